Source: an optimization exercise on an open RTL-to-GDS flow (aim: small area). Production flows keep margins and buffers that such runs may drop.
RTL that was checked went through simulation tests only; none was proved equivalent to the original.
Runs are listed by start time; runs that overlapped did not see each other's results, and the first one shown may already differ from the original design.
The series may have gaps, and a smaller design here may also do less where the tests do not look.
For run 2, only the layout was checked, not whether the RTL still works.
Power is estimated from default activity; no workload was simulated.

$ cat run.sh
#!/bin/bash
# synth_recipe.tcl (not shown) runs the flow's synth.tcl, then flattens the netlist and writes it again
# the make line also repeats each setting of config.mk as NAME=value (left out here)
make -C /OpenROAD-flow-scripts/flow DESIGN_CONFIG=/design/flow/config.mk WORK_HOME=/design/flow/orfs CLKGATE_MAP_FILE= SYNTH_SCRIPT=/design/flow/synth_recipe.tcl finish
$ cat config.mk
export PLATFORM = sky130hd
export DESIGN_NAME = decode
export DESIGN_NICKNAME = decode
export VERILOG_FILES = /design/flow/design.v
export SDC_FILE = /design/flow/constraint.sdc
export NUM_CORES = 4
export LEC_CHECK = 0
export CAP_MARGIN = 20
export CORE_MARGIN = 2
export CORE_UTILIZATION = 40
export SLEW_MARGIN = 20
$ cat design.v
package rv32i_types;
    localparam int num_regs = 32;                    
    typedef logic [31:0] rv32i_word;                 
    typedef logic [4:0]  rv32i_reg;                  
    typedef enum logic [6:0] {
        op_lui   = 7'b0110111,
        op_auipc = 7'b0010111,
        op_jal   = 7'b1101111,
        op_jalr  = 7'b1100111,
        op_br    = 7'b1100011,
        op_load  = 7'b0000011,
        op_store = 7'b0100011,
        op_imm   = 7'b0010011,
        op_reg   = 7'b0110011,
        op_csr   = 7'b1110011                        
    } rv32i_opcode;
    typedef enum logic [2:0] {
        alu_add = 3'b000,
        alu_sll = 3'b001,
        alu_sra = 3'b010,
        alu_sub = 3'b011,
        alu_xor = 3'b100,
        alu_srl = 3'b101,
        alu_or  = 3'b110,
        alu_and = 3'b111
    } alu_ops;
    typedef enum logic [2:0] {
        beq  = 3'b000,
        bne  = 3'b001,
        blt  = 3'b100,
        bge  = 3'b101,
        bltu = 3'b110,
        bgeu = 3'b111
    } branch_funct3;
    typedef enum logic [2:0] {
        f3_add  = 3'b000,                            
        f3_sll  = 3'b001,
        f3_slt  = 3'b010,
        f3_sltu = 3'b011,
        f3_xor  = 3'b100,
        f3_sr   = 3'b101,                            
        f3_or   = 3'b110,
        f3_and  = 3'b111
    } arith_funct3;
    typedef enum logic [2:0] {
        f3_lb  = 3'b000,
        f3_lh  = 3'b001,
        f3_lw  = 3'b010,
        f3_lbu = 3'b100,
        f3_lhu = 3'b101
    } load_funct3;
    typedef enum logic [2:0] {
        f3_sb = 3'b000,
        f3_sh = 3'b001,
        f3_sw = 3'b010
    } store_funct3;
    typedef enum logic {
        alumux1_rs1 = 1'b0,
        alumux1_pc  = 1'b1
    } alumux1_sel_t;
    typedef enum logic [2:0] {
        alumux2_i_imm = 3'd0,
        alumux2_u_imm = 3'd1,
        alumux2_b_imm = 3'd2,
        alumux2_s_imm = 3'd3,
        alumux2_j_imm = 3'd4,
        alumux2_rs2   = 3'd5
    } alumux2_sel_t;
    typedef enum logic [3:0] {
        rf_alu_out  = 4'd0,
        rf_br_en    = 4'd1,                          
        rf_u_imm    = 4'd2,
        rf_lw       = 4'd3,
        rf_pc_plus4 = 4'd4,
        rf_lb       = 4'd5,
        rf_lbu      = 4'd6,
        rf_lh       = 4'd7,
        rf_lhu      = 4'd8
    } regfilemux_sel_t;
    typedef enum logic {
        cmpmux_rs2   = 1'b0,
        cmpmux_i_imm = 1'b1
    } cmpmux_sel_t;
    typedef struct packed {
        rv32i_opcode     opcode;
        alu_ops          aluop;
        branch_funct3    cmpop;
        alumux1_sel_t    alumux1_sel;
        alumux2_sel_t    alumux2_sel;
        regfilemux_sel_t regfilemux_sel;
        cmpmux_sel_t     cmpmux_sel;
        logic            load_regfile;
        logic            mem_read;
        logic            mem_write;
        logic [3:0]      mem_byte_enable;            
    } rv32i_control_word;
    typedef struct packed {
        rv32i_word         pc;
        rv32i_word         i_imm;
        rv32i_word         s_imm;
        rv32i_word         b_imm;
        rv32i_word         u_imm;
        rv32i_word         j_imm;
        rv32i_word         rs1;                      
        rv32i_word         rs2;
        rv32i_reg          rd;
        logic [2:0]        funct3;
        rv32i_control_word ctrl;
        logic              valid;
    } stage_regs;
endpackage
`timescale 1ns/100ps
module ir (
    input  rv32i_types::rv32i_word   in,         
    output logic [2:0]               funct3,
    output logic [6:0]               funct7,
    output rv32i_types::rv32i_opcode opcode,
    output rv32i_types::rv32i_word   i_imm,
    output rv32i_types::rv32i_word   s_imm,
    output rv32i_types::rv32i_word   b_imm,
    output rv32i_types::rv32i_word   u_imm,
    output rv32i_types::rv32i_word   j_imm,
    output rv32i_types::rv32i_reg    rs1,
    output rv32i_types::rv32i_reg    rs2,
    output rv32i_types::rv32i_reg    rd
);
    assign opcode = rv32i_types::rv32i_opcode'(in[6:0]);    
    assign rd     = in[11:7];
    assign funct3 = in[14:12];
    assign rs1    = in[19:15];
    assign rs2    = in[24:20];
    assign funct7 = in[31:25];
    assign i_imm = {{21{in[31]}}, in[30:20]};
    assign s_imm = {{21{in[31]}}, in[30:25], in[11:7]};
    assign b_imm = {
        {20{in[31]}},                            
        in[7],                                   
        in[30:25],                               
        in[11:8],                                
        1'b0
    };
    assign u_imm = {in[31:12], 12'h000};
    assign j_imm = {
        {12{in[31]}},                            
        in[19:12],                               
        in[20],                                  
        in[30:21],                               
        1'b0
    };
endmodule
`timescale 1ns/100ps
module control_rom (
    input  rv32i_types::rv32i_opcode        opcode,
    input  logic [2:0]                      funct3,
    input  logic [6:0]                      funct7,
    output rv32i_types::rv32i_control_word  ctrl
);
    always_comb begin
        ctrl        = '0;                                
        ctrl.opcode = opcode;                            
        case (opcode)
            rv32i_types::op_lui: begin
                ctrl.load_regfile   = 1'b1;
                ctrl.regfilemux_sel = rv32i_types::rf_u_imm;
            end
            rv32i_types::op_auipc: begin
                ctrl.aluop          = rv32i_types::alu_add;
                ctrl.alumux1_sel    = rv32i_types::alumux1_pc;
                ctrl.alumux2_sel    = rv32i_types::alumux2_u_imm;
                ctrl.load_regfile   = 1'b1;
                ctrl.regfilemux_sel = rv32i_types::rf_alu_out;
            end
            rv32i_types::op_jal: begin
                ctrl.aluop          = rv32i_types::alu_add;     
                ctrl.alumux1_sel    = rv32i_types::alumux1_pc;
                ctrl.alumux2_sel    = rv32i_types::alumux2_j_imm;
                ctrl.load_regfile   = 1'b1;
                ctrl.regfilemux_sel = rv32i_types::rf_pc_plus4;   
            end
            rv32i_types::op_jalr: begin
                ctrl.aluop          = rv32i_types::alu_add;     
                ctrl.alumux1_sel    = rv32i_types::alumux1_rs1;
                ctrl.alumux2_sel    = rv32i_types::alumux2_i_imm;
                ctrl.load_regfile   = 1'b1;
                ctrl.regfilemux_sel = rv32i_types::rf_pc_plus4;
            end
            rv32i_types::op_br: begin
                ctrl.aluop       = rv32i_types::alu_add;        
                ctrl.alumux1_sel = rv32i_types::alumux1_pc;
                ctrl.alumux2_sel = rv32i_types::alumux2_b_imm;
                ctrl.cmpop       = rv32i_types::branch_funct3'(funct3);
                ctrl.cmpmux_sel  = rv32i_types::cmpmux_rs2;
            end
            rv32i_types::op_load: begin
                ctrl.aluop        = rv32i_types::alu_add;       
                ctrl.alumux2_sel  = rv32i_types::alumux2_i_imm;
                ctrl.mem_read     = 1'b1;
                ctrl.load_regfile = 1'b1;
                case (funct3)
                    rv32i_types::f3_lb: begin
                        ctrl.regfilemux_sel  = rv32i_types::rf_lb;
                        ctrl.mem_byte_enable = 4'b0001;
                    end
                    rv32i_types::f3_lbu: begin
                        ctrl.regfilemux_sel  = rv32i_types::rf_lbu;
                        ctrl.mem_byte_enable = 4'b0001;
                    end
                    rv32i_types::f3_lh: begin
                        ctrl.regfilemux_sel  = rv32i_types::rf_lh;
                        ctrl.mem_byte_enable = 4'b0011;
                    end
                    rv32i_types::f3_lhu: begin
                        ctrl.regfilemux_sel  = rv32i_types::rf_lhu;
                        ctrl.mem_byte_enable = 4'b0011;
                    end
                    default: begin                               
                        ctrl.regfilemux_sel  = rv32i_types::rf_lw;
                        ctrl.mem_byte_enable = 4'b1111;
                    end
                endcase
            end
            rv32i_types::op_store: begin
                ctrl.aluop       = rv32i_types::alu_add;        
                ctrl.alumux2_sel = rv32i_types::alumux2_s_imm;
                ctrl.mem_write   = 1'b1;
                case (funct3)
                    rv32i_types::f3_sb: ctrl.mem_byte_enable = 4'b0001;
                    rv32i_types::f3_sh: ctrl.mem_byte_enable = 4'b0011;
                    default:            ctrl.mem_byte_enable = 4'b1111;
                endcase
            end
            rv32i_types::op_imm, rv32i_types::op_reg: begin
                ctrl.load_regfile   = 1'b1;
                ctrl.regfilemux_sel = rv32i_types::rf_alu_out;
                ctrl.alumux2_sel    = (opcode == rv32i_types::op_reg) ?
                                      rv32i_types::alumux2_rs2 :
                                      rv32i_types::alumux2_i_imm;
                ctrl.cmpmux_sel     = (opcode == rv32i_types::op_reg) ?
                                      rv32i_types::cmpmux_rs2 :
                                      rv32i_types::cmpmux_i_imm;
                case (funct3)
                    rv32i_types::f3_add: begin
                        ctrl.aluop = (opcode == rv32i_types::op_reg && funct7[5]) ?
                                     rv32i_types::alu_sub : rv32i_types::alu_add;
                    end
                    rv32i_types::f3_sr: begin
                        ctrl.aluop = funct7[5] ? rv32i_types::alu_sra :
                                                 rv32i_types::alu_srl;
                    end
                    rv32i_types::f3_slt: begin
                        ctrl.cmpop          = rv32i_types::blt;   
                        ctrl.regfilemux_sel = rv32i_types::rf_br_en;
                    end
                    rv32i_types::f3_sltu: begin
                        ctrl.cmpop          = rv32i_types::bltu;
                        ctrl.regfilemux_sel = rv32i_types::rf_br_en;
                    end
                    default: ctrl.aluop = rv32i_types::alu_ops'(funct3);   
                endcase
            end
            default: ;                                   
        endcase
    end
endmodule
`timescale 1ns/100ps
module regfile (
    input  logic                   clk,
    input  logic                   rst_n,
    input  logic                   load,         
    input  rv32i_types::rv32i_word in,           
    input  rv32i_types::rv32i_reg  src_a,
    input  rv32i_types::rv32i_reg  src_b,
    input  rv32i_types::rv32i_reg  dest,
    output rv32i_types::rv32i_word reg_a,
    output rv32i_types::rv32i_word reg_b
);
    rv32i_types::rv32i_word data [rv32i_types::num_regs];
    always_ff @(posedge clk or negedge rst_n) begin
        if (!rst_n) begin
            for (int k = 0; k < rv32i_types::num_regs; k++) begin
                data[k] <= '0;                   
            end
        end else if (load && (dest != '0)) begin
            data[dest] <= in;
        end
    end
    assign reg_a = data[src_a];
    assign reg_b = data[src_b];
endmodule
`timescale 1ns/100ps
module decode (
    input  logic         clk,
    input  logic         rst_n,
    input  logic [31:0]  rdata_a,      
    input  logic [31:0]  pc,           
    input  logic         resp_a,       
    input  logic         resp_b,       
    input  logic [31:0]  cache_out,    
    input  logic         ld_regfile,   
    input  logic [4:0]   rd,           
    output logic [293:0] regs_out      
);
    logic                           load_all;
    rv32i_types::rv32i_word         i_imm;
    rv32i_types::rv32i_word         s_imm;
    rv32i_types::rv32i_word         b_imm;
    rv32i_types::rv32i_word         u_imm;
    rv32i_types::rv32i_word         j_imm;
    rv32i_types::rv32i_reg          reg_rd;       
    rv32i_types::rv32i_reg          src_a;
    rv32i_types::rv32i_reg          src_b;
    rv32i_types::rv32i_word         reg_a;
    rv32i_types::rv32i_word         reg_b;
    rv32i_types::rv32i_control_word ctrl;
    rv32i_types::rv32i_opcode       ir_op;
    logic [2:0]                     funct3;
    logic [6:0]                     funct7;
    rv32i_types::stage_regs         stage;        
    assign load_all = resp_a | resp_b;            
    ir u_ir (
        .in     (rdata_a),
        .funct3 (funct3),                         
        .funct7 (funct7),                         
        .opcode (ir_op),
        .i_imm  (i_imm),
        .s_imm  (s_imm),
        .b_imm  (b_imm),
        .u_imm  (u_imm),
        .j_imm  (j_imm),
        .rs1    (src_a),                          
        .rs2    (src_b),
        .rd     (reg_rd)
    );
    control_rom u_rom (
        .opcode (ir_op),
        .funct3 (funct3),
        .funct7 (funct7),
        .ctrl   (ctrl)
    );
    regfile u_regfile (
        .clk   (clk),
        .rst_n (rst_n),
        .load  (ld_regfile),                      
        .in    (cache_out),
        .src_a (src_a),
        .src_b (src_b),
        .dest  (rd),                              
        .reg_a (reg_a),
        .reg_b (reg_b)
    );
    always_comb begin
        stage        = '0;
        stage.pc     = pc;
        stage.i_imm  = i_imm;
        stage.s_imm  = s_imm;
        stage.b_imm  = b_imm;
        stage.u_imm  = u_imm;
        stage.j_imm  = j_imm;
        stage.rs1    = reg_a;                     
        stage.rs2    = reg_b;
        stage.rd     = reg_rd;
        stage.funct3 = funct3;
        stage.ctrl   = ctrl;
        stage.valid  = 1'b1;                      
    end
    rv32i_types::stage_regs         stage_q;      
    always_ff @(posedge clk or negedge rst_n) begin
        if (!rst_n) begin
            stage_q <= '0;                        
        end else if (load_all) begin
            stage_q <= stage;
        end
    end
    assign regs_out = stage_q;
endmodule
$ cat constraint.sdc
create_clock -name core_clock -period 5.0 [get_ports {clk}]
set_input_delay 1.0000 -clock core_clock [delete_from_list [all_inputs] [get_ports {clk}]]
set_output_delay 1.0000 -clock core_clock [all_outputs]
set_load 0.01 [all_outputs]
==> results of run 1 <==
==> cells in the final DEF, fill, tap and decap left out, types with 22 or more instances in the layout <==
cell type and n:
nand3_1 108, dfrtp_1 1173, diode_2 33, o21ai_0 93, nor4_1 57, a2111oi_0 98, mux2_2 992, o21ai_1 42
nor2_1 35, and3_1 292, a221oi_1 22, clkbuf_16 143, clkdlybuf4s50_1 365, or3_1 25, buf_12 61, buf_4 188
nand2_1 363, nor2_4 71, a21oi_1 73, nor3_1 30, clkbuf_8 31, nand4_1 136, a22oi_1 705
==> report_power, final <==
part	internal [mW]	switching [mW]
clock	6.52	4.35
combinational	2.04	1.99
sequential	11.2	1.86
==> cell type report <==
type	count	area, µm²	share of cell area (%)
Sequential cell	1174	29400	42.3
Multi-Input combinational cell	3335	26300	37.8
Timing Repair Buffer	638	6470	9.32
Clock buffer	195	4080	5.88
Tap cell	1917	2400	3.45
Clock inverter	47	732	1.05
Antenna cell	33	82.6	0.119
Inverter	9	33.8	0.0486
==> state kept, by name, indices dropped and copies added (netlist names) <==
name            cells
stage_q           150
u_regfile.data   1024
==> critical path, delay by kind of cell <==
| kind | cells | cell delay (ps) |
|---|---|---|
| compound gates | 2 | 260 |
| simple gates | 4 | 2120 |
| buf+inv | 4 | 1260 |
==> how the worst max path moves through the flow <==
stage | start | endpoint | slack (ps) | depth (start not counted)
finish | rdata_a[18] | stage_q[88] | 1040 | 10
global route | stage_q[261] | regs_out[244] | 1300 | 1
CTS | rdata_a[16] | stage_q[99] | 1270 | 8
detailed placement | rdata_a[16] | stage_q[99] | 430 | 8
global placement | rdata_a[16] | stage_q[82] | 490 | 8
floorplan | stage_q[261] | regs_out[123] | 2230 | 1
==> through the flow <==
| step | cell area [µm²] | util, % | hold slack, ps | std cells |
|---|---|---|---|---|
| final | 69500 | 47.8 | 73.2 | 7348 |
| after global routing | 69400 | 47.8 | 134 | 7323 |
| after CTS | 69400 | 47.8 | 235 | 7312 |
| after detailed placement | 64500 | 44.4 | 360 | 7070 |
| after global placement | 64500 | 44.4 | 359 | 7065 |
| after floorplan | 58400 | - | 421 | 5187 |
==> cells by family after synthesis <==
| family | after synthesis | share of synthesized area [%] |
|---|---|---|
| AOI/OAI and AO/OA | 1099 | 13.5 |
| and+or+nand+nor | 1219 | 11.0 |
| DFF | 1174 | 50.3 |
| muxes | 1003 | 19.3 |
| buffers and inverters | 678 | 5.81 |
| other | 1 | 0.00643 |
==> routing by layer <==
layer | vias up | part of all wire (%) | track usage [%]
li1 | 19562 | - | -
met5 | - | 0.031 | 0.292
met1 | 26530 | 37 | 50.9
met2 | 5136 | 41 | 56.1
met3 | 1604 | 14 | 15.2
met4 | 12 | 8.4 | 26.8
==> metrics.cfg, run 1 <==
[cts]
cts_resized = 0
htreeDepth = 4
postCtsSetupRepairBufs = 0
clk_pin_slew_ps = 60
cts-root-buf = clkbuf_16
clock_latency_ps = 820
clock_sinks = 1174
cts_tree = done
postCtsHoldBufs = 0
cts_max_path_buffers = 3
cts_buffers = 136

[sta]
finalCritPeriodShare_pct = 79.2
rsz0062_at_grt = false
worstMarginPinSlew_ps = 1390
worst_slack_ps = 1040
setup_viol = 0
tns_ps = 0
skew_ps = 46.9
fmax_mhz = 253
slew_headroom_pct = 7.16
hold_violations = 0
slew_viol_final = 0
period_needed_ps = 3960

[floorplanning]
core_area_um2 = 145000
die_w_um = 386
die_height_um = 386
rows = 140
dieArea_um2 = 149000
start_util_pct = 40.2
io_pins = 400

[pwr]
ir_drop_mv = 0.305
power_mw = 28.0
power_leakage_nw = 30.8
power_density_nw_per_um2 = 403

[placement]
dp_slack_ps = 429
gp_congestion = 0.981
numPortBuffers = 385
hpwl_um = 187000

[logic_synthesis]
synth_ff_type = dfrtp_1
postSynthAreaPerCell_um2 = 11.3
synthCells = 5174
synth-edff-count = 0
ys_ff_latch = 1174
synthTopCellsByArea = dfrtp_1, mux2_2, a22oi_1, and3_1, nand2_1
post-synth-top-area-cell = dfrtp_1
syn-cell-area_um2 = 58400
synth.top_cell.area_share_pct = 50.3
seq_area_frac_synth_pct = 50.3
synthArstFlopShare_pct = 100
yosysWarnings = 4
synth_cell_types = 69
synthTopCellsByCount = dfrtp_1, mux2_2, a22oi_1
synth.most_common_cell = dfrtp_1

[setup_path]
critPathArrivalTime_ps = 4690
rr_worst_depth = 5
path_cells = buf_2 -> buf_4 -> nor2_1 -> and3_2 -> buf_4 -> buf_4 -> a22oi_1 -> nand4_1 -> nor3_1 -> a21oi_1
end_kind = flop
critical_path_class = input pin to flop
reg2reg_slack_ps = 2690
cp_slowest_cell = nor2_1
crit_fanout = 26
r2r-end = stage_q[40]
cp_common_cell = buf_4
critical_path.max_stage_delay_ps = 1050
r2r-start = u_regfile.data[16][2]
critPathRequiredTime_ps = 5730
start_kind = input pin

[worst_hold_path]
hold_path.class = input pin to asynchronous set/reset pin

[global_routing]
antenna_found_initial = 39
grt_max_degree = 116
grt_pass1_wl_um = 412000
overflow = 0
track_usage_pct = 40.0
grt_pass1_vias = 49578

[detailed_routing]
vias_per_cell = 7.19
drtAntennaViolNets = 0
vias = 52844
wl_per_cell_um = 41.5
first_iter_violations = 9532
postRouteWirelength_um = 305000
drc = 0
first_pass_iters = 8

[final_layout]
fin_nets = 5400
nFillCells = 13132
areaGrowthSynthToFinish_pct = 19.0
drive_gt1_share_pct = 30.0

[status]
outcome = timing/DRC/antenna clean

[run]
maxCapViolCount = 0

==> inputs of run 2 (changes only) <==
==> design.v (replaced) <==
package rv32i_types;
    localparam int num_regs = 32;                    
    typedef logic [31:0] rv32i_word;                 
    typedef logic [4:0]  rv32i_reg;                  
    typedef enum logic [6:0] {
        op_lui   = 7'b0110111,
        op_auipc = 7'b0010111,
        op_jal   = 7'b1101111,
        op_jalr  = 7'b1100111,
        op_br    = 7'b1100011,
        op_load  = 7'b0000011,
        op_store = 7'b0100011,
        op_imm   = 7'b0010011,
        op_reg   = 7'b0110011,
        op_csr   = 7'b1110011                        
    } rv32i_opcode;
    typedef enum logic [2:0] {
        alu_add = 3'b000,
        alu_sll = 3'b001,
        alu_sra = 3'b010,
        alu_sub = 3'b011,
        alu_xor = 3'b100,
        alu_srl = 3'b101,
        alu_or  = 3'b110,
        alu_and = 3'b111
    } alu_ops;
    typedef enum logic [2:0] {
        beq  = 3'b000,
        bne  = 3'b001,
        blt  = 3'b100,
        bge  = 3'b101,
        bltu = 3'b110,
        bgeu = 3'b111
    } branch_funct3;
    typedef enum logic [2:0] {
        f3_add  = 3'b000,                            
        f3_sll  = 3'b001,
        f3_slt  = 3'b010,
        f3_sltu = 3'b011,
        f3_xor  = 3'b100,
        f3_sr   = 3'b101,                            
        f3_or   = 3'b110,
        f3_and  = 3'b111
    } arith_funct3;
    typedef enum logic [2:0] {
        f3_lb  = 3'b000,
        f3_lh  = 3'b001,
        f3_lw  = 3'b010,
        f3_lbu = 3'b100,
        f3_lhu = 3'b101
    } load_funct3;
    typedef enum logic [2:0] {
        f3_sb = 3'b000,
        f3_sh = 3'b001,
        f3_sw = 3'b010
    } store_funct3;
    typedef enum logic {
        alumux1_rs1 = 1'b0,
        alumux1_pc  = 1'b1
    } alumux1_sel_t;
    typedef enum logic [2:0] {
        alumux2_i_imm = 3'd0,
        alumux2_u_imm = 3'd1,
        alumux2_b_imm = 3'd2,
        alumux2_s_imm = 3'd3,
        alumux2_j_imm = 3'd4,
        alumux2_rs2   = 3'd5
    } alumux2_sel_t;
    typedef enum logic [3:0] {
        rf_alu_out  = 4'd0,
        rf_br_en    = 4'd1,                          
        rf_u_imm    = 4'd2,
        rf_lw       = 4'd3,
        rf_pc_plus4 = 4'd4,
        rf_lb       = 4'd5,
        rf_lbu      = 4'd6,
        rf_lh       = 4'd7,
        rf_lhu      = 4'd8
    } regfilemux_sel_t;
    typedef enum logic {
        cmpmux_rs2   = 1'b0,
        cmpmux_i_imm = 1'b1
    } cmpmux_sel_t;
    typedef struct packed {
        rv32i_opcode     opcode;
        alu_ops          aluop;
        branch_funct3    cmpop;
        alumux1_sel_t    alumux1_sel;
        alumux2_sel_t    alumux2_sel;
        regfilemux_sel_t regfilemux_sel;
        cmpmux_sel_t     cmpmux_sel;
        logic            load_regfile;
        logic            mem_read;
        logic            mem_write;
        logic [3:0]      mem_byte_enable;            
    } rv32i_control_word;
    typedef struct packed {
        rv32i_word         pc;
        rv32i_word         i_imm;
        rv32i_word         s_imm;
        rv32i_word         b_imm;
        rv32i_word         u_imm;
        rv32i_word         j_imm;
        rv32i_word         rs1;                      
        rv32i_word         rs2;
        rv32i_reg          rd;
        logic [2:0]        funct3;
        rv32i_control_word ctrl;
        logic              valid;
    } stage_regs;
endpackage
`timescale 1ns/100ps
package rv32i_ir;
    function automatic rv32i_types::rv32i_word i_imm(input rv32i_types::rv32i_word in);
        i_imm = {{21{in[31]}}, in[30:20]};
    endfunction
    function automatic rv32i_types::rv32i_word s_imm(input rv32i_types::rv32i_word in);
        s_imm = {{21{in[31]}}, in[30:25], in[11:7]};
    endfunction
    function automatic rv32i_types::rv32i_word b_imm(input rv32i_types::rv32i_word in);
        b_imm = {{20{in[31]}}, in[7], in[30:25], in[11:8], 1'b0};
    endfunction
    function automatic rv32i_types::rv32i_word u_imm(input rv32i_types::rv32i_word in);
        u_imm = {in[31:12], 12'h000};
    endfunction
    function automatic rv32i_types::rv32i_word j_imm(input rv32i_types::rv32i_word in);
        j_imm = {{12{in[31]}}, in[19:12], in[20], in[30:21], 1'b0};
    endfunction
endpackage
`timescale 1ns/100ps
package rv32i_ctrl;
    function automatic rv32i_types::rv32i_control_word control(
        input rv32i_types::rv32i_opcode opcode,
        input logic [2:0]               funct3,
        input logic [6:0]               funct7
    );
        rv32i_types::rv32i_control_word c;
        c        = '0;                                
        c.opcode = opcode;                            
        case (opcode)
            rv32i_types::op_lui: begin
                c.load_regfile   = 1'b1;
                c.regfilemux_sel = rv32i_types::rf_u_imm;
            end
            rv32i_types::op_auipc: begin
                c.aluop          = rv32i_types::alu_add;
                c.alumux1_sel    = rv32i_types::alumux1_pc;
                c.alumux2_sel    = rv32i_types::alumux2_u_imm;
                c.load_regfile   = 1'b1;
                c.regfilemux_sel = rv32i_types::rf_alu_out;
            end
            rv32i_types::op_jal: begin
                c.aluop          = rv32i_types::alu_add;     
                c.alumux1_sel    = rv32i_types::alumux1_pc;
                c.alumux2_sel    = rv32i_types::alumux2_j_imm;
                c.load_regfile   = 1'b1;
                c.regfilemux_sel = rv32i_types::rf_pc_plus4;   
            end
            rv32i_types::op_jalr: begin
                c.aluop          = rv32i_types::alu_add;     
                c.alumux1_sel    = rv32i_types::alumux1_rs1;
                c.alumux2_sel    = rv32i_types::alumux2_i_imm;
                c.load_regfile   = 1'b1;
                c.regfilemux_sel = rv32i_types::rf_pc_plus4;
            end
            rv32i_types::op_br: begin
                c.aluop       = rv32i_types::alu_add;        
                c.alumux1_sel = rv32i_types::alumux1_pc;
                c.alumux2_sel = rv32i_types::alumux2_b_imm;
                c.cmpop       = rv32i_types::branch_funct3'(funct3);
                c.cmpmux_sel  = rv32i_types::cmpmux_rs2;
            end
            rv32i_types::op_load: begin
                c.aluop        = rv32i_types::alu_add;       
                c.alumux2_sel  = rv32i_types::alumux2_i_imm;
                c.mem_read     = 1'b1;
                c.load_regfile = 1'b1;
                case (funct3)
                    rv32i_types::f3_lb: begin
                        c.regfilemux_sel  = rv32i_types::rf_lb;
                        c.mem_byte_enable = 4'b0001;
                    end
                    rv32i_types::f3_lbu: begin
                        c.regfilemux_sel  = rv32i_types::rf_lbu;
                        c.mem_byte_enable = 4'b0001;
                    end
                    rv32i_types::f3_lh: begin
                        c.regfilemux_sel  = rv32i_types::rf_lh;
                        c.mem_byte_enable = 4'b0011;
                    end
                    rv32i_types::f3_lhu: begin
                        c.regfilemux_sel  = rv32i_types::rf_lhu;
                        c.mem_byte_enable = 4'b0011;
                    end
                    default: begin                               
                        c.regfilemux_sel  = rv32i_types::rf_lw;
                        c.mem_byte_enable = 4'b1111;
                    end
                endcase
            end
            rv32i_types::op_store: begin
                c.aluop       = rv32i_types::alu_add;        
                c.alumux2_sel = rv32i_types::alumux2_s_imm;
                c.mem_write   = 1'b1;
                case (funct3)
                    rv32i_types::f3_sb: c.mem_byte_enable = 4'b0001;
                    rv32i_types::f3_sh: c.mem_byte_enable = 4'b0011;
                    default:            c.mem_byte_enable = 4'b1111;
                endcase
            end
            rv32i_types::op_imm, rv32i_types::op_reg: begin
                c.load_regfile   = 1'b1;
                c.regfilemux_sel = rv32i_types::rf_alu_out;
                c.alumux2_sel    = (opcode == rv32i_types::op_reg) ?
                                      rv32i_types::alumux2_rs2 :
                                      rv32i_types::alumux2_i_imm;
                c.cmpmux_sel     = (opcode == rv32i_types::op_reg) ?
                                      rv32i_types::cmpmux_rs2 :
                                      rv32i_types::cmpmux_i_imm;
                case (funct3)
                    rv32i_types::f3_add: begin
                        c.aluop = (opcode == rv32i_types::op_reg && funct7[5]) ?
                                     rv32i_types::alu_sub : rv32i_types::alu_add;
                    end
                    rv32i_types::f3_sr: begin
                        c.aluop = funct7[5] ? rv32i_types::alu_sra :
                                                 rv32i_types::alu_srl;
                    end
                    rv32i_types::f3_slt: begin
                        c.cmpop          = rv32i_types::blt;   
                        c.regfilemux_sel = rv32i_types::rf_br_en;
                    end
                    rv32i_types::f3_sltu: begin
                        c.cmpop          = rv32i_types::bltu;
                        c.regfilemux_sel = rv32i_types::rf_br_en;
                    end
                    default: c.aluop = rv32i_types::alu_ops'(funct3);   
                endcase
            end
            default: ;                                   
        endcase
        control = c;
    endfunction
endpackage
`timescale 1ns/100ps
module rf_aoi222 (
    input  logic [2:0] a,
    input  logic [2:0] b,
    output logic       y
);
    assign y = ~|(a & b);
endmodule
module rf_aoi22 (
    input  logic [1:0] a,
    input  logic [1:0] b,
    output logic       y
);
    assign y = ~|(a & b);
endmodule
module rf_nand11 (
    input  logic [10:0] n,
    output logic        y
);
    assign y = ~&n;
endmodule
module rf_read_bit (
    input  logic [31:0] sel,
    input  logic [31:0] d,
    output logic        y
);
    logic [10:0] n;
    for (genvar g = 0; g < 10; g++) begin : g_aoi
        rf_aoi222 u_aoi (
            .a (sel[3*g +: 3]),
            .b (d[3*g +: 3]),
            .y (n[g])
        );
    end
    rf_aoi22 u_aoi_last (
        .a (sel[31:30]),
        .b (d[31:30]),
        .y (n[10])
    );
    rf_nand11 u_or (
        .n (n),
        .y (y)
    );
endmodule
`timescale 1ns/100ps
module decode (
    input  logic         clk,
    input  logic         rst_n,
    input  logic [31:0]  rdata_a,      
    input  logic [31:0]  pc,           
    input  logic         resp_a,       
    input  logic         resp_b,       
    input  logic [31:0]  cache_out,    
    input  logic         ld_regfile,   
    input  logic [4:0]   rd,           
    output logic [293:0] regs_out      
);
    logic                           load_all;
    assign load_all = resp_a | resp_b;            
    rv32i_types::rv32i_word         rf_data [1:31];
    logic [31:1]                    rf_written;
    logic [31:1]                    rf_we;
    always_comb begin
        for (int k = 1; k < 32; k++) begin
            rf_we[k] = ld_regfile && (rd == 5'(k));
        end
    end
    always_ff @(posedge clk or negedge rst_n) begin
        if (!rst_n) begin
            rf_written <= '0;
        end else begin
            rf_written <= rf_written | rf_we;
        end
    end
    always_ff @(posedge clk) begin
        for (int k = 1; k < 32; k++) begin
            if (rf_we[k]) rf_data[k] <= cache_out;
        end
    end
    rv32i_types::rv32i_word         pc_q;
    rv32i_types::rv32i_word         instr_q;
    rv32i_types::rv32i_word         rs1_q;
    rv32i_types::rv32i_word         rs2_q;
    logic                           valid_q;
    rv32i_types::rv32i_word         rs1_d;
    rv32i_types::rv32i_word         rs2_d;
    logic [31:0]                    sel_a;
    logic [31:0]                    sel_b;
    always_comb begin
        sel_a[0] = !load_all;
        sel_b[0] = !load_all;
        for (int k = 1; k < 32; k++) begin
            sel_a[k] = load_all && rf_written[k] && (rdata_a[19:15] == 5'(k));
            sel_b[k] = load_all && rf_written[k] && (rdata_a[24:20] == 5'(k));
        end
    end
    for (genvar j = 0; j < 32; j++) begin : g_rd
        logic [31:0] da;
        logic [31:0] db;
        always_comb begin
            da[0] = rs1_q[j];
            db[0] = rs2_q[j];
            for (int k = 1; k < 32; k++) begin
                da[k] = rf_data[k][j];
                db[k] = rf_data[k][j];
            end
        end
        rf_read_bit u_a (.sel(sel_a), .d(da), .y(rs1_d[j]));
        rf_read_bit u_b (.sel(sel_b), .d(db), .y(rs2_d[j]));
    end
    always_ff @(posedge clk or negedge rst_n) begin
        if (!rst_n) begin
            rs1_q <= '0;
            rs2_q <= '0;
        end else begin
            rs1_q <= rs1_d;
            rs2_q <= rs2_d;
        end
    end
    always_ff @(posedge clk or negedge rst_n) begin
        if (!rst_n) begin
            pc_q    <= '0;
            instr_q <= '0;
            valid_q <= 1'b0;
        end else if (load_all) begin
            pc_q    <= pc;
            instr_q <= rdata_a;
            valid_q <= 1'b1;
        end
    end
    rv32i_types::stage_regs         stage;
    always_comb begin
        stage        = '0;
        stage.pc     = pc_q;
        stage.i_imm  = rv32i_ir::i_imm(instr_q);
        stage.s_imm  = rv32i_ir::s_imm(instr_q);
        stage.b_imm  = rv32i_ir::b_imm(instr_q);
        stage.u_imm  = rv32i_ir::u_imm(instr_q);
        stage.j_imm  = rv32i_ir::j_imm(instr_q);
        stage.rs1    = rs1_q;
        stage.rs2    = rs2_q;
        stage.rd     = instr_q[11:7];
        stage.funct3 = instr_q[14:12];
        stage.ctrl   = rv32i_ctrl::control(rv32i_types::rv32i_opcode'(instr_q[6:0]),
                                           instr_q[14:12], instr_q[31:25]);
        stage.valid  = valid_q;
    end
    assign regs_out = stage;
endmodule
--- a/config.mk
+++ b/config.mk
@@ -9,3 +9,4 @@
 export CORE_MARGIN = 2
 export CORE_UTILIZATION = 40
 export SLEW_MARGIN = 20
+export SYNTH_HIERARCHICAL = 1
==> run 2 against run 1 <==
  * Still clean on timing, DRC and antenna
  * Cell area decreased by 20%
  * Routed wire length decreased by 41%
  * Worst setup slack worse by 43 ps
  * Via count fell by 35%
  * Maximum frequency shrank 1.1%
  * Critical path type is now flop to primary output
==> metrics.cfg, run 2 <==
[placement]
numPortBuffers = 385  ; unchanged
hpwl_um = 107000  ; -43%
gp_congestion = 0.911  ; -7.1%
dp.cells = 4445  ; -37%
place_area_um2 = 51900  ; -20%

[pwr]
p_comb_share_pct = 7.6  ; -6.8 points
power_frac_seq_pct = 51.7  ; +4.9 points
p_clk_share_pct = 40.8  ; +2.0 points
power_leakage_nw = 18.3  ; -41%
p_sw_mw = 4.86  ; -41%
ir_drop_mv = 0.311  ; +2.0%
internal_power_mw = 16.6  ; -16%
power_mw = 21.4  ; -23%
power_density_nw_per_um2 = 385  ; -4.6%
switching_share_pct = 22.7  ; -6.6 points

[sta]
finalCritPeriodShare_pct = 80.0  ; +0.86 points
slew_headroom_pct = 19.9  ; +13 points
rsz0062_at_grt = false
slew_viol_final = 0  ; unchanged
fmax_mhz = 250  ; -1.1%
tns_ps = 0  ; unchanged
skew_ps = 13.7  ; -33.2 ps
worstMarginPinSlew_ps = 1200  ; -187 ps
hold_violations = 0  ; unchanged
setup_viol = 0  ; unchanged
period_needed_ps = 4000  ; +43.1 ps

[setup_path]
critPathArrivalTime_ps = 3000  ; -1690 ps
crit_fanout = 11  ; -58%
start_kind = flop
end_kind = primary output
critical_path_class = flop to primary output
reg2reg_slack_ps = 2340  ; -350 ps
critPathRequiredTime_ps = 4000  ; -1730 ps

[detailed_routing]
drc = 0  ; unchanged
vias = 34268  ; -35%
drtAntennaViolNets = 0  ; unchanged
wl_per_cell_um = 38.7  ; -6.8%
postRouteWirelength_um = 181000  ; -41%
first_iter_violations = 9054  ; -5.0%
vias_per_cell = 7.33  ; +1.9%
first_pass_iters = 13  ; +5

[global_routing]
overflow = 0  ; unchanged
grt_pass1_vias = 33028  ; -33%
antenna_found_initial = 17  ; -56%
grt_pass1_wl_um = 247000  ; -40%
grt_max_degree = 97  ; -16%
track_usage_pct = 29.7  ; -10 points

[logic_synthesis]
post-synth-top-area-cell = edfxtp_1
synthCells = 2578  ; -50%
synth.most_common_cell = edfxtp_1
synthArstFlopShare_pct = 13.9  ; -86 points
syn-cell-area_um2 = 45800  ; -21%
synth-edff-count = 992  ; +992
synth_ff_type = edfxtp_1
synth_cell_types = 45  ; -35%
postSynthAreaPerCell_um2 = 17.8  ; +58%
synth.top_cell.area_share_pct = 65.0  ; +15 points
yosysWarnings = 8  ; +4
synthTopCellsByArea = edfxtp_1, a222oi_1, dfrtp_1, buf_4, nand4_1
ys_ff_latch = 1152  ; -1.9%
synthTopCellsByCount = edfxtp_1, a222oi_1, dfrtp_1
seq_area_frac_synth_pct = 73.7  ; +23 points

[cts]
clk_pin_slew_ps = 60  ; about the same
clock_latency_ps = 700  ; -120 ps
htreeDepth = 3  ; -1
postCtsHoldBufs = 0  ; unchanged
postCtsSetupRepairBufs = 0  ; unchanged
cts_max_path_buffers = 3  ; unchanged
cts_resized = 0  ; unchanged
cts_tree = done
clock_sinks = 1152  ; -1.9%
cts_buffers = 116  ; -15%
cts-root-buf = clkbuf_16

[final_layout]
final_cell_mix = edfxtp_1, a222oi_1, clkdlybuf4s50_1, dfrtp_1, nand4_1
nFillCells = 9482  ; -28%
fin_nets = 3159  ; -42%
final_common_cell = edfxtp_1
drive_gt1_share_pct = 16.6  ; -13 points
largest_reg_flops = 992  ; -3.1%
regMostFlops = rf_data
final_cell_area_um2 = 55700  ; -20%
final_cells = 4674  ; -36%
multi_input_area_um2 = 11200  ; -58%
regArea_um2 = 33800  ; +15%
areaGrowthSynthToFinish_pct = 21.5

[floorplanning]
start_util_pct = 40.2  ; about the same
core_area_um2 = 114000  ; -21%
die_w_um = 342  ; -11%
io_pins = 400  ; unchanged
rows = 124  ; -11%
die_height_um = 342  ; -11%
dieArea_um2 = 117000  ; -21%

[worst_hold_path]
hold_path.class = input pin to asynchronous set/reset pin

[status]
outcome = timing/DRC/antenna clean

[run]
maxCapViolCount = 0  ; unchanged

-- run 2: final cells by class --
type	count	area share, %
antenna	6	0.0270
clock buffer	153	5.72
clock inverter	68	1.18
inverter	1	0.00674
multi-input combinational	1273	20.0
sequential	1152	60.7
tap	1512	3.40
timing repair buffer	509	8.96
-- run 2: cell families after synthesis --
family | synth area share (%)
and+or+nand+nor | 5.84
xor gates and xnor gates | 0.0191
buffers and inverters | 2.60
AOI/OAI and AO/OA | 16.2
muxes | 1.55
DFF | 73.7
other | 0.00818
-- run 2: metal layers --
metal	GRT usage [%]	wire [µm]
met5	0	92
met4	16.8	11000
met3	10.0	28600
met2	45.1	79700
met1	37.4	61200
-- run 2: power groups by stage --
stage	Sequential [mW]	Clock (mW)	Combinational, mW
after floorplan	11.2	0	0.651
after global placement	11.2	0	1.59
after detailed placement	11.3	0	1.61
after CTS	11.1	8.82	1.61
after global routing	11.1	9.21	1.70
final	11.1	8.73	1.62
-- run 2: worst max-delay path, cell delays in order, from the launching register on --
cell and delay [ps]:
dfrtp_1 500, nand4bb_4 340, nor4_1 650, and3_1 270, clkdlybuf4s50_1 540
-- run 2: path summary, 6_finish.rpt --
path / startpoint / endpoint / depth (start not counted)
setup / recovery: instr_q[2] / regs_out[12] / 4
hold / removal: rst_n / rs1_q[1] / 1
setup reg to reg: rf_written[13] / rs1_q[4] / 5
hold reg to reg: rf_written[14] / rf_written[14] / 1
max in group asynchronous: rst_n / rs1_q[12] / 2
min in group core_clock: rf_written[14] / rf_written[14] / 1
-- run 2: modules after synthesis, one instance, submodules excluded, a selection --
module	cells inside	copies in the design
decode	1618	1
rf_nand11	4	64
rf_aoi22	1	64
rf_aoi222	1	640
-- run 2: stage by stage --
stage          worst slack, ps  hold slack (ps)  utilization (%)
2_1_floorplan             1740              434                -
3_3_place_gp               510              463             45.5
3_5_place_dp               501              467             45.5
4_1_cts                    963              290             48.9
5_1_grt                    900              320             48.8
6_report                   999              297             48.8
==> inputs of run 3 (changes only) <==
--- a/design.v
+++ b/design.v
@@ -250,15 +250,15 @@
 );
     assign y = ~|(a & b);
 endmodule
-module rf_aoi22 (
-    input  logic [1:0] a,
-    input  logic [1:0] b,
-    output logic       y
+module rf_nand2 (
+    input  logic a,
+    input  logic b,
+    output logic y
 );
-    assign y = ~|(a & b);
+    assign y = ~(a & b);
 endmodule
-module rf_nand11 (
-    input  logic [10:0] n,
+module rf_nand12 (
+    input  logic [11:0] n,
     output logic        y
 );
     assign y = ~&n;
@@ -268,7 +268,7 @@
     input  logic [31:0] d,
     output logic        y
 );
-    logic [10:0] n;
+    logic [11:0] n;
     for (genvar g = 0; g < 10; g++) begin : g_aoi
         rf_aoi222 u_aoi (
             .a (sel[3*g +: 3]),
@@ -276,12 +276,14 @@
             .y (n[g])
         );
     end
-    rf_aoi22 u_aoi_last (
-        .a (sel[31:30]),
-        .b (d[31:30]),
-        .y (n[10])
-    );
-    rf_nand11 u_or (
+    for (genvar g = 10; g < 12; g++) begin : g_nand
+        rf_nand2 u_nand (
+            .a (sel[20 + g]),
+            .b (d[20 + g]),
+            .y (n[g])
+        );
+    end
+    rf_nand12 u_or (
         .n (n),
         .y (y)
     );
==> flow/run.sh (new file) <==
#!/bin/bash
# Standard layout (standard.sh: the ORFS flow, from synthesis to the
# final DEF) with three ORFS settings changed:
#  - the port buffers are the smallest buffer cell instead of a delay cell;
#  - clock tree synthesis uses clkbuf_8 cells and inserts no dummy loads.
# The synthesis, floorplan, power grid, tap cells and routing are standard.
set -o pipefail
cp standard.sh standard_sh.txt
export BUFFER_PORTS_ARGS="-buffer_cell sky130_fd_sc_hd__buf_1"
export CTS_ARGS="-sink_clustering_enable -repair_clock_nets -dont_use_dummy_load -buf_list sky130_fd_sc_hd__clkbuf_8"
bash standard.sh > standard.log 2>&1
==> standard.sh (new file) <==
#!/bin/bash
# synth_recipe.tcl (not shown) runs the flow's synth.tcl, then flattens the netlist and writes it again
# the make line also repeats each setting of config.mk as NAME=value (left out here)
make -C /OpenROAD-flow-scripts/flow DESIGN_CONFIG=/design/flow/config.mk WORK_HOME=/design/flow/orfs CLKGATE_MAP_FILE= SYNTH_SCRIPT=/design/flow/synth_recipe.tcl "${@:-finish}"
--- a/config.mk
+++ b/config.mk
@@ -7,6 +7,6 @@
 export LEC_CHECK = 0
 export CAP_MARGIN = 20
 export CORE_MARGIN = 2
-export CORE_UTILIZATION = 40
+export CORE_UTILIZATION = 60
 export SLEW_MARGIN = 20
 export SYNTH_HIERARCHICAL = 1
removed: run.sh
==> run 3 against run 2 <==
  * Maximum frequency up 9.9%
  * Flip-flop and latch count unchanged
  * Via count up 0.52%
  * Sequential share of layout area up 5.6 points
  * Synthesized cell count up 2.5%
  * Core utilization up 19 points
  * Largest cell class unchanged
==> metrics.cfg, run 3 <==
[setup_path]
start_kind = input pin
critPathArrivalTime_ps = 4350  ; +1350 ps
critPathRequiredTime_ps = 5710  ; +1710 ps
critical_path_class = input pin to flop
end_kind = flop
crit_fanout = 13  ; +2

[sta]
worst_slack_ps = 1360  ; +360 ps
setup_viol = 0  ; unchanged
finalCritPeriodShare_pct = 72.8  ; -7.2 points
fmax_mhz = 275  ; +9.9%
slew_headroom_pct = 8.56  ; -11 points
rsz0062_at_grt = false
hold_violations = 0  ; unchanged
worstMarginPinSlew_ps = 1370  ; +171 ps
slew_viol_final = 0  ; unchanged
skew_ps = 71.2  ; +57.4 ps
tns_ps = 0  ; unchanged
period_needed_ps = 3640  ; -360 ps

[floorplanning]
dieArea_um2 = 78200  ; -33%
rows = 101  ; -19%
die_w_um = 280  ; -18%
start_util_pct = 60.3  ; +20 points
io_pins = 400  ; unchanged
core_area_um2 = 75600  ; -34%
die_height_um = 280  ; -18%

[logic_synthesis]
yosysWarnings = 8  ; unchanged
post-synth-top-area-cell = edfxtp_1
synth_cell_types = 44  ; -2.2%
synth.top_cell.area_share_pct = 65.4  ; +0.34 points
ys_ff_latch = 1152  ; unchanged
synthTopCellsByCount = edfxtp_1, a222oi_1, nand4_1
synthCells = 2642  ; +2.5%
synthArstFlopShare_pct = 13.9  ; unchanged
postSynthAreaPerCell_um2 = 17.3  ; -2.9%
synth_ff_type = edfxtp_1
synthTopCellsByArea = edfxtp_1, a222oi_1, dfrtp_1, nand4_1, buf_4
seq_area_frac_synth_pct = 74.1  ; +0.39 points
syn-cell-area_um2 = 45600  ; -0.52%
synth-edff-count = 992  ; unchanged
synth.most_common_cell = edfxtp_1

[global_routing]
grt_pass1_wl_um = 233000  ; -5.9%
grt_max_degree = 88  ; -9.3%
grt_pass1_vias = 32865  ; -0.49%
track_usage_pct = 42.6  ; +13 points
overflow = 0  ; unchanged
antenna_found_initial = 10  ; -7

[final_layout]
areaGrowthSynthToFinish_pct = 11.8
final_cell_mix = edfxtp_1, a222oi_1, buf_1, nand4_1, clkbuf_8
fin_nets = 3280  ; +3.8%
largest_reg_flops = 992  ; unchanged
final_util_pct = 67.4  ; +19 points
final_common_cell = edfxtp_1
regMostFlops = rf_data
final_cell_area_um2 = 51000  ; -8.5%
drive_gt1_share_pct = 14.8  ; -1.8 points

[placement]
gp_congestion = 0.940  ; +3.1%
hpwl_um = 99500  ; -6.9%
place_area_um2 = 48400  ; -6.7%
dp_slack_ps = 767  ; +267 ps
numPortBuffers = 385  ; unchanged

[cts]
htreeDepth = 4  ; +1
clock_latency_ps = 840  ; +140 ps
cts_tree = done
clk_pin_slew_ps = 60  ; about the same
postCtsSetupRepairBufs = 0  ; unchanged
postCtsHoldBufs = 0  ; unchanged
cts_buffers = 179  ; +54%
cts_max_path_buffers = 3  ; unchanged
cts_resized = 0  ; unchanged
cts-root-buf = clkbuf_8
clock_sinks = 1152  ; unchanged

[run]
maxCapViolCount = 0  ; unchanged

[detailed_routing]
postRouteWirelength_um = 170000  ; -5.7%
first_iter_violations = 9402  ; +3.8%
vias = 34447  ; +0.52%
drc = 0  ; unchanged
wl_per_cell_um = 41.0  ; +6.1%
vias_per_cell = 8.29  ; +13%
drtAntennaViolNets = 0  ; unchanged
first_pass_iters = 14  ; +1

[worst_hold_path]
hold_path.class = input pin to asynchronous set/reset pin

[status]
outcome = timing/DRC/antenna clean

[pwr]
power_density_nw_per_um2 = 367  ; -4.7%
ir_drop_mv = 0.270  ; -13%
power_leakage_nw = 16.6  ; -9.0%
power_mw = 18.7  ; -13%

[run 3: logic make-up after synthesis]
group / after synthesis / share of synthesized area [%]
flops: 1152 / 74.1
other cells: 1 / 0.00823
buf+inv: 166 / 2.61
mux: 63 / 1.56
compound gates: 674 / 14.6
simple gates: 585 / 7.10
xor+xnor: 1 / 0.0192
[run 3: per-layer routing]
layer / wire, µm / global-route usage [%] / up-vias
li1: - / - / 13090
met1: 55100 / 54.5 / 16793
met2: 74800 / 63.0 / 3779
met3: 29400 / 15.7 / 773
met4: 11000 / 24.6 / 12
met5: 77 / 0 / -
[run 3: Yosys stat by module, one instance, submodules excluded, excerpt]
module     copies in the design  flip-flops and latches
rf_nand2                    128                       0
rf_nand12                    64                       0
rf_aoi222                   640                       0
decode                        1                    1152
[run 3: worst paths after layout]
check,start,end,slack [ps],cells past startpoint
min in group core_clock,pc[29],pc_q[29],390,2
hold reg to reg,rf_written[19],rf_written[19],490,1
setup reg to reg,rf_written[24],rs2_q[26],2120,5
hold / removal,rst_n,pc_q[13],220,1
setup / recovery,resp_b,rs2_q[26],1360,8
max in group asynchronous,rst_n,rf_written[8],3540,2
[run 3: per-stage QoR]
stage	std cells	hold WS (ps)
floorplan	2655	434
global placement	3968	469
detailed placement	3969	467
CTS	4148	200
global route	4152	226
finish	4156	221
[run 3: power by group]
part           leakage (nW)  switching [mW]  internal (mW)
combinational          4.47           0.840          0.411
sequential             10.9           0.299           10.8
clock                  1.29            3.23           3.14
total                  16.6            4.37           14.3
[run 3: worst max-delay path: stages]
cell and delay (ps):
buf_1 130, o21ai_0 610, nor3b_1 180, and3_1 620, buf_4 420, a222oi_1 390, nand4_1 480, or3_1 490
[run 3: cell type report]
type | count | area (µm²)
Antenna cell | 6 | 15.0
Clock buffer | 179 | 2460
Sequential cell | 1152 | 33800
Inverter | 1 | 3.75
Fill cell | 5213 | 24600
Tap cell | 978 | 1220
Multi-Input combinational cell | 1337 | 10900
Timing Repair Buffer | 503 | 2540
==> inputs of run 4 (changes only) <==
==> flow/run.sh (replaced) <==
#!/bin/bash
# Standard layout (standard.sh: the ORFS flow, from synthesis to the
# final DEF) with these ORFS settings changed:
#  - the port buffers are the smallest buffer cell instead of a delay cell;
#  - clock tree synthesis uses clkbuf_8 cells, larger sink clusters and no
#    dummy loads.
# The synthesis, floorplan, power grid, tap cells and routing are standard.
set -o pipefail
cp standard.sh standard_sh.txt
export BUFFER_PORTS_ARGS="-buffer_cell sky130_fd_sc_hd__buf_1"
export CTS_ARGS="-sink_clustering_enable -repair_clock_nets -dont_use_dummy_load -buf_list sky130_fd_sc_hd__clkbuf_8 -sink_clustering_size 16 -sink_clustering_max_diameter 45"
bash standard.sh > standard.log 2>&1
==> config.mk (replaced) <==
export PLATFORM = sky130hd
export DESIGN_NAME = decode
export DESIGN_NICKNAME = decode
export VERILOG_FILES = /design/flow/design.v
export SDC_FILE = /design/flow/constraint.sdc
export NUM_CORES = 4
export LEC_CHECK = 0
export CAP_MARGIN = 0
export CORE_MARGIN = 2
export CORE_UTILIZATION = 70
export SLEW_MARGIN = 0
export SYNTH_HIERARCHICAL = 1
==> run 4 against run 3 <==
  * The layout now fails its checks (capacitance limit, slew limit)
  * Worst hold slack got worse by 36 ps
  * Global-route usage rose by 4.9 points
  * Core utilization rose by 9.7 points
  * Register-to-register slack improved by 50 ps
  * Final cell count fell by 4.9%
  * Synthesized cell count did not move
  * Sequential share of layout area rose by 1.7 points
  * Sequential power barely moved
  * Synthesized area did not move
  * Flip-flop and latch count did not move
==> metrics.cfg, run 4 <==
[final_layout]
regMostFlops = rf_data
nFillCells = 3754  ; -28%
largest_reg_flops = 992  ; unchanged
final_cells = 3954  ; -4.9%
fin_nets = 3203  ; -2.3%
final_cell_area_um2 = 49700  ; -2.4%
final_cell_mix = edfxtp_1, a222oi_1, buf_1, nand4_1, dfrtp_1
final_util_pct = 77.1  ; +9.7 points
areaGrowthSynthToFinish_pct = 9.09
final_common_cell = edfxtp_1
drive_gt1_share_pct = 11.1  ; -3.7 points

[global_routing]
grt_pass1_vias = 33577  ; +2.2%
antenna_found_initial = 9  ; -1
grt_use_met1_pct = 56.8  ; +2.3 points
grt_use_met3_pct = 19.7  ; +4.0 points
use_met2_pct = 69.1  ; +6.0 points
grt_max_degree = 83  ; -5.7%
overflow = 0  ; unchanged
track_usage_pct = 47.5  ; +4.9 points
grt-busiest-layer = met2
grt_pass1_wl_um = 224000  ; -3.8%

[setup_path]
critPathArrivalTime_ps = 4240  ; -110 ps
r2r-start = rf_written[5]
start_kind = input pin
r2r-end = rs1_q[6]
crit_fanout = 22  ; +9
critical_path_class = input pin to flop
end_kind = flop
rr_worst_depth = 5  ; unchanged
reg2reg_slack_ps = 2170  ; +50 ps
critPathRequiredTime_ps = 5640  ; -70 ps

[floorplanning]
io_pins = 400  ; unchanged
core_area_um2 = 64500  ; -15%
start_util_pct = 70.7  ; +10 points
rows = 93  ; -7.9%
dieArea_um2 = 67200  ; -14%
die_w_um = 259  ; -7.3%
die_height_um = 259  ; -7.3%

[logic_synthesis]
yosysWarnings = 8  ; unchanged
synthTopCellsByArea = edfxtp_1, a222oi_1, dfrtp_1, nand4_1, buf_4
postSynthAreaPerCell_um2 = 17.3  ; unchanged
synthTopCellsByCount = edfxtp_1, a222oi_1, nand4_1
seq_area_frac_synth_pct = 74.1  ; unchanged
synth.most_common_cell = edfxtp_1
synth_ff_type = edfxtp_1
syn-cell-area_um2 = 45600  ; unchanged
synth-edff-count = 992  ; unchanged
ys_ff_latch = 1152  ; unchanged
synthArstFlopShare_pct = 13.9  ; unchanged
post-synth-top-area-cell = edfxtp_1
synthCells = 2642  ; unchanged
synth_cell_types = 44  ; unchanged
synth.top_cell.area_share_pct = 65.4  ; unchanged

[sta]
finalCritPeriodShare_pct = 72.1  ; -0.73 points
worstMarginPinSlew_ps = 1640  ; +272 ps
slew_viol_final = 17  ; +17
tns_ps = 0  ; unchanged
fmax_mhz = 277  ; +1.0%
skew_ps = 70.2  ; -0.915 ps
slew_headroom_pct = -9.54  ; -18 points
setup_viol = 0  ; unchanged
rsz0062_at_grt = false
period_needed_ps = 3600  ; -36.6 ps
hold_violations = 0  ; unchanged
worst_slack_ps = 1400  ; +36.6 ps
whs_ps = 185  ; -36.0 ps

[cts]
clock_latency_ps = 780  ; -60 ps
cts-root-buf = clkbuf_8
postCtsHoldBufs = 0  ; unchanged
clock_sinks = 1152  ; unchanged
htreeDepth = 3  ; -1
cts_buffers = 109  ; -39%
cts_resized = 0  ; unchanged
clk_pin_slew_ps = 80  ; +20 ps
postCtsSetupRepairBufs = 0  ; unchanged
cts_max_path_buffers = 3  ; unchanged
cts_tree = done

[detailed_routing]
postRouteWirelength_um = 163000  ; -4.6%
wl_per_cell_um = 41.1  ; +0.23%
vias_per_cell = 8.75  ; +5.6%
drc = 0  ; unchanged
first_iter_violations = 10318  ; +9.7%
first_pass_iters = 20  ; +6
drtAntennaViolNets = 0  ; unchanged
vias = 34594  ; +0.43%

[pwr]
power_density_nw_per_um2 = 343  ; -6.5%
power_leakage_nw = 16.0  ; -3.7%
ir_drop_mv = 0.288  ; +6.5%
power_mw = 17.1  ; -8.7%

[placement]
numPortBuffers = 385  ; unchanged
dp.cells = 3841  ; -3.2%
place_area_um2 = 48200  ; -0.40%
hpwl_um = 94200  ; -5.3%
dp_slack_ps = 913  ; +146 ps
gp_congestion = 0.931  ; -0.97%

[run]
maxCapViolCount = 1  ; +1

[status]
outcome = complete, but fails checks
so.violations = capacitance limit, slew limit

[worst_hold_path]
hold_path.class = input pin to asynchronous set/reset pin

run 4: cell counts after synthesis:
No cell type changed its count.
run 4: metal layers:
layer	share of wire (%)	vias up
met2	43	4239
met4	9.6	12
met5	0.076	-
li1	-	12938
met3	19	1128
met1	29	16277
run 4: Yosys stat by module (local to each module, per instance), a selection:
module     area (µm²)  flops+latches  copies in the design  cells
rf_aoi222        10.0              0                   640      1
rf_nand12        25.0              0                    64      4
decode          37100           1152                     1   1618
rf_nand2         3.75              0                   128      1
run 4: logic make-up (layout without fill, tap and decap cells):
group,after synthesis,count (layout),synth area share (%)
mux,63,63,1.56
simple gates,585,585,7.10
xor+xnor,1,1,0.0192
buf+inv,166,606,2.61
compound gates,674,674,14.6
other cells,1,18,0.00823
flops,1152,1152,74.1
run 4: power by group:
| group | switching [mW] | internal (mW) | total [mW] | leakage (nW) |
|---|---|---|---|---|
| Clock | 2.91 | 1.93 | 4.84 | 0.784 |
| Combinational | 0.804 | 0.406 | 1.21 | 4.36 |
| Sequential | 0.256 | 10.7 | 11.0 | 10.9 |
| Total | 3.97 | 13.1 | 17.1 | 16.0 |
run 4: worst max path at each step:
stage,start,endpoint,slack [ps],cells past startpoint
after global routing,resp_b,rs1_q[6],1470,8
after global placement,resp_b,rs1_q[25],1020,8
final,resp_b,rs1_q[6],1400,8
after floorplan,rd[2],rf_data[3][0],1740,3
after detailed placement,resp_b,rs1_q[6],910,8
after CTS,instr_q[2],regs_out[12],1600,4
run 4: area by class of cell:
type	count	area, µm²	share of cell area, %
Sequential cell	1152	33800	68.0
Timing Repair Buffer	496	2460	4.94
Clock buffer	109	1500	3.02
Tap cell	855	1070	2.15
Multi-Input combinational cell	1337	10900	21.9
Antenna cell	4	10.0	0.0201
Inverter	1	3.75	0.00755
run 4: critical path, stage by stage:
cell      delay (ps)
buf_1            120
nor2_4           510
nor3_1           200
and3_1           770
buf_4            560
a222oi_1         450
nand4_1          190
or3_1            390
==> inputs of run 5 (changes only) <==
==> config.mk (replaced) <==
export PLATFORM = sky130hd
export DESIGN_NAME = decode
export DESIGN_NICKNAME = decode
export VERILOG_FILES = /design/flow/design.v
export SDC_FILE = /design/flow/constraint.sdc
export NUM_CORES = 4
export LEC_CHECK = 0
export CAP_MARGIN = 20
export CORE_MARGIN = 2
export CORE_UTILIZATION = 65
export SLEW_MARGIN = 20
export SYNTH_HIERARCHICAL = 1
==> run 5 against run 4 <==
  * The run now finishes clean
  * Synthesized cell count stayed put
  * Register-to-register slack barely moved
  * Maximum frequency decreased by 1.6%
  * Final cell count is 2.9% higher
  * Total power rose by 2.3%
  * Flip-flop and latch count unchanged
  * Critical path depth decreased by 1
  * Die area increased by 7.6%
  * Via count rose by 0.62%
  * Critical path type unchanged
  * Largest power group unchanged
  * Highest routed layer unchanged
==> metrics.cfg, run 5 <==
[setup_path]
start_kind = input pin
crit_fanout = 32  ; +45%
critPathTopFamily = simple AND/OR/NAND/NOR gates
cp_slowest_cell = and3_2
rr_worst_depth = 4  ; -1
path_buf_inv = 1  ; -1
end_kind = flop
critPathArrivalTime_ps = 4280  ; +40 ps
critPathRequiredTime_ps = 5620  ; -20 ps
critical_path_depth = 7  ; -1
path_cells = buf_1 -> o21ai_0 -> nor3b_1 -> and3_2 -> a222oi_1 -> nand4_1 -> or3_1
critical_path.max_stage_delay_ps = 670  ; -100 ps
critical_path_class = input pin to flop

[logic_synthesis]
synthTopCellsByCount = edfxtp_1, a222oi_1, nand4_1
synth.most_common_cell = edfxtp_1
synth.top_cell.area_share_pct = 65.4  ; unchanged
post-synth-top-area-cell = edfxtp_1
synthTopCellsByArea = edfxtp_1, a222oi_1, dfrtp_1, nand4_1, buf_4
seq_area_frac_synth_pct = 74.1  ; unchanged
postSynthAreaPerCell_um2 = 17.3  ; unchanged
yosysWarnings = 8  ; unchanged
syn-cell-area_um2 = 45600  ; unchanged
synthArstFlopShare_pct = 13.9  ; unchanged
synth_cell_types = 44  ; unchanged
synth-edff-count = 992  ; unchanged
synth_ff_type = edfxtp_1
synthCells = 2642  ; unchanged
ys_ff_latch = 1152  ; unchanged

[floorplanning]
die_w_um = 269  ; +3.7%
die_height_um = 269  ; +3.7%
dieArea_um2 = 72300  ; +7.6%
core_area_um2 = 69800  ; +8.3%
io_pins = 400  ; unchanged
rows = 97  ; +4.3%
start_util_pct = 65.3  ; -5.4 points

[sta]
fmax_mhz = 273  ; -1.6%
finalCritPeriodShare_pct = 73.3  ; +1.2 points
skew_ps = 99.4  ; +29.2 ps
tns_ps = 0  ; unchanged
hold_violations = 0  ; unchanged
whs_ps = 321  ; +136 ps
slew_viol_final = 0  ; -17
slew_headroom_pct = 11.2  ; +21 points
worstMarginPinSlew_ps = 1330  ; -312 ps
period_needed_ps = 3660  ; +59.5 ps
worst_slack_ps = 1340  ; -59.5 ps
rsz0062_at_grt = false
setup_viol = 0  ; unchanged

[cts]
cts_resized = 0  ; unchanged
cts-root-buf = clkbuf_8
cts_max_path_buffers = 3  ; unchanged
postCtsSetupRepairBufs = 0  ; unchanged
htreeDepth = 3  ; unchanged
postCtsHoldBufs = 0  ; unchanged
clock_latency_ps = 790  ; about the same
cts_buffers = 119  ; +9.2%
clock_sinks = 1152  ; unchanged
cts_tree = done
clk_pin_slew_ps = 80  ; about the same

[final_layout]
nFillCells = 4499  ; +20%
final_cell_area_um2 = 50200  ; +0.99%
drive_gt1_share_pct = 12.6  ; +1.5 points
areaGrowthSynthToFinish_pct = 10.2
regMostFlops = rf_data
final_common_cell = edfxtp_1
largest_reg_flops = 992  ; unchanged
fin_nets = 3227  ; +0.75%
final_cell_mix = edfxtp_1, a222oi_1, buf_1, nand4_1, dfrtp_1

[global_routing]
antenna_found_initial = 9  ; unchanged
grt-busiest-layer = met2
grt_use_met1_pct = 57.4  ; +0.61 points
use_met2_pct = 67.5  ; -1.6 points
grt_pass1_wl_um = 232000  ; +3.4%
grt_pass1_vias = 33295  ; -0.84%
grt_max_degree = 126  ; +52%
grt_use_met3_pct = 18.9  ; -0.83 points
track_usage_pct = 46.3  ; -1.2 points
overflow = 0  ; unchanged

[placement]
hpwl_um = 96000  ; +1.9%
place_area_um2 = 48500  ; +0.66%
numPortBuffers = 385  ; unchanged
gp_congestion = 0.947  ; +1.8%
dp_slack_ps = 862  ; -51.0 ps

[detailed_routing]
wl_per_cell_um = 41.7  ; +1.6%
postRouteWirelength_um = 170000  ; +4.5%
vias_per_cell = 8.56  ; -2.2%
drtAntennaViolNets = 0  ; unchanged
drc = 0  ; unchanged
vias = 34808  ; +0.62%
first_pass_iters = 13  ; -35%
first_iter_violations = 9969  ; -3.4%

[worst_hold_path]
hold_path.class = input pin to asynchronous set/reset pin

[pwr]
ir_drop_mv = 0.288  ; unchanged
power_mw = 17.4  ; +2.3%
power_leakage_nw = 16.2  ; +1.4%
power_density_nw_per_um2 = 347  ; +1.3%

[run]
maxCapViolCount = 0  ; -1

[status]
outcome = timing/DRC/antenna clean

run 5: stage by stage:
step | cells | util [%]
2_1_floorplan | 2655 | -
3_3_place_gp | 3938 | 69.5
3_5_place_dp | 3940 | 69.5
4_1_cts | 4059 | 71.9
5_1_grt | 4060 | 71.9
6_report | 4068 | 72.0
run 5: logic make-up (layout without fill, tap and decap cells):
group	Yosys count	in the layout	synth area share, %
other	1	23	0.00823
muxes	63	63	1.56
xor gates and xnor gates	1	1	0.0192
DFF	1152	1152	74.1
and+or+nand+nor	585	585	7.10
buffers and inverters	166	630	2.61
AOI/OAI and AO/OA	674	674	14.6
run 5: Yosys stat by module (local to each module, per instance), excerpt:
module / times used / flip-flops and latches / cells / area, µm²
decode: 1 / 1152 / 1618 / 37100
rf_aoi222: 640 / 0 / 1 / 10.0
rf_nand12: 64 / 0 / 4 / 25.0
rf_nand2: 128 / 0 / 1 / 3.75
run 5: cell type report:
cell class / instances / area (µm²) / share of cell area, %
multi-input combinational: 1337 / 10900 / 21.7
sequential: 1152 / 33800 / 67.3
antenna: 9 / 22.5 / 0.0448
clock buffer: 119 / 1640 / 3.26
timing repair buffer: 510 / 2680 / 5.34
inverter: 1 / 3.75 / 0.00747
tap: 940 / 1180 / 2.34
run 5: routing by layer:
| layer | vias up | wire, µm |
|---|---|---|
| li1 | 12989 | - |
| met1 | 16785 | 52500 |
| met5 | - | 48 |
| met2 | 4071 | 72800 |
| met4 | 8 | 13500 |
| met3 | 955 | 31100 |
run 5: worst paths after layout:
| kind | start | endpoint | slack, ps |
|---|---|---|---|
| min in group core_clock | rdata_a[6] | instr_q[6] | 440 |
| min reg2reg | rf_written[17] | rf_written[17] | 490 |
| max in group asynchronous | rst_n | rs2_q[3] | 3450 |
| max reg2reg | rf_written[21] | rs2_q[0] | 2170 |
| min | rst_n | pc_q[6] | 320 |
| max | resp_a | rs2_q[0] | 1340 |
run 5: power breakdown:
| part | switching [mW] | internal, mW | total [mW] |
|---|---|---|---|
| logic | 0.858 | 0.417 | 1.27 |
| registers | 0.322 | 10.7 | 11.1 |
| clock network | 3.01 | 2.10 | 5.11 |
==> inputs of run 6 (changes only) <==
--- a/config.mk
+++ b/config.mk
@@ -7,6 +7,6 @@
 export LEC_CHECK = 0
 export CAP_MARGIN = 20
 export CORE_MARGIN = 2
-export CORE_UTILIZATION = 65
+export CORE_UTILIZATION = 60
 export SLEW_MARGIN = 20
 export SYNTH_HIERARCHICAL = 1
==> run 6 against run 5 <==
  * Clock skew fell by 31 ps
  * Worst setup slack got worse by 48 ps
  * Critical path depth is 1 higher
  * Core utilization down 5.4 points
  * Routed wire length is essentially flat
  * Final cell count is 0.91% higher
  * Clock power rose by 4.7%
  * Largest cell class unchanged
  * Highest routed layer unchanged
==> metrics.cfg, run 6 <==
[sta]
tns_ps = 0  ; unchanged
skew_ps = 68.4  ; -31.0 ps
fmax_mhz = 269  ; -1.3%
slew_headroom_pct = 9.97  ; -1.3 points
worstMarginPinSlew_ps = 1350  ; +19.0 ps
worst_slack_ps = 1290  ; -47.6 ps
rsz0062_at_grt = false
setup_viol = 0  ; unchanged
period_needed_ps = 3710  ; +47.6 ps
hold_violations = 0  ; unchanged
slew_viol_final = 0  ; unchanged
finalCritPeriodShare_pct = 74.2  ; +0.95 points

[global_routing]
track_usage_pct = 42.5  ; -3.8 points
grt_max_degree = 88  ; -30%
grt-busiest-layer = met2
grt_pass1_wl_um = 232000  ; +0.18%
antenna_found_initial = 11  ; +2
use_met2_pct = 63.1  ; -4.4 points
grt_use_met3_pct = 15.4  ; -3.5 points
overflow = 0  ; unchanged
grt_use_met1_pct = 54.3  ; -3.1 points
grt_pass1_vias = 32576  ; -2.2%

[final_layout]
nFillCells = 5303  ; +18%
regMostFlops = rf_data
drive_gt1_share_pct = 13.4  ; +0.72 points
areaGrowthSynthToFinish_pct = 10.3
regArea_um2 = 33800  ; unchanged
final_cell_mix = edfxtp_1, a222oi_1, buf_1, nand4_1, dfrtp_1
final_common_cell = edfxtp_1
largest_reg_flops = 992  ; unchanged
final_cell_area_um2 = 50300  ; +0.10%
multi_input_area_um2 = 10900  ; +0.26%
final_util_pct = 66.5  ; -5.4 points
fin_nets = 3230  ; +0.093%

[placement]
place_area_um2 = 48400  ; -0.26%
dp_slack_ps = 767  ; -94.5 ps
gp_congestion = 0.940  ; -0.79%
numPortBuffers = 385  ; unchanged
hpwl_um = 99500  ; +3.6%

[detailed_routing]
first_iter_violations = 9453  ; -5.2%
postRouteWirelength_um = 170000  ; about the same
vias_per_cell = 8.33  ; -2.7%
drc = 0  ; unchanged
wl_per_cell_um = 41.4  ; -0.95%
drtAntennaViolNets = 0  ; unchanged
first_pass_iters = 14  ; +1
vias = 34192  ; -1.8%

[floorplanning]
io_pins = 400  ; unchanged
start_util_pct = 60.3  ; -5.0 points
rows = 101  ; +4.1%
core_area_um2 = 75600  ; +8.3%
die_height_um = 280  ; +4.0%
dieArea_um2 = 78200  ; +8.2%
die_w_um = 280  ; +4.0%

[logic_synthesis]
synthTopCellsByArea = edfxtp_1, a222oi_1, dfrtp_1, nand4_1, buf_4
synth.top_cell.area_share_pct = 65.4  ; unchanged
synth_ff_type = edfxtp_1
seq_area_frac_synth_pct = 74.1  ; unchanged
synthArstFlopShare_pct = 13.9  ; unchanged
post-synth-top-area-cell = edfxtp_1
synth-edff-count = 992  ; unchanged
syn-cell-area_um2 = 45600  ; unchanged
synthCells = 2642  ; unchanged
postSynthAreaPerCell_um2 = 17.3  ; unchanged
synth_cell_types = 44  ; unchanged
synth.most_common_cell = edfxtp_1
ys_ff_latch = 1152  ; unchanged
yosysWarnings = 8  ; unchanged
synthTopCellsByCount = edfxtp_1, a222oi_1, nand4_1

[setup_path]
end_kind = flop
critical_path_class = input pin to flop
rr_worst_depth = 5  ; +1
path_cells = buf_1 -> o21ai_0 -> nor3b_1 -> and3_1 -> buf_4 -> a222oi_1 -> nand4_1 -> or3_1
critical_path.max_stage_delay_ps = 640  ; -30 ps
cp_slowest_cell = o21ai_0
reg2reg_slack_ps = 2080  ; -90 ps
critPathRequiredTime_ps = 5660  ; +40 ps
start_kind = input pin
crit_fanout = 13  ; -59%
critPathArrivalTime_ps = 4370  ; +90 ps

[cts]
clock_latency_ps = 810  ; +20 ps
cts_max_path_buffers = 3  ; unchanged
cts_tree = done
clock_sinks = 1152  ; unchanged
cts-root-buf = clkbuf_8
postCtsSetupRepairBufs = 0  ; unchanged
postCtsHoldBufs = 0  ; unchanged
cts_resized = 0  ; unchanged
cts_buffers = 130  ; +9.2%
clk_pin_slew_ps = 100  ; +20 ps
htreeDepth = 4  ; +1

[pwr]
ir_drop_mv = 0.320  ; +11%
power_density_nw_per_um2 = 351  ; +0.97%
power_leakage_nw = 16.3  ; +0.18%

[worst_hold_path]
hold_path.class = input pin to asynchronous set/reset pin

[status]
outcome = timing/DRC/antenna clean

[run]
maxCapViolCount = 0  ; unchanged

run 6: cell count changes in the layout (fill, tap and decap cells not counted):
cell	before	now
and3_2	10	17
buf_4	102	104
clkbuf_8	119	130
clkbuf_2	17	23
buf_2	4	7
buf_1	363	354
and3_4	0	4
diode_2	9	5
buf_6	2	1
buf_12	21	12
and3_1	55	44
run 6: cell type report:
| type | instances | share of cell area, % |
|---|---|---|
| multi-input combinational | 1337 | 21.7 |
| timing repair buffer | 502 | 5.01 |
| antenna | 5 | 0.0249 |
| sequential | 1152 | 67.2 |
| clock buffer | 130 | 3.56 |
| inverter | 1 | 0.00747 |
| tap | 978 | 2.43 |
run 6: kinds of logic after synthesis:
| group | synth area share (%) |
|---|---|
| flip-flops | 74.1 |
| other | 0.00823 |
| AO/OA/AOI/OAI | 14.6 |
| buffers and inverters | 2.61 |
| XOR/XNOR | 0.0192 |
| AND/OR/NAND/NOR | 7.10 |
| multiplexers | 1.56 |
run 6: routing by layer:
layer  part of all wire [%]  up-vias
met1                     32    16700
met2                     44     3700
li1                       -    12981
met3                     17      803
met5                  0.029        -
met4                    6.6        8
run 6: metrics by stage:
stage          std cells  power, mW  hold WS, ps
2_1_floorplan       2655       11.8          434
3_3_place_gp        3968       12.4          469
3_5_place_dp        3969       12.5          467
4_1_cts             4099       17.6          247
5_1_grt             4102       18.1          293
6_report            4105       17.6          289
run 6: critical path: cells and delay by family:
family | cells | cell delay (ps)
buffers and inverters | 2 | 570
AOI/OAI and AO/OA | 2 | 1030
and+or+nand+nor | 4 | 1760
run 6: Yosys stat by module (local to each module, per instance), excerpt:
| module | copies in the design | flip-flops and latches |
|---|---|---|
| decode | 1 | 1152 |
| rf_nand12 | 64 | 0 |
| rf_aoi222 | 640 | 0 |
| rf_nand2 | 128 | 0 |
run 6: report_power, final:
group	internal, mW	switching [mW]	leakage (nW)	total [mW]
logic	0.411	0.839	4.46	1.25
clock network	2.31	3.04	0.935	5.35
registers	10.7	0.298	10.9	11.0
run 6: final timing paths:
path	start	end
max	resp_b	rs2_q[26]
min	rst_n	rs2_q[4]
max reg2reg	rf_written[24]	rs2_q[26]
min reg2reg	rf_written[19]	rf_written[19]
max in group asynchronous	rst_n	rs2_q[18]
min in group core_clock	pc[3]	pc_q[3]
==> inputs of run 7 (changes only) <==
==> flow/run.sh (replaced) <==
#!/bin/bash
# Standard layout (standard.sh: the ORFS flow, from synthesis to the
# final DEF) with these ORFS settings changed:
#  - the port buffers are the smallest buffer cell instead of a delay cell;
#  - clock tree synthesis uses clkbuf_4 cells, sink clusters of at most 10 and no
#    dummy loads.
# The synthesis, floorplan, power grid, tap cells and routing are standard.
set -o pipefail
cp standard.sh standard_sh.txt
export BUFFER_PORTS_ARGS="-buffer_cell sky130_fd_sc_hd__buf_1"
export CTS_ARGS="-sink_clustering_enable -repair_clock_nets -dont_use_dummy_load -buf_list sky130_fd_sc_hd__clkbuf_4 -sink_clustering_size 10 -sink_clustering_max_diameter 35"
bash standard.sh > standard.log 2>&1
--- a/config.mk
+++ b/config.mk
@@ -7,6 +7,6 @@
 export LEC_CHECK = 0
 export CAP_MARGIN = 20
 export CORE_MARGIN = 2
-export CORE_UTILIZATION = 60
+export CORE_UTILIZATION = 70
 export SLEW_MARGIN = 20
 export SYNTH_HIERARCHICAL = 1
==> run 7 against run 6 <==
  * Flip-flop and latch count did not move
  * Sequential share of layout area rose by 1.0 points
  * Register-to-register slack improved by 190 ps
  * Cell area fell by 1.5%
  * Core utilization rose by 10 points
  * Synthesized area did not move
  * Critical path depth fell by 4
  * Maximum frequency rose by 0.53%
  * Worst setup slack improved by 20 ps
  * Total power fell by 6.1%
  * Die area fell by 14%
  * Largest power group unchanged
  * Highest routed layer unchanged
==> metrics.cfg, run 7 <==
[final_layout]
regMostFlops = rf_data
largest_reg_flops = 992  ; unchanged
final_cell_mix = edfxtp_1, a222oi_1, buf_1, nand4_1, dfrtp_1
areaGrowthSynthToFinish_pct = 8.59
final_common_cell = edfxtp_1
drive_gt1_share_pct = 13.6  ; +0.25 points
final_cell_area_um2 = 49500  ; -1.5%
final_util_pct = 76.8  ; +10 points
fin_nets = 3253  ; +0.71%

[detailed_routing]
wl_per_cell_um = 40.4  ; -2.2%
vias_per_cell = 8.65  ; +3.9%
first_iter_violations = 10019  ; +6.0%
postRouteWirelength_um = 162000  ; -4.5%
vias = 34684  ; +1.4%
first_pass_iters = 15  ; +1
drtAntennaViolNets = 0  ; unchanged
drc = 0  ; unchanged

[run]
maxCapViolCount = 0  ; unchanged

[setup_path]
critPathTopFamily = simple AND/OR/NAND/NOR gates
critPathArrivalTime_ps = 2690  ; -1680 ps
end_kind = primary output
start_kind = flop
critical_path.max_stage_delay_ps = 470  ; -170 ps
crit_fanout = 11  ; -2
critical_path_class = flop to primary output
critPathRequiredTime_ps = 4000  ; -1660 ps
path_buf_inv = 1  ; -1
path_cells = nand4bb_4 -> nor4_1 -> and3_1 -> buf_1
cp_slowest_cell = nor4_1

[sta]
rsz0062_at_grt = false
worst_slack_ps = 1310  ; +19.6 ps
hold_violations = 0  ; unchanged
skew_ps = 92.3  ; +23.9 ps
slew_headroom_pct = 4.25  ; -5.7 points
finalCritPeriodShare_pct = 73.8  ; -0.39 points
worstMarginPinSlew_ps = 1440  ; +85.8 ps
setup_viol = 0  ; unchanged
period_needed_ps = 3690  ; -19.6 ps
tns_ps = 0  ; unchanged
fmax_mhz = 271  ; +0.53%
slew_viol_final = 0  ; unchanged

[global_routing]
antenna_found_initial = 6  ; -5
grt_pass1_vias = 33827  ; +3.8%
overflow = 0  ; unchanged
track_usage_pct = 47.7  ; +5.3 points
grt_pass1_wl_um = 224000  ; -3.5%
grt_max_degree = 83  ; -5.7%

[logic_synthesis]
seq_area_frac_synth_pct = 74.1  ; unchanged
synth-edff-count = 992  ; unchanged
ys_ff_latch = 1152  ; unchanged
post-synth-top-area-cell = edfxtp_1
synth.most_common_cell = edfxtp_1
syn-cell-area_um2 = 45600  ; unchanged
yosysWarnings = 8  ; unchanged
synthArstFlopShare_pct = 13.9  ; unchanged
synth.top_cell.area_share_pct = 65.4  ; unchanged
synth_cell_types = 44  ; unchanged
synth_ff_type = edfxtp_1
postSynthAreaPerCell_um2 = 17.3  ; unchanged
synthTopCellsByCount = edfxtp_1, a222oi_1, nand4_1
synthTopCellsByArea = edfxtp_1, a222oi_1, dfrtp_1, nand4_1, buf_4
synthCells = 2642  ; unchanged

[pwr]
switching_share_pct = 24.0  ; +0.35 points
power_density_nw_per_um2 = 334  ; -4.7%
power_leakage_nw = 16.1  ; -1.3%
p_sw_mw = 3.98  ; -4.7%
p_clk_share_pct = 26.3  ; -4.0 points
power_frac_seq_pct = 66.4  ; +3.8 points
power_mw = 16.6  ; -6.1%
ir_drop_mv = 0.232  ; -27%
p_comb_share_pct = 7.3  ; +0.2 points
internal_power_mw = 12.6  ; -6.6%

[floorplanning]
io_pins = 400  ; unchanged
dieArea_um2 = 67200  ; -14%
core_area_um2 = 64500  ; -15%
rows = 93  ; -7.9%
start_util_pct = 70.7  ; +10 points
die_height_um = 259  ; -7.3%
die_w_um = 259  ; -7.3%

[placement]
numPortBuffers = 385  ; unchanged
hpwl_um = 94400  ; -5.1%
place_area_um2 = 48200  ; -0.36%
dp_slack_ps = 935  ; +167 ps
gp_congestion = 0.931  ; -0.97%

[cts]
clk_pin_slew_ps = 100  ; about the same
postCtsHoldBufs = 1  ; +1
cts-root-buf = clkbuf_4
cts_tree = done
clock_latency_ps = 1060  ; +250 ps
clock_sinks = 1152  ; unchanged
htreeDepth = 4  ; unchanged
cts_buffers = 156  ; +20%
cts_resized = 0  ; unchanged
postCtsSetupRepairBufs = 0  ; unchanged
cts_max_path_buffers = 3  ; unchanged

[worst_hold_path]
hold_path.class = input pin to flop

[status]
outcome = timing/DRC/antenna clean

==> run 7: cell counts after synthesis <==
No cell type changed its count.
==> run 7: cell type report <==
type | count | area, µm²
diodes | 8 | 20.0
clock buffers | 156 | 1170
fillers | 3860 | 15000
inverters | 1 | 3.75
multi-input cells | 1337 | 10900
flip-flops and latches | 1152 | 33800
well taps | 855 | 1070
repair buffers | 499 | 2540
==> run 7: per-stage QoR <==
step,instances,hold slack [ps]
2_1_floorplan,2655,434
3_3_place_gp,3841,465
3_5_place_dp,3842,467
4_1_cts,3999,92.2
5_1_grt,4005,157
6_report,4008,177
==> run 7: power groups by stage <==
stage	sequential (mW)	clock (mW)	combinational, mW
global route	11.0	4.70	1.27
CTS	11.0	4.33	1.18
global placement	11.2	0	1.14
detailed placement	11.2	0	1.18
finish	11.0	4.35	1.21
floorplan	11.2	0	0.645
==> run 7: final timing paths <==
path	endpoint	cells past startpoint	start	slack (ps)
hold reg to reg	valid_q	1	valid_q	490
hold / removal	instr_q[31]	2	rdata_a[31]	180
setup reg to reg	rs1_q[6]	5	rf_written[3]	2270
min in group asynchronous	instr_q[29]	2	rst_n	460
setup / recovery	regs_out[12]	4	instr_q[3]	1310
max in group asynchronous	rf_written[10]	3	rst_n	3610
==> run 7: kinds of logic (layout without fill, tap and decap cells) <==
logic type,Yosys count,after routing,synth area share (%)
AOI/OAI and AO/OA,674,674,14.6
xor gates and xnor gates,1,1,0.0192
buffers and inverters,166,656,2.61
DFF,1152,1152,74.1
muxes,63,63,1.56
other,1,22,0.00823
and+or+nand+nor,585,585,7.10
==> run 7: per-layer routing <==
layer  wire (µm)  part of all wire, %  vias up  global-route usage (%)
met5          13               0.0080        -                       0
met4       15500                  9.6        2                    37.3
met2       69600                   43     4274                    69.0
met3       31100                   19     1096                    19.9
li1            -                    -    13089                       -
met1       45800                   28    16223                    57.2
==> run 7: modules after synthesis (local to each module, per instance), excerpt <==
| module | times used | flip-flops and latches | cell area (µm²) | cells inside |
|---|---|---|---|---|
| rf_nand12 | 64 | 0 | 25.0 | 4 |
| decode | 1 | 1152 | 37100 | 1618 |
| rf_nand2 | 128 | 0 | 3.75 | 1 |
| rf_aoi222 | 640 | 0 | 10.0 | 1 |
==> inputs of run 8 (changes only) <==
--- a/config.mk
+++ b/config.mk
@@ -8,5 +8,6 @@
 export CAP_MARGIN = 20
 export CORE_MARGIN = 2
 export CORE_UTILIZATION = 70
+export PLACE_DENSITY = 0.85
 export SLEW_MARGIN = 20
 export SYNTH_HIERARCHICAL = 1
==> run 8 against run 7 <==
  * Worst hold slack worse by 22 ps
  * Synthesized area is the same
  * Global-route usage grew 1.7 points
  * Sequential power about the same
  * Via count is 4.5% higher
==> metrics.cfg, run 8 <==
[logic_synthesis]
postSynthAreaPerCell_um2 = 17.3  ; unchanged
synthCells = 2642  ; unchanged
syn-cell-area_um2 = 45600  ; unchanged
post-synth-top-area-cell = edfxtp_1
synth_cell_types = 44  ; unchanged
synthTopCellsByArea = edfxtp_1, a222oi_1, dfrtp_1, nand4_1, buf_4
synth.top_cell.area_share_pct = 65.4  ; unchanged
yosysWarnings = 8  ; unchanged
synth_fa_ha_area_share_pct = 0  ; unchanged
synth-simple-area-share_pct = 7.10  ; unchanged
synthXorXnorAreaFrac_pct = 0.0192  ; unchanged
ys_ff_latch = 1152  ; unchanged
synth_ff_type = edfxtp_1
synth.most_common_cell = edfxtp_1
synth_compound_area_share_pct = 14.6  ; unchanged
synth_comb_area_leader = compound AO/OA/AOI/OAI gates
synthArstFlopShare_pct = 13.9  ; unchanged
seq_area_frac_synth_pct = 74.1  ; unchanged
yosys-mux-area-fraction_pct = 1.56  ; unchanged
synth-edff-count = 992  ; unchanged
synthTopCellsByCount = edfxtp_1, a222oi_1, nand4_1

[detailed_routing]
vias_per_cell = 9.03  ; +4.4%
vias = 36245  ; +4.5%
drc = 0  ; unchanged
wl_per_cell_um = 41.9  ; +3.7%
postRouteWirelength_um = 168000  ; +3.9%
first_pass_iters = 22  ; +7
drtAntennaViolNets = 0  ; unchanged
first_iter_violations = 12230  ; +22%

[setup_path]
r2r-start = rf_written[3]
critPathRequiredTime_ps = 4000  ; about the same
critPathArrivalTime_ps = 2650  ; -40 ps
path_buf_inv = 1  ; unchanged
critPathTopFamily = simple AND/OR/NAND/NOR gates
path_cells = or4bb_1 -> a2bb2oi_1 -> nor2_2 -> buf_1
critical_path_class = flop to primary output
cp_slowest_cell = or4bb_1
critical_path_depth = 4  ; unchanged
cp-endpoint = regs_out[21]
start_kind = flop
end_kind = primary output
rr_worst_depth = 5  ; unchanged
crit_start = instr_q[14]
crit_fanout = 16  ; +5
r2r-end = rs1_q[29]
critical_path.max_stage_delay_ps = 620  ; +150 ps
reg2reg_slack_ps = 2170  ; -100 ps

[cts]
postCtsHoldBufs = 1  ; unchanged
htreeDepth = 4  ; unchanged
cts_resized = 0  ; unchanged
cts_max_path_buffers = 3  ; unchanged
cts_buffers = 157  ; +0.64%
clock_latency_ps = 1100  ; +40 ps
clk_pin_slew_ps = 100  ; about the same
postCtsSetupRepairBufs = 0  ; unchanged
cts-root-buf = clkbuf_4
clock_sinks = 1152  ; unchanged
cts_tree = done

[pwr]
power_mw = 16.7  ; +0.61%
power_leakage_nw = 16.0  ; -0.22%
ir_drop_mv = 0.180  ; -23%
power_density_nw_per_um2 = 337  ; +0.78%

[final_layout]
multi_input_area_um2 = 10900  ; about the same
regMostFlops = rf_data
final_common_cell = edfxtp_1
nFillCells = 3521  ; -8.8%
final_cell_area_um2 = 49400  ; -0.17%
fin_nets = 3251  ; -0.061%
final_cell_mix = edfxtp_1, a222oi_1, buf_1, nand4_1, dfrtp_1
areaGrowthSynthToFinish_pct = 8.40
final_util_pct = 76.7  ; -0.13 points
final_cells = 4013  ; +0.12%
drive_gt1_share_pct = 13.7  ; +0.072 points
regArea_um2 = 33800  ; about the same
largest_reg_flops = 992  ; unchanged

[global_routing]
grt_pass1_wl_um = 233000  ; +4.0%
antenna_found_initial = 15  ; +9
overflow = 0  ; unchanged
track_usage_pct = 49.4  ; +1.7 points
grt_pass1_vias = 35241  ; +4.2%
grt_max_degree = 96  ; +16%

[floorplanning]
core_area_um2 = 64500  ; unchanged
start_util_pct = 70.7  ; unchanged
die_w_um = 259  ; unchanged
die_height_um = 259  ; unchanged
dieArea_um2 = 67200  ; unchanged
rows = 93  ; unchanged
io_pins = 400  ; unchanged

[status]
outcome = timing/DRC/antenna clean

[placement]
dp_slack_ps = 811  ; -124 ps
hpwl_um = 95900  ; +1.6%
place_area_um2 = 48100  ; -0.24%
numPortBuffers = 385  ; unchanged
dp.cells = 3839  ; -0.078%
gp_congestion = 0.991  ; +6.5%

[worst_hold_path]
hold_path.class = input pin to flop
hp-start = pc[28]

[sta]
period_needed_ps = 3650  ; -41.3 ps
finalCritPeriodShare_pct = 73.0  ; -0.83 points
slew_headroom_pct = 4.36  ; +0.11 points
hold_violations = 0  ; unchanged
worstMarginPinSlew_ps = 1430  ; -1.70 ps
whs_ps = 155  ; -21.9 ps
worst_slack_ps = 1350  ; +41.3 ps
fmax_mhz = 274  ; +1.1%
setup_viol = 0  ; unchanged
slew_viol_final = 0  ; unchanged
rsz0062_at_grt = false
skew_ps = 147  ; +54.4 ps
tns_ps = 0  ; unchanged

[run]
maxCapViolCount = 0  ; unchanged

-- run 8: changes by cell type in the layout (fill, tap and decap cells not counted), moves of 3 or more --
cell / delta
buf_12: -7
diode_2: +7
buf_4: +5
and3_1: -4
and3_2: +4
buf_2: +3
clkbuf_2: -3
-- run 8: report_power, final --
group	switching [mW]	leakage, nW	internal, mW	total [mW]
clock network	2.91	0.722	1.44	4.35
logic	0.864	4.43	0.408	1.27
registers	0.297	10.9	10.7	11.0
-- run 8: per-layer routing --
layer / vias to the layer above / global-route usage [%] / wire, µm
met5: - / 1.99 / 271
met3: 1524 / 27.2 / 36300
met2: 5126 / 70.5 / 69900
li1: 13114 / - / -
met4: 18 / 34.9 / 16700
met1: 16463 / 56.8 / 45100
-- run 8: per-module statistics from Yosys (local to each module, per instance), a selection --
module	flip-flops and latches	area, µm²
decode	1152	37100
rf_nand12	0	25.0
rf_aoi222	0	10.0
rf_nand2	0	3.75
-- run 8: cell families after synthesis --
kind of cell / count (synthesis)
DFF: 1152
AOI/OAI and AO/OA: 674
and+or+nand+nor: 585
buffers and inverters: 166
muxes: 63
xor gates and xnor gates: 1
other: 1
-- run 8: area by class of cell --
class / instances / share of cell area [%]
diodes: 15 / 0.0760
clock buffers: 157 / 2.39
inverters: 1 / 0.00760
multi-input cells: 1337 / 22.1
flip-flops and latches: 1152 / 68.4
well taps: 855 / 2.17
repair buffers: 496 / 4.91
-- run 8: worst min-delay path by stage --
stage | to | slack, ps | depth (start not counted)
floorplan | valid_q | 430 | 1
global placement | valid_q | 450 | 1
detailed placement | valid_q | 460 | 1
CTS | pc_q[28] | 100 | 2
global route | pc_q[11] | 170 | 2
finish | pc_q[28] | 160 | 2
==> inputs of run 9 (changes only) <==
--- a/config.mk
+++ b/config.mk
@@ -7,7 +7,7 @@
 export LEC_CHECK = 0
 export CAP_MARGIN = 20
 export CORE_MARGIN = 2
-export CORE_UTILIZATION = 70
+export CORE_UTILIZATION = 72
 export PLACE_DENSITY = 0.85
 export SLEW_MARGIN = 20
 export SYNTH_HIERARCHICAL = 1
==> run 9 against run 8 <==
  * Critical path depth stayed put
  * Critical path type unchanged
  * Sequential share of layout area is 0.17 points higher
  * Worst hold slack worse by 31 ps
  * Non-clock buffer count is 3 lower
  * Final cell count is 0.62% lower
  * Worst setup slack worse by 34 ps
  * Cell area is 0.26% lower
  * Synthesized area stayed put
  * Highest routed layer unchanged
  * Global-route usage is 1.3 points lower
==> metrics.cfg, run 9 <==
[global_routing]
grt_max_degree = 77  ; -20%
track_usage_pct = 48.2  ; -1.3 points
use_met2_pct = 69.6  ; -0.90 points
grt_use_met1_pct = 57.9  ; +1.2 points
antenna_found_initial = 7  ; -8
grt_use_met3_pct = 22.0  ; -5.1 points
grt-busiest-layer = met2
grt_pass1_vias = 34820  ; -1.2%
overflow = 0  ; unchanged
grt_pass1_wl_um = 225000  ; -3.3%

[detailed_routing]
vias = 35561  ; -1.9%
vias_per_cell = 8.92  ; -1.3%
drtAntennaViolNets = 0  ; unchanged
wl_per_cell_um = 40.0  ; -4.7%
first_iter_violations = 12156  ; -0.61%
postRouteWirelength_um = 159000  ; -5.3%
drc = 0  ; unchanged
first_pass_iters = 20  ; -9.1%

[logic_synthesis]
ys_ff_latch = 1152  ; unchanged
postSynthAreaPerCell_um2 = 17.3  ; unchanged
synthCells = 2642  ; unchanged
synthArstFlopShare_pct = 13.9  ; unchanged
synth.most_common_cell = edfxtp_1
synthTopCellsByCount = edfxtp_1, a222oi_1, nand4_1
post-synth-top-area-cell = edfxtp_1
synth.top_cell.area_share_pct = 65.4  ; unchanged
synth_ff_type = edfxtp_1
synth_cell_types = 44  ; unchanged
synth-edff-count = 992  ; unchanged
yosysWarnings = 8  ; unchanged
synthTopCellsByArea = edfxtp_1, a222oi_1, dfrtp_1, nand4_1, buf_4
syn-cell-area_um2 = 45600  ; unchanged
seq_area_frac_synth_pct = 74.1  ; unchanged

[setup_path]
critical_path_class = flop to primary output
crit_fanout = 16  ; unchanged
critPathRequiredTime_ps = 4000  ; about the same
end_kind = primary output
critPathArrivalTime_ps = 2680  ; +30 ps
start_kind = flop

[floorplanning]
core_area_um2 = 62900  ; -2.5%
die_height_um = 256  ; -1.4%
die_w_um = 256  ; -1.4%
start_util_pct = 72.5  ; +1.8 points
io_pins = 400  ; unchanged
dieArea_um2 = 65300  ; -2.7%
rows = 92  ; -1.1%

[pwr]
ir_drop_mv = 0.262  ; +46%
power_density_nw_per_um2 = 336  ; -0.26%
power_leakage_nw = 16.0  ; -0.32%

[placement]
dp_slack_ps = 901  ; +89.8 ps
numPortBuffers = 385  ; unchanged
gp_congestion = 0.996  ; +0.41%
hpwl_um = 93000  ; -3.0%

[sta]
whs_ps = 124  ; -30.6 ps
fmax_mhz = 271  ; -0.91%
slew_headroom_pct = 4.66  ; +0.29 points
rsz0062_at_grt = false
slew_viol_final = 0  ; unchanged
worstMarginPinSlew_ps = 1430  ; -4.42 ps
hold_violations = 0  ; unchanged
skew_ps = 130  ; -16.6 ps
worst_slack_ps = 1320  ; -33.6 ps
finalCritPeriodShare_pct = 73.7  ; +0.67 points
setup_viol = 0  ; unchanged
period_needed_ps = 3680  ; +33.6 ps
tns_ps = 0  ; unchanged

[cts]
clk_pin_slew_ps = 100  ; about the same
htreeDepth = 4  ; unchanged
cts_max_path_buffers = 3  ; unchanged
cts-root-buf = clkbuf_4
cts_tree = done
clock_latency_ps = 1130  ; +30 ps
clock_sinks = 1152  ; unchanged
postCtsSetupRepairBufs = 0  ; unchanged
cts_buffers = 151  ; -3.8%

[final_layout]
final_cell_mix = edfxtp_1, a222oi_1, buf_1, nand4_1, dfrtp_1
final_util_pct = 78.4  ; +1.8 points
fin_nets = 3242  ; -0.28%
areaGrowthSynthToFinish_pct = 8.12
largest_reg_flops = 992  ; unchanged
regMostFlops = rf_data
final_common_cell = edfxtp_1
drive_gt1_share_pct = 13.1  ; -0.54 points

[worst_hold_path]
hold_path.class = input pin to flop

[status]
outcome = timing/DRC/antenna clean

[run]
maxCapViolCount = 0  ; unchanged

-- run 9: cell counts after synthesis --
No cell type changed its count.
-- run 9: what timing repair did --
item | in CTS | in global routing
hold endpoints to repair | 0 | 15
endpoints found under the setup margin | 0 | 0
hold buffers | 0 | 1
gates resized for setup | 0 | 0
-- run 9: cell type report --
cell class	instances	area, µm²
Multi-Input combinational cell	1337	10900
Sequential cell	1152	33800
Tap cell	846	1060
Clock buffer	151	1130
Antenna cell	8	20.0
Inverter	1	3.75
Fill cell	3445	13600
Timing Repair Buffer	493	2380
-- run 9: path summary, 6_finish.rpt --
check | start | endpoint | slack (ps) | depth (start not counted)
min in group asynchronous | rst_n | pc_q[8] | 370 | 2
max in group asynchronous | rst_n | rs1_q[14] | 3480 | 4
worst max register to register | rf_written[8] | rs2_q[19] | 2260 | 5
worst min-delay path | pc[5] | pc_q[5] | 120 | 2
worst min register to register | valid_q | valid_q | 500 | 1
worst max-delay path | instr_q[14] | regs_out[21] | 1320 | 4
-- run 9: cells by family after synthesis --
group | after synthesis | synth area share, %
other | 1 | 0.00823
and+or+nand+nor | 585 | 7.10
buffers and inverters | 166 | 2.61
AOI/OAI and AO/OA | 674 | 14.6
xor gates and xnor gates | 1 | 0.0192
DFF | 1152 | 74.1
muxes | 63 | 1.56
-- run 9: report_power, final --
part           switching (mW)  internal, mW  total, mW
Clock                    2.89          1.39       4.27
Combinational           0.849         0.412       1.26
Sequential              0.298          10.7       11.0
-- run 9: per-module statistics from Yosys (local to each module, per instance), a selection --
module	cells inside	cell area, µm²	flops+latches
decode	1618	37100	1152
rf_nand12	4	25.0	0
rf_aoi222	1	10.0	0
rf_nand2	1	3.75	0
-- run 9: worst max-delay path: stages (launching register included) --
cell,delay [ps]
dfrtp_1,570
or4bb_1,610
a2bb2oi_1,160
nor2_2,120
buf_1,160
-- run 9: per-layer routing --
| metal | vias to the layer above | share of wire [%] |
|---|---|---|
| met3 | 1226 | 21 |
| met5 | - | 0.046 |
| met2 | 4791 | 43 |
| li1 | 13078 | - |
| met4 | 8 | 9.2 |
| met1 | 16458 | 27 |
-- run 9: through the flow --
step	instances	power [mW]	instance area (µm²)
after floorplan	2655	11.8	45600
after global placement	3824	12.4	48000
after detailed placement	3826	12.4	48000
after CTS	3977	16.4	49200
after global routing	3982	16.9	49300
final	3988	16.6	49300

-- re-timing with driven ports --
The results above use ideal ports. As a check the final layouts listed here were re-extracted and re-timed, cells and wires unchanged.
Step 1 (the two cells are an assumption about what drives the block):
set clk [get_ports {clk}]
set_driving_cell -lib_cell sky130_fd_sc_hd__clkbuf_16 $clk
set_driving_cell -lib_cell sky130_fd_sc_hd__buf_2 [delete_from_list [all_inputs] $clk]
Step 2 times the ports against the registers' clock, not the clock port: input delays grow and output delays shrink by t, the midpoint of the rising clock arrivals with the driver on.
a / b / c = no drivers / after step 1 / after step 2; a / b = the first two.
| run | t, ns | setup WS [ns] | hold slack, ns | worst setup path after step 2 |
|---|---|---|---|---|
| run 1 | 0.879 | 1.042 / 1.046 / 0.167 | 0.073 / 0.055 / 0.369 | input to register |
| run 2 | 0.770 | 0.999 / 0.922 / 0.401 | 0.297 / 0.257 / 0.493 | input to register |
| run 3 | 0.869 | 1.359 / 1.405 / 0.536 | 0.221 / 0.178 / 0.489 | input to register |
| run 4 | 0.812 | 1.396 / 1.433 / 0.620 | 0.185 / 0.143 / 0.497 | input to register |
| run 5 | 0.808 | 1.336 / 1.380 / 0.571 | 0.321 / 0.282 / 0.493 | input to register |
| run 6 | 0.837 | 1.289 / 1.337 / 0.500 | 0.289 / 0.246 / 0.491 | input to register |
| run 7 | 1.079 | 1.308 / 1.247 / 0.582 | 0.177 / 0.141 / 0.488 | input to register |
| run 8 | 1.088 | 1.350 / 1.287 / 0.534 | 0.155 / 0.121 / 0.475 | input to register |
| run 9 | 1.126 | 1.316 / 1.257 / 0.703 | 0.124 / 0.090 / 0.500 | input to register |
For run 1, which loses most, drivers alone change the setup slack by +0.004 ns; drivers and shift together by -0.875 ns.
